This design comes from an exercise in tuning for small area and a short achievable clock period on the open sky130 flow, not from production work.
At most, simulation tests tie the RTL to the original design; equivalence was not proved.
The runs stand in the order in which they began. Some may have run side by side, so a run need not build on the results above it, and the first need not be the original design.
Some runs may be left out. An edit can pass the tests and still lose a function that they never use.
Function not checked in runs 2, 3 and 6 to 8: the RTL went through the layout flow alone.

`flow/config.mk`:
```
export PLATFORM = sky130hd
export DESIGN_NAME = bus_responder
export DESIGN_NICKNAME = bus_responder
export VERILOG_FILES = /design/flow/design.v
export SDC_FILE = /design/flow/constraint.sdc
export NUM_CORES = 4
export LEC_CHECK = 0
export CAP_MARGIN = 20
export CORE_MARGIN = 2
export CORE_UTILIZATION = 45
export PLACE_DENSITY = 0.6
export SLEW_MARGIN = 20
```
`flow/design.v`:
```
package biu_pkg;
    localparam int PHYS_AW = 20;
    localparam int DATA_W = 8;
    localparam int MAX_WAIT_STATES = 7;
    typedef enum logic [2:0] {IDLE, ADDR, WAIT, ACCESS, HOLD, MISS} resp_state_t;
endpackage
module responder_mem
#(
    parameter int AW = 8
) (
    input  logic              clk,
    input  logic              we,
    input  logic [AW-1:0]     addr,
    input  logic [biu_pkg::DATA_W-1:0] wdata,
    output logic [biu_pkg::DATA_W-1:0] rdata
);
    logic [biu_pkg::DATA_W-1:0] mem [2**AW];
    always_ff @(posedge clk) begin
        if (we) mem[addr] <= wdata;
        rdata <= mem[addr];
    end
endmodule
module bus_responder
#(
    parameter logic [biu_pkg::PHYS_AW-1:0] BASE_ADDR   = 20'h00000,
    parameter int                 MEM_AW      = 8,
    parameter int                 WAIT_STATES = 1
) (
    input  logic               clk,
    input  logic               rst,
    input  logic [biu_pkg::PHYS_AW-1:0] addr_bus,
    input  logic               ale,
    input  logic               rd,
    input  logic               wr,
    input  logic [biu_pkg::DATA_W-1:0]  data_in,
    output logic [biu_pkg::DATA_W-1:0]  data_out,
    output logic               data_oe,
    output logic               ready,
    output logic               hit,
    output logic               err
);
    localparam logic [2:0] WS = 3'((WAIT_STATES > biu_pkg::MAX_WAIT_STATES) ? biu_pkg::MAX_WAIT_STATES : WAIT_STATES);
    biu_pkg::resp_state_t state, state_d;
    logic [MEM_AW-1:0] addr_q, addr_d;
    logic [2:0] cnt, cnt_d;
    logic [biu_pkg::DATA_W-1:0] dout_d, rdata;
    logic hit_d, rd_dir, rd_dir_d, ready_d, oe_d, err_d, in_win;
    assign in_win = addr_bus[biu_pkg::PHYS_AW-1:MEM_AW] == BASE_ADDR[biu_pkg::PHYS_AW-1:MEM_AW];
    responder_mem #(.AW(MEM_AW)) u_mem (
        .clk  (clk),
        .we   (state == biu_pkg::ACCESS && !rd_dir),
        .addr (addr_q),
        .wdata(data_in),
        .rdata(rdata)
    );
    always_ff @(posedge clk or negedge rst) begin
        if (!rst) begin
            state    <= biu_pkg::IDLE;
            addr_q   <= '0;
            hit      <= 1'b0;
            rd_dir   <= 1'b0;
            cnt      <= '0;
            ready    <= 1'b0;
            data_oe  <= 1'b0;
            data_out <= '0;
            err      <= 1'b0;
        end else begin
            state    <= state_d;
            addr_q   <= addr_d;
            hit      <= hit_d;
            rd_dir   <= rd_dir_d;
            cnt      <= cnt_d;
            ready    <= ready_d;
            data_oe  <= oe_d;
            data_out <= dout_d;
            err      <= err_d;
        end
    end
    always_comb begin
        state_d  = state;
        addr_d   = addr_q;
        hit_d    = hit;
        rd_dir_d = rd_dir;
        cnt_d    = cnt;
        ready_d  = ready;
        oe_d     = data_oe;
        dout_d   = data_out;
        err_d    = 1'b0;
        case (state)
            biu_pkg::IDLE, biu_pkg::ADDR: begin
                if (ale) begin
                    addr_d  = addr_bus[MEM_AW-1:0];
                    hit_d   = in_win;
                    state_d = biu_pkg::ADDR;
                end else if (state == biu_pkg::ADDR && rd && wr) begin
                    err_d   = 1'b1;
                    hit_d   = 1'b0;
                    state_d = biu_pkg::MISS;
                end else if (state == biu_pkg::ADDR && (rd || wr)) begin
                    rd_dir_d = rd;
                    cnt_d    = WS;
                    state_d  = !hit ? biu_pkg::MISS : (WS == 3'd0) ? biu_pkg::ACCESS : biu_pkg::WAIT;
                end
            end
            biu_pkg::WAIT: begin
                cnt_d   = cnt - 3'd1;
                state_d = !(rd_dir ? rd : wr) ? biu_pkg::IDLE : (cnt == 3'd1) ? biu_pkg::ACCESS : biu_pkg::WAIT;
            end
            biu_pkg::ACCESS: begin
                ready_d = 1'b1;
                oe_d    = rd_dir;
                dout_d  = rd_dir ? rdata : '0;
                state_d = biu_pkg::HOLD;
            end
            biu_pkg::HOLD: begin
                if (!rd && !wr) begin
                    ready_d = 1'b0;
                    oe_d    = 1'b0;
                    dout_d  = '0;
                    hit_d   = 1'b0;
                    state_d = biu_pkg::IDLE;
                end
            end
            biu_pkg::MISS: state_d = (!rd && !wr) ? biu_pkg::IDLE : biu_pkg::MISS;
            default: state_d = biu_pkg::IDLE;
        endcase
        if (ale && (state == biu_pkg::WAIT || state == biu_pkg::ACCESS || state == biu_pkg::HOLD || state == biu_pkg::MISS)) err_d = 1'b1;
    end
endmodule
```
`flow/constraint.sdc`:
```
create_clock -name core_clock -period 4.0 [get_ports {clk}]
set_input_delay 0.8000 -clock core_clock [delete_from_list [all_inputs] [get_ports {clk}]]
set_output_delay 0.8000 -clock core_clock [all_outputs]
set_load 0.01 [all_outputs]
```
`flow/run.sh`:
```
#!/bin/bash
# synth_recipe.tcl (not shown) runs the flow's synth.tcl, then flattens the netlist and writes it again
# the make line also repeats each setting of config.mk as NAME=value (left out here)
make -C /OpenROAD-flow-scripts/flow DESIGN_CONFIG=/design/flow/config.mk WORK_HOME=/design/flow/orfs CLKGATE_MAP_FILE= SYNTH_SCRIPT=/design/flow/synth_recipe.tcl finish
```
==> run summary, run 1 <==
RSZ-0062 raised after global routing -> false
slowest cell delay on critical path -> 0.88 ns
CTS clk-pin slew, worst paths -> 0.06 ns
Setup crit end kind -> register
Cell Area, Synth -> 79700 sq um
Final Wtd Congestion -> 0.824
DRT Wirelength -> 196000 um
setup_tns -> 0 ns
Rows -> 154
CTS tree -> built
final setup margin -> 0.176 ns
global-route wire length before repair -> 284000 um
Final Max Tran Viols -> 0
Detailed Place HPWL -> 120000 um
hold slack -> 0.383 ns
Layout Skew -> 0.0463 ns
Worst Hold Class -> input port to register
Area Overhead vs Synth -> 16.2%
Final min period -> 3.82 ns
Buffers on Ports -> 44
highest routed layer -> met4
Syn Area/Cell -> 21.9 sq um
EDFF count, synth -> 2048
clock root buffer -> clkbuf_16
n_diodes -> 0
CP delay by family, top -> compound AO/OA/AOI/OAI gates
gr usage total -> 21.8%
Reg area -> 62300 sq um
outcome -> timing/DRC/antenna clean
commonest cells after routing, fill and taps aside -> 2048 x edfxtp_1, 512 x mux4_2, 393 x buf_4
top post-synthesis cells by area -> edfxtp_1 77%, mux4_2 14%, a22oi_1 2.4%, nor2_1 1.3%, dfrtp_1 0.85%
Clk Latency, worst-skew pair -> 0.86 ns
ys async rst share -> 1.30%
Worst Setup Path Type -> register to register
Slew @ Worst Pin -> 1.12 ns
vias in the first global route -> 39400
fin crit share -> 95.6%
Std-Cell Core Area -> 176000 sq um
wire per inst -> 29.6 um
flop and latch count out of synthesis -> 2083
initial core utilization -> 45.3%
layout cell share with drive strength beyond 1 -> 30.3%
initial antenna violation count -> 4
postcts setup bufs -> 0
DR iter-0 viols -> 4734
highest-delay cell along the critical path -> o41ai_1
commonest non-fill, non-tap cell in the layout -> edfxtp_1
vias per cell -> 5.94
final hold vios -> 0
synth warn -> 2
metal2 WL -> 94900 um
multi-input logic area -> 16400 sq um
Synth Instances -> 3645
WP data required -> 4.70 ns
Die Width -> 425 um
Synth top area share -> 77.1%
Die Y -> 425 um
count of different cell masters after synthesis -> 45
H-tree levels -> 4
worst path arrival time -> 4.52 ns
worst-path maximum fanout -> 51
CTS Buffer Depth -> 3
crit path buf inv count -> 2
Metal-1 WL -> 83200 um
CP Cell Sequence -> buf_12, mux4_2, a22oi_1, a21oi_1, o41ai_1, buf_4, nand4_1
largest net degree at the start of global routing -> 129
Slew headroom -> 24.8%
number of fillers in the final layout -> 13600
CTS Buf Count -> 208
vias -> 39300
iteration count of the initial detailed-routing pass -> 5
post-route ant nets -> 0
Synth Net Count -> 3681
nets@finish -> 4143
die area -> 181000 sq um
sequential share of the synthesized area -> 78.2%
clk sinks -> 2083
Final Util -> 52.6%
Startpoint Class -> register
Post-synth top flop -> edfxtp_1
total of max-cap violations -> 0
met3 WL -> 13100 um
Max Clock Freq -> 261 MHz
drt drc -> 0
pre-CTS WS -> 0.182 ns
Final setup viols -> 0
grt ovf -> 0
I/O pin total -> 45
cell type with the largest total area after synthesis -> edfxtp_1
-- through the flow --
stage	area, sq um	instances
4_1_cts	92700	6621
5_1_grt	92700	6621
2_1_floorplan	79700	3645
6_report	92700	6621
3_3_place_gp	86000	6236
3_5_place_dp	86000	6236
-- cell families after synthesis --
logic type | synth area share, %
flip-flops | 78.2
multiplexers | 14.6
AO/OA/AOI/OAI | 3.99
AND/OR/NAND/NOR | 1.79
buffers and inverters | 1.38
adder cells (fa/ha/maj) | 0.0471
XOR/XNOR | 0.0220
-- registers in the layout, indices dropped and copies added (netlist names) --
signal / count
u_mem.mem: 2048
state: 3
u_mem.rdata: 8
hit: 1
addr_q: 8
data_out: 8
cnt: 3
rd_dir: 1
data_oe: 1
err: 1
ready: 1
-- final timing paths --
| path | startpoint | to | slack, ns | depth (start not counted) |
|---|---|---|---|---|
| max | addr_q[0] | u_mem.rdata[6] | 0.18 | 7 |
| min | data_in[6] | u_mem.mem[180][6] | 0.38 | 1 |
| max reg2reg | addr_q[0] | u_mem.rdata[6] | 0.18 | 7 |
| min reg2reg | u_mem.rdata[4] | data_out[4] | 0.46 | 1 |
| max in group asynchronous | rst | addr_q[0] | 2.87 | 2 |
| min in group asynchronous | rst | hit | 0.56 | 2 |
-- timing repair --
action,CTS,global route
gates resized for setup,0,0
hold buffers,1,0
endpoints found under the setup margin,0,0
endpoints found under the hold margin,16,0
-- cell type report --
class,instances,share of cell area (%)
timing repair buffer,482,4.66
clock buffer,261,5.89
clock inverter,123,1.34
inverter,7,0.0283
multi-input combinational,1325,17.7
sequential,2083,67.3
tap,2340,3.16
-- routing by layer --
layer  global-route usage [%]  vias up
li1                         -    16300
met1                     31.7    21300
met2                     34.3     1473
met3                     3.40      253
met4                     6.35        0
met5                        0        -
-- Yosys cell counts, types with 3 or more instances --
cell / count
a21oi_1: 132
a22o_1: 8
a22oi_1: 257
buf_1: 20
buf_2: 27
buf_4: 21
buf_6: 13
clkbuf_1: 149
dfrtp_1: 27
dfxtp_1: 8
edfxtp_1: 2048
ha_1: 3
inv_1: 7
mux2_2: 9
mux4_2: 512
nand2_1: 40
nand2b_1: 4
nand3_1: 6
nand4_1: 8
nor2_1: 268
nor2b_1: 7
nor3_1: 5
o21ai_0: 6
o41ai_1: 16
o41ai_2: 16
or3_1: 3
Power of run 1 is not shown: the default activity estimate is doubtful for this run.
==> run 2: changes to the inputs <==
==> flow/design.v (replaced) <==
package biu_pkg;
    localparam int PHYS_AW = 20;
    localparam int DATA_W = 8;
endpackage
module responder_mem (
    input  logic        clk,
    input  logic        we,
    input  logic [15:0] sel_hi,
    input  logic [15:0] sel_lo,
    input  logic [7:0]  wdata,
    output logic [7:0]  rdata
);
    logic [7:0] mem_q [256];
    logic [15:0] wsel_hi;
    assign wsel_hi = sel_hi & {16{we}};
    for (genvar w = 0; w < 256; w++) begin : g_word
        always_ff @(posedge clk)
            if (wsel_hi[w / 16] && sel_lo[w % 16]) mem_q[w] <= wdata;
    end
    always_comb begin
        rdata = '0;
        for (int w = 0; w < 256; w++)
            rdata = rdata | (mem_q[w] & {8{sel_hi[w / 16] & sel_lo[w % 16]}});
    end
endmodule
module bus_responder (
    input  logic                        clk,
    input  logic                        rst,
    input  logic [biu_pkg::PHYS_AW-1:0] addr_bus,
    input  logic                        ale,
    input  logic                        rd,
    input  logic                        wr,
    input  logic [biu_pkg::DATA_W-1:0]  data_in,
    output logic [biu_pkg::DATA_W-1:0]  data_out,
    output logic                        data_oe,
    output logic                        ready,
    output logic                        hit,
    output logic                        err
);
    logic s_addr, s_wait, s_acc, s_miss;
    logic rd_dir;
    logic [15:0] sel_hi, sel_lo;
    logic [7:0] wdata_q;
    logic       wpend;
    logic [7:0] rdata_c, rdata_q;
    logic idle, busy, latch, strobe, both, dir_strobe;
    assign busy       = s_wait | s_acc | ready | s_miss;
    assign idle       = !(busy | s_addr);
    assign latch      = ale && (idle || s_addr);
    assign strobe     = rd | wr;
    assign both       = rd & wr;
    assign dir_strobe = rd_dir ? rd : wr;
    responder_mem u_mem (
        .clk   (clk),
        .we    (wpend),
        .sel_hi(sel_hi),
        .sel_lo(sel_lo),
        .wdata (wdata_q),
        .rdata (rdata_c)
    );
    always_ff @(posedge clk or negedge rst) begin
        if (!rst) begin
            s_addr   <= 1'b0;
            s_wait   <= 1'b0;
            s_acc    <= 1'b0;
            s_miss   <= 1'b0;
            ready    <= 1'b0;
            hit      <= 1'b0;
            err      <= 1'b0;
            data_oe  <= 1'b0;
            data_out <= '0;
        end else begin
            s_addr   <= latch || (s_addr && !strobe);
            s_wait   <= s_addr && !ale && strobe && !both && hit;
            s_acc    <= s_wait && dir_strobe;
            s_miss   <= (s_addr && !ale && strobe && (both || !hit)) || (s_miss && strobe);
            ready    <= s_acc || (ready && strobe);
            if (latch)                      hit <= addr_bus[19:8] == 12'h000;
            else if (s_addr && both)        hit <= 1'b0;
            else if (ready && !strobe)      hit <= 1'b0;
            err      <= (s_addr && !ale && both) || (ale && busy);
            data_oe  <= s_acc ? rd_dir : (data_oe && ready && strobe);
            data_out <= s_acc ? (rdata_q & {8{rd_dir}}) : (data_out & {8{ready && strobe}});
        end
    end
    always_ff @(posedge clk) begin
        if (latch) begin
            sel_hi <= 16'(1) << addr_bus[7:4];
            sel_lo <= 16'(1) << addr_bus[3:0];
        end
        if (s_addr && !ale && strobe) rd_dir <= rd;
        wdata_q <= data_in;
        wpend   <= s_acc && !rd_dir;
        rdata_q <= rdata_c;
    end
endmodule
--- a/flow/config.mk
+++ b/flow/config.mk
@@ -10,3 +10,4 @@
 export CORE_UTILIZATION = 45
 export PLACE_DENSITY = 0.6
+export SETUP_SLACK_MARGIN = 2.2
 export SLEW_MARGIN = 20
==> run 2 against run 1 <==
Non-clock buffer count fell by 122. Flip-flop and latch count up 31. Maximum frequency is 28% higher. Register-to-register slack improved by 0.85 ns. Global-route usage is 7.7 points higher. Synthesized cell count up 25%. Die area down 0.75%. Critical path type unchanged.
==> run summary, run 2 <==
DP Area -> 83000 sq um (was 86000 sq um)
biggest regs -> u_mem.mem_q x2048, sel_hi x16, sel_lo x16
RSZ-0062 raised after global routing -> true (was false)
flop and latch count out of synthesis -> 2114 (was 2083)
reg-to-reg setup timing slack -> 1.02 ns (was 0.18 ns)
largest net degree at the start of global routing -> 114 (was 129)
post-route cell area -> 93100 sq um (was 92700 sq um)
Setup crit end kind -> register (unchanged)
Buffers on Ports -> 44 (unchanged)
final hold vios -> 0 (unchanged)
die area -> 179000 sq um (was 181000 sq um)
top post-synthesis cells by area -> edfxtp_1 79%, a22oi_1 4.1%, a22o_1 3.0%, and3_1 2.4%, a222oi_1 1.9% (was edfxtp_1 77%, mux4_2 14%, a22oi_1 2.4%, nor2_1 1.3%, dfrtp_1 0.85%)
CP delay by family, top -> compound AO/OA/AOI/OAI gates (unchanged)
initial antenna violation count -> 16 (was 4)
worst-path maximum fanout -> 12 (was 51)
DRT Wirelength -> 273000 um (was 196000 um)
vias -> 49500 (was 39300)
Layout Skew -> 0.0784 ns (was 0.0463 ns)
Max Clock Freq -> 336 MHz (was 261 MHz)
post-route ant nets -> 0 (unchanged)
Synth Net Count -> 4594 (was 3681)
crit path buf inv count -> 1 (was 2)
worst path arrival time -> 3.74 ns (was 4.52 ns)
Die Width -> 423 um (was 425 um)
vias in the first global route -> 46400 (was 39400)
non-filler instance count after layout -> 7228 (was 6621)
register with the most flip-flops -> u_mem.mem_q (was u_mem.mem)
Final Wtd Congestion -> 0.951 (was 0.824)
layout cell share with drive strength beyond 1 -> 19.5% (was 30.3%)
CTS Buffer Depth -> 3 (unchanged)
Slew @ Worst Pin -> 1.02 ns (was 1.12 ns)
drt drc -> 0 (unchanged)
hold slack -> 0.355 ns (was 0.383 ns)
synth warn -> 3 (was 2)
ys async rst share -> 0.757% (was 1.30%)
Die Y -> 423 um (was 425 um)
Startpoint Class -> register (unchanged)
Post-synth top flop -> edfxtp_1 (unchanged)
vias per cell -> 6.85 (was 5.94)
R2R Path End -> rdata_q[6] (was u_mem.rdata[6])
R2R Path Start -> sel_hi[7] (was addr_q[0])
Cell Area, Synth -> 79100 sq um (was 79700 sq um)
Worst Setup Path Type -> register to register (unchanged)
WP data required -> 4.76 ns (was 4.70 ns)
Final Max Tran Viols -> 0 (unchanged)
R2R cell count -> 6 (was 7)
nets@finish -> 4761 (was 4143)
wire per inst -> 37.8 um (was 29.6 um)
EDFF count, synth -> 2081 (was 2048)
fin crit share -> 74.5% (was 95.6%)
slowest cell delay on critical path -> 0.67 ns (was 0.88 ns)
Final setup viols -> 0 (unchanged)
H-tree levels -> 4 (unchanged)
highest-delay cell along the critical path -> a221oi_1 (was o41ai_1)
CP Cell Sequence -> buf_4, a221oi_1, a31oi_1, a2111oi_0, nand4_1, or4_1 (was buf_12, mux4_2, a22oi_1, a21oi_1, o41ai_1, buf_4, nand4_1)
Detailed Place HPWL -> 160000 um (was 120000 um)
Synth top area share -> 79.0% (was 77.1%)
Slew headroom -> 32.2% (was 24.8%)
outcome -> timing/DRC/antenna clean (unchanged)
gr usage total -> 29.5% (was 21.8%)
Final min period -> 2.98 ns (was 3.82 ns)
clock root buffer -> clkbuf_16 (unchanged)
Std-Cell Core Area -> 174000 sq um (was 176000 sq um)
clk sinks -> 2114 (was 2083)
commonest cells after routing, fill and taps aside -> 2081 x edfxtp_1, 408 x a22oi_1, 269 x a22o_1 (was 2048 x edfxtp_1, 512 x mux4_2, 393 x buf_4)
Largest register FFs -> 2048 (unchanged)
grt ovf -> 0 (unchanged)
most instantiated cells after synthesis -> 2081 x edfxtp_1, 432 x a22oi_1, 334 x clkbuf_1 (was 2048 x edfxtp_1, 512 x mux4_2, 268 x nor2_1)
CTS Buf Count -> 207 (was 208)
Worst Hold Class -> input port to async pin (was input port to register)
DR iter-0 viols -> 9079 (was 4734)
crit path from -> sel_hi[7] (was addr_q[0])
initial core utilization -> 45.4% (was 45.3%)
iteration count of the initial detailed-routing pass -> 10 (was 5)
Synth Instances -> 4561 (was 3645)
Area Overhead vs Synth -> 17.6% (was 16.2%)
CTS clk-pin slew, worst paths -> 0.06 ns (about the same)
cell type with the largest total area after synthesis -> edfxtp_1 (unchanged)
sequential share of the synthesized area -> 79.9% (was 78.2%)
cell with the most instances after synthesis -> edfxtp_1 (unchanged)
count of different cell masters after synthesis -> 49 (was 45)
setup_tns -> 0 ns (unchanged)
Syn Area/Cell -> 17.3 sq um (was 21.9 sq um)
total of max-cap violations -> 0 (unchanged)
commonest non-fill, non-tap cell in the layout -> edfxtp_1 (unchanged)
CTS tree -> built (unchanged)
Rows -> 153 (was 154)
global-route wire length before repair -> 372000 um (was 284000 um)
I/O pin total -> 45 (unchanged)
placed insts -> 6690 (was 6236)
Clk Latency, worst-skew pair -> 0.90 ns (was 0.86 ns)
==> run 2: worst max path at each step <==
stage | endpoint | slack, ns | cells after the start
finish | rdata_q[6] | 1.02 | 6
global route | rdata_q[6] | 1.08 | 9
CTS | rdata_q[6] | 1.16 | 7
detailed placement | rdata_q[6] | 0.41 | 6
global placement | rdata_q[7] | 0.08 | 6
floorplan | u_mem.mem_q[208][0] | 1.81 | 6
==> run 2: cells by family after synthesis <==
| logic type | share of synthesized area [%] |
|---|---|
| DFF | 79.9 |
| AOI/OAI and AO/OA | 11.9 |
| and+or+nand+nor | 6.10 |
| buffers and inverters | 2.02 |
| muxes | 0.0253 |
==> run 2: metal layers <==
metal  routed length [um]  vias to the layer above  track usage [%]
met4                15200                       10             14.1
met3                36300                      650             9.06
met2               121000                     3836             43.7
met5                  285                        -            0.511
li1                     -                    19600                -
met1               101000                    25400             39.7
==> run 2: final cells by class <==
cell class | instances | area, sq um
repair buffers | 360 | 4480
inverters | 16 | 77.6
well taps | 2325 | 2910
clock buffers | 258 | 5390
multi-input cells | 2029 | 15600
diodes | 2 | 5.00
fillers | 13700 | 81100
clock inverters | 124 | 1300
flip-flops and latches | 2114 | 63300
==> run 2: per-stage QoR <==
step / setup WS (ns) / util, %
finish: 1.02 / 53.4
global route: 1.08 / 53.4
CTS: 1.16 / 52.8
detailed placement: 0.407 / 47.6
global placement: 0.0802 / 47.6
floorplan: 1.81 / -
==> run 2: what timing repair did <==
| action | 4_1_cts | 5_1_grt |
|---|---|---|
| pin swaps | 84 | 60 |
| setup endpoints to repair | 2135 | 708 |
| hold buffers | 0 | 0 |
| setup buffers | 96 | 32 |
| cloned | 18 | 8 |
| gates resized for setup | 442 | 144 |
Power of run 2 is not shown: the default activity estimate is doubtful for this run.
==> run 3: changes to the inputs <==
--- a/flow/design.v
+++ b/flow/design.v
@@ -9,5 +9,5 @@
     input  logic [15:0] sel_lo,
     input  logic [7:0]  wdata,
-    output logic [7:0]  rdata
+    output logic [31:0] rpart
 );
     logic [7:0] mem_q [256];
@@ -18,9 +18,17 @@
             if (wsel_hi[w / 16] && sel_lo[w % 16]) mem_q[w] <= wdata;
     end
+    logic [7:0] grp [16];
+    logic [31:0] rpart_d;
     always_comb begin
-        rdata = '0;
-        for (int w = 0; w < 256; w++)
-            rdata = rdata | (mem_q[w] & {8{sel_hi[w / 16] & sel_lo[w % 16]}});
+        for (int h = 0; h < 16; h++) begin
+            grp[h] = '0;
+            for (int l = 0; l < 16; l++)
+                grp[h] = grp[h] | (mem_q[h*16+l] & {8{sel_lo[l]}});
+        end
+        rpart_d = '0;
+        for (int h = 0; h < 16; h++)
+            rpart_d[(h/4)*8 +: 8] = rpart_d[(h/4)*8 +: 8] | (grp[h] & {8{sel_hi[h]}});
     end
+    always_ff @(posedge clk) rpart <= rpart_d;
 endmodule
 module bus_responder (
@@ -43,5 +51,7 @@
     logic [7:0] wdata_q;
     logic       wpend;
-    logic [7:0] rdata_c, rdata_q;
+    logic [31:0] rpart;
+    logic [7:0]  rdata;
+    assign rdata = rpart[7:0] | rpart[15:8] | rpart[23:16] | rpart[31:24];
     logic idle, busy, latch, strobe, both, dir_strobe;
     assign busy       = s_wait | s_acc | ready | s_miss;
@@ -57,5 +67,5 @@
         .sel_lo(sel_lo),
         .wdata (wdata_q),
-        .rdata (rdata_c)
+        .rpart (rpart)
     );
     always_ff @(posedge clk or negedge rst) begin
@@ -81,5 +91,5 @@
             err      <= (s_addr && !ale && both) || (ale && busy);
             data_oe  <= s_acc ? rd_dir : (data_oe && ready && strobe);
-            data_out <= s_acc ? (rdata_q & {8{rd_dir}}) : (data_out & {8{ready && strobe}});
+            data_out <= s_acc ? (rdata & {8{rd_dir}}) : (data_out & {8{ready && strobe}});
         end
     end
@@ -92,5 +102,4 @@
         wdata_q <= data_in;
         wpend   <= s_acc && !rd_dir;
-        rdata_q <= rdata_c;
     end
 endmodule
--- a/flow/config.mk
+++ b/flow/config.mk
@@ -8,6 +8,6 @@
 export CAP_MARGIN = 20
 export CORE_MARGIN = 2
-export CORE_UTILIZATION = 45
-export PLACE_DENSITY = 0.6
-export SETUP_SLACK_MARGIN = 2.2
+export CORE_UTILIZATION = 60
+export PLACE_DENSITY = 0.7
+export SETUP_SLACK_MARGIN = 2.0
 export SLEW_MARGIN = 20
==> run 3 against run 2 <==
Wire length shrank 26%. Register-to-register slack improved by 0.70 ns. Utilization grew 16 points. Worst hold slack better by 0.044 ns.
==> run summary, run 3 <==
Largest register FFs -> 2048 (unchanged)
Buffers on Ports -> 44 (unchanged)
highest routed layer -> met5 (unchanged)
setup_tns -> 0 ns (unchanged)
Syn Area/Cell -> 18.8 sq um (was 17.3 sq um)
initial core utilization -> 60.3% (was 45.4%)
Setup crit end kind -> register (unchanged)
cell type with the largest total area after synthesis -> edfxtp_1 (unchanged)
worst-path maximum fanout -> 8 (was 12)
DR iter-0 viols -> 6238 (was 9079)
layout cell share with drive strength beyond 1 -> 18.5% (was 19.5%)
commonest cells after routing, fill and taps aside -> 2081 x edfxtp_1, 345 x a22o_1, 321 x a22oi_1 (was 2081 x edfxtp_1, 408 x a22oi_1, 269 x a22o_1)
register with the most flip-flops -> u_mem.mem_q (unchanged)
H-tree levels -> 4 (unchanged)
flop and latch count out of synthesis -> 2138 (was 2114)
Clk Latency, worst-skew pair -> 0.84 ns (was 0.90 ns)
metal2 WL -> 96000 um (was 121000 um)
CTS Buf Count -> 200 (was 207)
outcome -> timing/DRC/antenna clean (unchanged)
Slew headroom -> 28.8% (was 32.2%)
vias -> 43400 (was 49500)
Synth Instances -> 4155 (was 4561)
initial antenna violation count -> 12 (was 16)
wire per inst -> 32.8 um (was 37.8 um)
commonest non-fill, non-tap cell in the layout -> edfxtp_1 (unchanged)
I/O pin total -> 45 (unchanged)
met3 WL -> 22400 um (was 36300 um)
CTS clk-pin slew, worst paths -> 0.07 ns (was 0.06 ns)
worst path arrival time -> 2.97 ns (was 3.74 ns)
DRT Wirelength -> 203000 um (was 273000 um)
CTS Buffer Depth -> 3 (unchanged)
vias in the first global route -> 41700 (was 46400)
Worst Setup Path Type -> register to register (unchanged)
Worst Hold Depth -> 1
Synth top area share -> 80.2% (was 79.0%)
biggest regs -> u_mem.mem_q x2048, u_mem.rpart x32 (was u_mem.mem_q x2048, sel_hi x16, sel_lo x16)
Worst Hold Class -> input port to register (was input port to async pin)
die area -> 133000 sq um (was 179000 sq um)
Metal-1 WL -> 78000 um (was 101000 um)
Detailed Place HPWL -> 104000 um (was 160000 um)
largest net degree at the start of global routing -> 181 (was 114)
Synth Net Count -> 4188 (was 4594)
Die Y -> 364 um (was 423 um)
sequential share of the synthesized area -> 81.8% (was 79.9%)
RSZ-0062 raised after global routing -> true (unchanged)
clock root buffer -> clkbuf_16 (unchanged)
drt drc -> 0 (unchanged)
clk sinks -> 2138 (was 2114)
total of max-cap violations -> 0 (unchanged)
Post-synth top flop -> edfxtp_1 (unchanged)
most instantiated cells after synthesis -> 2081 x edfxtp_1, 352 x a22o_1, 352 x a22oi_1 (was 2081 x edfxtp_1, 432 x a22oi_1, 334 x clkbuf_1)
Slew @ Worst Pin -> 1.07 ns (was 1.02 ns)
nets@finish -> 4305 (was 4761)
fin crit share -> 57.1% (was 74.5%)
WP data required -> 4.69 ns (was 4.76 ns)
grt ovf -> 0 (unchanged)
Startpoint Class -> register (unchanged)
global-route wire length before repair -> 288000 um (was 372000 um)
Final Wtd Congestion -> 0.825 (was 0.951)
R2R cell count -> 9 (was 6)
Cell Area, Synth -> 77900 sq um (was 79100 sq um)
synth warn -> 4 (was 3)
Final Max Tran Viols -> 0 (unchanged)
post-route ant nets -> 0 (unchanged)
Max Clock Freq -> 438 MHz (was 336 MHz)
vias per cell -> 7.01 (was 6.85)
Final min period -> 2.28 ns (was 2.98 ns)
gr usage total -> 30.1% (was 29.5%)
Die Width -> 364 um (was 423 um)
EDFF count, synth -> 2081 (unchanged)
number of fillers in the final layout -> 7932 (was 13700)
final hold vios -> 0 (unchanged)
ys async rst share -> 0.748% (was 0.757%)
Area Overhead vs Synth -> 15.3% (was 17.6%)
top post-synthesis cells by area -> edfxtp_1 80%, a22o_1 4.0%, a221oi_1 3.7%, a22oi_1 3.4%, and3_1 2.1% (was edfxtp_1 79%, a22oi_1 4.1%, a22o_1 3.0%, and3_1 2.4%, a222oi_1 1.9%)
Final setup viols -> 0 (unchanged)
cell with the most instances after synthesis -> edfxtp_1 (unchanged)
iteration count of the initial detailed-routing pass -> 5 (was 10)
Std-Cell Core Area -> 129000 sq um (was 174000 sq um)
Rows -> 132 (was 153)
Layout Skew -> 0.0274 ns (was 0.0784 ns)
CTS tree -> built (unchanged)
count of different cell masters after synthesis -> 28 (was 49)
[run 3: changes by cell type after synthesis, sizes merged, moves of 48 or more]
cell    change
and2       -48
a32oi      -50
a22o       +83
nand2      -71
a22oi      -80
nand3      -75
clkbuf    -186
buf       +100
o21ai      +54
a221oi    +309
a222oi    -149
[run 3: path summary, 6_finish.rpt]
kind / from / end / slack (ns)
max: sel_lo[0] / u_mem.rpart[4] / 1.72
min: data_in[0] / wdata_q[0] / 0.40
max reg2reg: sel_lo[0] / u_mem.rpart[4] / 1.72
min reg2reg: rd_dir / wpend / 0.49
max in group asynchronous: rst / data_out[5] / 3.01
min in group asynchronous: rst / s_miss / 0.43
[run 3: what timing repair did]
action                                  in CTS  in global routing
cloned                                      17                  3
pin swaps                                   79                 62
endpoints found under the setup margin    1596                730
gates resized for setup                    367                114
endpoints found under the hold margin        0                  0
setup buffers                               55                 13
hold buffers                                 0                  0
[run 3: layer usage]
| layer | GRT usage (%) | vias up |
|---|---|---|
| met1 | 43.1 | 22400 |
| met3 | 7.42 | 384 |
| met4 | 10.4 | 10 |
| met5 | 0 | - |
| li1 | - | 18000 |
| met2 | 45.9 | 2571 |
[run 3: area by class of cell]
| class | instances | area [sq um] | area share, % |
|---|---|---|---|
| sequential | 2138 | 63700 | 71.0 |
| inverter | 2 | 7.51 | 0.00836 |
| timing repair buffer | 231 | 3160 | 3.51 |
| clock buffer | 265 | 5350 | 5.96 |
| clock inverter | 106 | 1040 | 1.16 |
| tap | 1742 | 2180 | 2.43 |
| antenna | 8 | 20.0 | 0.0223 |
| multi-input combinational | 1699 | 14300 | 15.9 |
[run 3: cells by family after synthesis]
logic type      synth area share (%)
flops                           81.8
buf+inv                         2.08
mux                           0.0257
compound gates                  12.0
simple gates                    4.17
[run 3: worst max-delay path, stage by stage (launching register included)]
cell	delay [ns]
edfxtp_1	0.45
buf_6	0.16
buf_6	0.11
buf_12	0.14
buf_16	0.18
a22o_1	0.23
a221oi_2	0.25
nand4_1	0.20
a22oi_2	0.28
nand3_1	0.14
[run 3: per-stage QoR]
| stage | cells | setup WS, ns | area [sq um] | utilization, % | hold slack (ns) |
|---|---|---|---|---|---|
| 5_1_grt | 6183 | 1.69 | 89800 | 69.5 | 0.379 |
| 4_1_cts | 6167 | 1.70 | 89200 | 69.1 | 0.353 |
| 3_5_place_dp | 5724 | 1.25 | 80200 | 62.1 | 0.462 |
| 2_1_floorplan | 4155 | 2.02 | 78000 | - | 0.456 |
| 6_report | 6191 | 1.72 | 89800 | 69.5 | 0.399 |
| 3_3_place_gp | 5723 | 1.27 | 80200 | 62.1 | 0.462 |
Power of run 3 is not shown: the default activity estimate is doubtful for this run.
==> run 4: changes to the inputs <==
--- a/flow/design.v
+++ b/flow/design.v
@@ -18,4 +18,10 @@
             if (wsel_hi[w / 16] && sel_lo[w % 16]) mem_q[w] <= wdata;
     end
+    logic [15:0] rsel_lo [4];
+    logic [15:0] rsel_hi;
+    always_ff @(posedge clk) begin
+        for (int c = 0; c < 4; c++) rsel_lo[c] <= sel_lo & {16{|sel_hi[c*4 +: 4]}};
+        rsel_hi <= sel_hi;
+    end
     logic [7:0] grp [16];
     logic [31:0] rpart_d;
@@ -24,9 +30,9 @@
             grp[h] = '0;
             for (int l = 0; l < 16; l++)
-                grp[h] = grp[h] | (mem_q[h*16+l] & {8{sel_lo[l]}});
+                grp[h] = grp[h] | (mem_q[h*16+l] & {8{rsel_lo[h/4][l]}});
         end
         rpart_d = '0;
         for (int h = 0; h < 16; h++)
-            rpart_d[(h/4)*8 +: 8] = rpart_d[(h/4)*8 +: 8] | (grp[h] & {8{sel_hi[h]}});
+            rpart_d[(h/4)*8 +: 8] = rpart_d[(h/4)*8 +: 8] | (grp[h] & {8{rsel_hi[h]}});
     end
     always_ff @(posedge clk) rpart <= rpart_d;
@@ -46,5 +52,5 @@
     output logic                        err
 );
-    logic s_addr, s_wait, s_acc, s_miss;
+    logic s_addr, s_wait, s_acc, s_hm, s_miss, s_hold, hit_a, miss_go;
     logic rd_dir;
     logic [15:0] sel_hi, sel_lo;
@@ -54,6 +60,7 @@
     logic [7:0]  rdata;
     assign rdata = rpart[7:0] | rpart[15:8] | rpart[23:16] | rpart[31:24];
-    logic idle, busy, latch, strobe, both, dir_strobe;
-    assign busy       = s_wait | s_acc | ready | s_miss;
+    logic idle, busy, latch, strobe, both, dir_strobe, drive, hit_d;
+    assign s_hold     = s_hm & !s_miss;
+    assign busy       = s_wait | s_acc | s_hm;
     assign idle       = !(busy | s_addr);
     assign latch      = ale && (idle || s_addr);
@@ -61,4 +68,12 @@
     assign both       = rd & wr;
     assign dir_strobe = rd_dir ? rd : wr;
+    assign drive      = (s_acc || (s_hold && strobe)) && rd_dir;
+    assign miss_go    = s_addr && !ale && strobe && (both || !hit_a);
+    always_comb begin
+        hit_d = hit;
+        if (latch)                  hit_d = addr_bus[19:8] == 12'h000;
+        else if (s_addr && both)    hit_d = 1'b0;
+        else if (s_hold && !strobe) hit_d = 1'b0;
+    end
     responder_mem u_mem (
         .clk   (clk),
@@ -74,4 +89,5 @@
             s_wait   <= 1'b0;
             s_acc    <= 1'b0;
+            s_hm     <= 1'b0;
             s_miss   <= 1'b0;
             ready    <= 1'b0;
@@ -82,14 +98,13 @@
         end else begin
             s_addr   <= latch || (s_addr && !strobe);
-            s_wait   <= s_addr && !ale && strobe && !both && hit;
+            s_wait   <= s_addr && !ale && strobe && !both && hit_a;
             s_acc    <= s_wait && dir_strobe;
-            s_miss   <= (s_addr && !ale && strobe && (both || !hit)) || (s_miss && strobe);
-            ready    <= s_acc || (ready && strobe);
-            if (latch)                      hit <= addr_bus[19:8] == 12'h000;
-            else if (s_addr && both)        hit <= 1'b0;
-            else if (ready && !strobe)      hit <= 1'b0;
+            s_hm     <= s_acc || (s_hm && strobe) || miss_go;
+            s_miss   <= miss_go || (s_miss && strobe);
+            ready    <= s_acc || (s_hold && strobe);
+            hit      <= hit_d;
             err      <= (s_addr && !ale && both) || (ale && busy);
-            data_oe  <= s_acc ? rd_dir : (data_oe && ready && strobe);
-            data_out <= s_acc ? (rdata & {8{rd_dir}}) : (data_out & {8{ready && strobe}});
+            data_oe  <= drive;
+            data_out <= rdata & {8{drive}};
         end
     end
@@ -98,4 +113,5 @@
             sel_hi <= 16'(1) << addr_bus[7:4];
             sel_lo <= 16'(1) << addr_bus[3:0];
+            hit_a  <= addr_bus[19:8] == 12'h000;
         end
         if (s_addr && !ale && strobe) rd_dir <= rd;
--- a/flow/config.mk
+++ b/flow/config.mk
@@ -9,4 +9,6 @@
 export CORE_MARGIN = 2
 export CORE_UTILIZATION = 60
+export CTS_CLUSTER_DIAMETER = 100
+export CTS_CLUSTER_SIZE = 25
 export PLACE_DENSITY = 0.7
 export SETUP_SLACK_MARGIN = 2.0
==> run 4 against run 3 <==
Maximum frequency rose by 4.2%. Cell count fell by 1.1%. First-iteration DRC count rose by 7.6%. Via count fell by 0.64%. Non-clock buffer count fell by 55. Worst hold slack improved by 0.069 ns. Wire length fell by 2.7%. Critical path depth fell by 8.
==> run summary, run 4 <==
drt drc -> 0 (unchanged)
Layout Skew -> 0.0400 ns (was 0.0274 ns)
vias per cell -> 7.04 (was 7.01)
Final Wtd Congestion -> 0.899 (was 0.825)
register with the most flip-flops -> u_mem.mem_q (unchanged)
H-tree levels -> 3 (was 4)
Max Clock Freq -> 456 MHz (was 438 MHz)
CTS tree -> built (unchanged)
Worst path depth -> 1 (was 9)
Buffers on Ports -> 44 (unchanged)
post-route ant nets -> 0 (unchanged)
Clk Latency, worst-skew pair -> 0.76 ns (was 0.84 ns)
Slew headroom -> 30.4% (was 28.8%)
cell type with the largest total area after synthesis -> edfxtp_1 (unchanged)
Startpoint Class -> register (unchanged)
EDFF count, synth -> 2082 (was 2081)
Worst Setup Path Type -> register to output pin (was register to register)
DRT Wirelength -> 198000 um (was 203000 um)
Worst Hold Depth -> 1 (unchanged)
DR iter-0 viols -> 6712 (was 6238)
initial antenna violation count -> 17 (was 12)
iteration count of the initial detailed-routing pass -> 6 (was 5)
wire per inst -> 32.3 um (was 32.8 um)
Post-synth top flop -> edfxtp_1 (unchanged)
number of fillers in the final layout -> 8624 (was 7932)
worst path arrival time -> 1.39 ns (was 2.97 ns)
DP Area -> 82000 sq um (was 80200 sq um)
global-route wire length before repair -> 284000 um (was 288000 um)
Slew @ Worst Pin -> 1.04 ns (was 1.07 ns)
clock root buffer -> clkbuf_16 (unchanged)
final hold vios -> 0 (unchanged)
Worst Hold Class -> input port to register (unchanged)
Std-Cell Core Area -> 132000 sq um (was 129000 sq um)
commonest cells after routing, fill and taps aside -> 2082 x edfxtp_1, 352 x a22o_1, 336 x a22oi_1 (was 2081 x edfxtp_1, 345 x a22o_1, 321 x a22oi_1)
CP Cell Sequence -> buf_6 (was buf_6, buf_6, buf_12, buf_16, a22o_1, a221oi_2, nand4_1, a22oi_2, nand3_1)
post-route cell area -> 86000 sq um (was 89800 sq um)
RSZ-0062 raised after global routing -> true (unchanged)
crit path buf inv count -> 1 (was 4)
GR peak layer -> met2 (unchanged)
Final Util -> 65.3% (was 69.5%)
highest-delay cell along the critical path -> dfrtp_2 (was edfxtp_1)
CTS clk-pin slew, worst paths -> 0.09 ns (was 0.07 ns)
vias in the first global route -> 41100 (was 41700)
fin crit share -> 54.8% (was 57.1%)
R2R cell count -> 2 (was 9)
slowest cell delay on critical path -> 0.50 ns (was 0.45 ns)
worst-path maximum fanout -> 1 (was 8)
sequential share of the synthesized area -> 82.2% (was 81.8%)
CTS Buf Count -> 98 (was 200)
Final setup viols -> 0 (unchanged)
most instantiated cells after synthesis -> 2082 x edfxtp_1, 352 x a221oi_1, 352 x a22o_1, 352 x a22oi_1, 257 x and3_1 (was 2081 x edfxtp_1, 352 x a22o_1, 352 x a22oi_1)
ys async rst share -> 0.766% (was 0.748%)
biggest regs -> u_mem.mem_q x2048, u_mem.rsel_lo x64, u_mem.rpart x32 (was u_mem.mem_q x2048, u_mem.rpart x32)
Setup crit end kind -> output pin (was register)
clk sinks -> 2220 (was 2138)
Rows -> 133 (was 132)
die area -> 136000 sq um (was 133000 sq um)
initial core utilization -> 60.4% (was 60.3%)
met1 usage -> 42.8% (was 43.1%)
gr usage total -> 28.8% (was 30.1%)
Die Width -> 368 um (was 364 um)
flop and latch count out of synthesis -> 2220 (was 2138)
setup_tns -> 0 ns (unchanged)
Final min period -> 2.19 ns (was 2.28 ns)
total of max-cap violations -> 0 (unchanged)
Detailed Place HPWL -> 117000 um (was 104000 um)
count of different cell masters after synthesis -> 30 (was 28)
I/O pin total -> 45 (unchanged)
Cell Area, Synth -> 79600 sq um (was 77900 sq um)
CP delay by family, top -> flip-flops (was compound AO/OA/AOI/OAI gates)
M2 GR Usage -> 45.1% (was 45.9%)
Die Y -> 368 um (was 364 um)
layout cell share with drive strength beyond 1 -> 11.2% (was 18.5%)
Syn Area/Cell -> 18.7 sq um (was 18.8 sq um)
nets@finish -> 4287 (was 4305)
commonest non-fill, non-tap cell in the layout -> edfxtp_1 (unchanged)
outcome -> timing/DRC/antenna clean (unchanged)
vias -> 43100 (was 43400)
Area Overhead vs Synth -> 8.05% (was 15.3%)
Largest register FFs -> 2048 (unchanged)
Final Max Tran Viols -> 0 (unchanged)
grt ovf -> 0 (unchanged)
cell with the most instances after synthesis -> edfxtp_1 (unchanged)
CTS Buffer Depth -> 3 (unchanged)
met3 Track Usage GR -> 4.50% (was 7.42%)
WP data required -> 3.20 ns (was 4.69 ns)
largest net degree at the start of global routing -> 149 (was 181)
top post-synthesis cells by area -> edfxtp_1 79%, a221oi_1 3.9%, a22o_1 3.9%, a22oi_1 3.3%, dfxtp_1 3.0% (was edfxtp_1 80%, a22o_1 4.0%, a221oi_1 3.7%, a22oi_1 3.4%, and3_1 2.1%)
Synth Instances -> 4258 (was 4155)
Synth Net Count -> 4291 (was 4188)
synth warn -> 5 (was 4)
Synth top area share -> 78.6% (was 80.2%)
[run 4: metrics by stage]
stage,instances,hold slack (ns),worst slack [ns]
2_1_floorplan,4258,0.426,2.00
3_3_place_gp,5880,0.468,1.57
3_5_place_dp,5882,0.467,1.59
4_1_cts,6077,0.431,1.76
5_1_grt,6089,0.454,1.77
6_report,6121,0.468,1.81
[run 4: path summary, 6_finish.rpt]
kind | startpoint | to | slack [ns]
min in group asynchronous | rst | s_addr | 0.62
max | data_out[3] | data_out[3] | 1.81
max reg2reg | sel_lo[6] | u_mem.mem_q[6][2] | 2.00
min reg2reg | s_miss | s_miss | 0.49
min | data_in[7] | wdata_q[7] | 0.47
max in group asynchronous | rst | data_out[3] | 2.70
[run 4: cell type report]
cell class	instances	area (sq um)	area share (%)
Sequential cell	2220	65500	76.2
Multi-Input combinational cell	1755	13600	15.8
Clock buffer	174	2800	3.26
Tap cell	1755	2200	2.55
Timing Repair Buffer	176	1760	2.05
Antenna cell	35	87.6	0.102
Clock inverter	3	25.0	0.0291
Inverter	3	11.3	0.0131
[run 4: repair_timing]
action / in CTS / in global routing
setup buffers: 18 / 9
hold buffers: 0 / 0
resized for setup: 156 / 167
setup endpoints to repair: 1640 / 969
pin swaps: 8 / 8
[run 4: per-layer routing]
layer	wire (um)	part of all wire, %	vias to the layer above
li1	-	-	18000
met1	76900	39	22200
met2	94500	48	2610
met3	21500	11	267
met4	4900	2.5	6
met5	39	0.020	-
[run 4: kinds of logic (layout without fill, tap and decap cells)]
group	after synthesis	in the layout	synth area share (%)
buf+inv	283	356	1.61
mux	2	2	0.0252
simple gates	627	627	4.69
flops	2220	2220	82.2
other cells	0	35	0
compound gates	1126	1126	11.5
[run 4: worst register-to-register path, delay by kind of cell (launching register included)]
kind                   cells  cell delay (ns)
buffers and inverters      1             0.55
flip-flops                 1             0.53
AND/OR/NAND/NOR            1             0.59
Power of run 4 is not shown: the default activity estimate is doubtful for this run.
==> run 5: changes to the inputs <==
--- a/flow/design.v
+++ b/flow/design.v
@@ -5,5 +5,6 @@
 module responder_mem (
     input  logic        clk,
-    input  logic        we,
+    input  logic [15:0] wsel_hi,
+    input  logic [15:0] nwsel_hi,
     input  logic [15:0] sel_hi,
     input  logic [15:0] sel_lo,
@@ -12,9 +13,10 @@
 );
     logic [7:0] mem_q [256];
-    logic [15:0] wsel_hi;
-    assign wsel_hi = sel_hi & {16{we}};
     for (genvar w = 0; w < 256; w++) begin : g_word
+        logic we, nwe;
+        assign we  = wsel_hi[w / 16] & sel_lo[w % 16];
+        assign nwe = nwsel_hi[w / 16] | ~sel_lo[w % 16];
         always_ff @(posedge clk)
-            if (wsel_hi[w / 16] && sel_lo[w % 16]) mem_q[w] <= wdata;
+            mem_q[w] <= (mem_q[w] & {8{nwe}}) | (wdata & {8{we}});
     end
     logic [15:0] rsel_lo [4];
@@ -56,5 +58,5 @@
     logic [15:0] sel_hi, sel_lo;
     logic [7:0] wdata_q;
-    logic       wpend;
+    logic [15:0] wsel_hi, nwsel_hi;
     logic [31:0] rpart;
     logic [7:0]  rdata;
@@ -78,5 +80,6 @@
     responder_mem u_mem (
         .clk   (clk),
-        .we    (wpend),
+        .wsel_hi (wsel_hi),
+        .nwsel_hi(nwsel_hi),
         .sel_hi(sel_hi),
         .sel_lo(sel_lo),
@@ -117,5 +120,6 @@
         if (s_addr && !ale && strobe) rd_dir <= rd;
         wdata_q <= data_in;
-        wpend   <= s_acc && !rd_dir;
+        wsel_hi  <= sel_hi & {16{s_acc && !rd_dir}};
+        nwsel_hi <= ~(sel_hi & {16{s_acc && !rd_dir}});
     end
 endmodule
==> run 5 against run 4 <==
Via count rose by 42%. Cell count rose by 36%. Non-clock buffer count fell by 23. Synthesized area rose by 2.5%. Worst hold slack got worse by 0.034 ns. Critical path type unchanged.
==> run summary, run 5 <==
DRT Wirelength -> 246000 um (was 198000 um)
DR iter-0 viols -> 7305 (was 6712)
clk sinks -> 2251 (was 2220)
Clk Latency, worst-skew pair -> 0.75 ns (was 0.76 ns)
synth warn -> 5 (unchanged)
Worst Hold Class -> register to register (was input port to register)
initial antenna violation count -> 10 (was 17)
biggest regs -> u_mem.mem_q x2048, u_mem.rsel_lo x64, u_mem.rpart x32 (unchanged)
reg-to-reg setup timing slack -> 1.95 ns (was 2.00 ns)
RSZ-0062 raised after global routing -> true (unchanged)
count of different cell masters after synthesis -> 33 (was 30)
Startpoint Class -> register (unchanged)
setup_tns -> 0 ns (unchanged)
register with the most flip-flops -> u_mem.mem_q (unchanged)
Rows -> 135 (was 133)
Synth top area share -> 54.0% (was 78.6%)
slowest cell delay on critical path -> 0.39 ns (was 0.50 ns)
Max Clock Freq -> 483 MHz (was 456 MHz)
Area Overhead vs Synth -> 3.84% (was 8.05%)
H-tree levels -> 3 (unchanged)
Slew @ Worst Pin -> 0.981 ns (was 1.04 ns)
highest-delay cell along the critical path -> dfrtp_1 (was dfrtp_2)
cts hold-fix bufs -> 0 (unchanged)
CP Cell Sequence -> buf_2 (was buf_6)
largest net degree at the start of global routing -> 93 (was 149)
CTS Buffer Depth -> 3 (unchanged)
worst-path maximum fanout -> 1 (unchanged)
sequential share of the synthesized area -> 55.8% (was 82.2%)
Synth Instances -> 7215 (was 4258)
Setup crit end kind -> output pin (unchanged)
ys async rst share -> 0.755% (was 0.766%)
Final setup viols -> 0 (unchanged)
Worst Hold Depth -> 0 (was 1)
cell type with the largest total area after synthesis -> dfxtp_1 (was edfxtp_1)
Final min period -> 2.07 ns (was 2.19 ns)
commonest cells after routing, fill and taps aside -> 2400 x a22o_1, 2164 x dfxtp_1, 330 x a22oi_1 (was 2082 x edfxtp_1, 352 x a22o_1, 336 x a22oi_1)
R2R Path Start -> u_mem.rsel_lo[3][10] (was sel_lo[6])
Layout Skew -> 0.0379 ns (was 0.0400 ns)
vias per cell -> 7.39 (was 7.04)
grt ovf -> 0 (unchanged)
Syn Area/Cell -> 11.3 sq um (was 18.7 sq um)
Synth Net Count -> 7248 (was 4291)
Buffers on Ports -> 44 (unchanged)
hold_sp -> sel_hi[5] (was data_in[7])
wire per inst -> 29.6 um (was 32.3 um)
Die Width -> 373 um (was 368 um)
total of max-cap violations -> 0 (unchanged)
nets@finish -> 6506 (was 4287)
crit path buf inv count -> 1 (unchanged)
Worst Setup Path Type -> register to output pin (unchanged)
Die Y -> 373 um (was 368 um)
layout cell share with drive strength beyond 1 -> 5.73% (was 11.2%)
gr usage total -> 33.8% (was 28.8%)
EDFF count, synth -> 34 (was 2082)
R2R cell count -> 6 (was 2)
WP data required -> 3.20 ns (about the same)
worst path arrival time -> 1.27 ns (was 1.39 ns)
vias in the first global route -> 58100 (was 41100)
Detailed Place HPWL -> 146000 um (was 117000 um)
vias -> 61300 (was 43100)
CP delay by family, top -> flip-flops (unchanged)
Worst Hold Endpoint -> u_mem.rsel_hi[5] (was wdata_q[7])
fin crit share -> 51.8% (was 54.8%)
CTS tree -> built (unchanged)
die area -> 139000 sq um (was 136000 sq um)
most instantiated cells after synthesis -> 2400 x a22o_1, 2200 x dfxtp_1, 520 x clkbuf_1 (was 2082 x edfxtp_1, 352 x a221oi_1, 352 x a22o_1, 352 x a22oi_1, 257 x and3_1)
initial core utilization -> 60.4% (about the same)
drt drc -> 0 (unchanged)
Slew headroom -> 34.6% (was 30.4%)
I/O pin total -> 45 (unchanged)
post-route ant nets -> 0 (unchanged)
clock root buffer -> clkbuf_16 (unchanged)
iteration count of the initial detailed-routing pass -> 6 (unchanged)
R2R Path End -> u_mem.rpart[24] (was u_mem.mem_q[6][2])
Final Max Tran Viols -> 0 (unchanged)
Largest register FFs -> 2048 (unchanged)
commonest non-fill, non-tap cell in the layout -> a22o_1 (was edfxtp_1)
CTS clk-pin slew, worst paths -> 0.10 ns (was 0.09 ns)
final hold vios -> 0 (unchanged)
Final Wtd Congestion -> 0.870 (was 0.899)
top post-synthesis cells by area -> dfxtp_1 54%, a22o_1 26%, a221oi_1 3.8%, a22oi_1 3.2%, clkbuf_1 2.4% (was edfxtp_1 79%, a221oi_1 3.9%, a22o_1 3.9%, a22oi_1 3.3%, dfxtp_1 3.0%)
Post-synth top flop -> dfxtp_1 (was edfxtp_1)
Cell Area, Synth -> 81600 sq um (was 79600 sq um)
CTS Buf Count -> 100 (was 98)
global-route wire length before repair -> 369000 um (was 284000 um)
Std-Cell Core Area -> 135000 sq um (was 132000 sq um)
cell with the most instances after synthesis -> a22o_1 (was edfxtp_1)
flop and latch count out of synthesis -> 2251 (was 2220)
outcome -> timing/DRC/antenna clean (unchanged)
run 5: cell count changes in the layout (fill, tap and decap cells not counted), sizes merged, moves of 16 or more:
| cell | change |
|---|---|
| clkbuf | -57 |
| buf | -23 |
| nand2 | +16 |
| and3 | -256 |
| nand2b | +253 |
| a22o | +2048 |
| edfxtp | -2048 |
| and2 | +128 |
| dfxtp | +2079 |
run 5: cells by family after synthesis:
family          after synthesis  synth area share (%)
mux                           2                0.0245
compound gates             3174                  33.2
buf+inv                    1017                  5.37
simple gates                771                  5.60
flops                      2251                  55.8
run 5: cell type report:
class,instances,area (sq um)
Fill cell,10600,50400
Antenna cell,31,77.6
Tap cell,1781,2230
Sequential cell,2251,45600
Timing Repair Buffer,153,1700
Timing Repair inverter,1,7.51
Inverter,19,75.1
Multi-Input combinational cell,3947,32300
Clock buffer,117,2630
Clock inverter,2,38.8
run 5: metal layers:
| layer | vias up | share of wire [%] | global-route usage (%) |
|---|---|---|---|
| met2 | 3459 | 44 | 50.6 |
| met1 | 30900 | 43 | 49.1 |
| met5 | - | 0.011 | 0 |
| met3 | 488 | 9.4 | 5.53 |
| li1 | 26500 | - | - |
| met4 | 4 | 3.5 | 12.3 |
run 5: worst max path at each step:
stage | startpoint | end | cells after the start
floorplan | ale | hit_a | 2
global placement | ale | sel_lo[3] | 3
detailed placement | ale | sel_lo[10] | 3
CTS | data_out[2] | data_out[2] | 1
global route | data_out[2] | data_out[2] | 1
finish | data_out[2] | data_out[2] | 1
run 5: repair_timing:
item,CTS,global route
pin swaps,11,18
setup endpoints to repair,1678,43
gates cloned,1,0
resized for setup,164,88
setup buffers,5,3
run 5: stage by stage:
stage	cell area [sq um]	utilization [%]	instances	hold WS [ns]	worst slack, ns
finish	84700	62.7	8302	0.434	1.93
global route	84600	62.6	8272	0.438	1.88
CTS	84200	62.3	8268	0.434	1.88
detailed placement	81100	60.0	8143	0.406	1.18
global placement	81100	60.0	8143	0.421	1.16
floorplan	81600	-	7215	0.390	2.08
Power of run 5 is not shown: the default activity estimate is doubtful for this run.
==> run 6: changes to the inputs <==
--- a/flow/design.v
+++ b/flow/design.v
@@ -10,5 +10,5 @@
     input  logic [15:0] sel_lo,
     input  logic [7:0]  wdata,
-    output logic [31:0] rpart
+    output logic [63:0] rpart
 );
     logic [7:0] mem_q [256];
@@ -27,5 +27,5 @@
     end
     logic [7:0] grp [16];
-    logic [31:0] rpart_d;
+    logic [63:0] rpart_d;
     always_comb begin
         for (int h = 0; h < 16; h++) begin
@@ -36,5 +36,5 @@
         rpart_d = '0;
         for (int h = 0; h < 16; h++)
-            rpart_d[(h/4)*8 +: 8] = rpart_d[(h/4)*8 +: 8] | (grp[h] & {8{rsel_hi[h]}});
+            rpart_d[(h/2)*8 +: 8] = rpart_d[(h/2)*8 +: 8] | (grp[h] & {8{rsel_hi[h]}});
     end
     always_ff @(posedge clk) rpart <= rpart_d;
@@ -59,7 +59,10 @@
     logic [7:0] wdata_q;
     logic [15:0] wsel_hi, nwsel_hi;
-    logic [31:0] rpart;
+    logic [63:0] rpart;
     logic [7:0]  rdata;
-    assign rdata = rpart[7:0] | rpart[15:8] | rpart[23:16] | rpart[31:24];
+    always_comb begin
+        rdata = '0;
+        for (int k = 0; k < 8; k++) rdata = rdata | rpart[k*8 +: 8];
+    end
     logic idle, busy, latch, strobe, both, dir_strobe, drive, hit_d;
     assign s_hold     = s_hm & !s_miss;
==> flow/flow/run.sh (new file) <==
#!/bin/bash
# The standard layout, with one change: after detailed placement, each output
# port's register is moved next to the port's output buffer (move_out_regs.tcl).
set -euo pipefail
export POST_DETAIL_PLACE_TCL="$PWD/flow/move_out_regs.tcl"
bash standard.sh POST_DETAIL_PLACE_TCL="$POST_DETAIL_PLACE_TCL" finish > standard.log 2>&1
test -f out/final.def
==> flow/flow/move_out_regs.tcl (new file) <==
# Hook run after detailed placement (POST_DETAIL_PLACE_TCL): place each output
# port's register next to that port's output buffer, so the register-to-port
# wire is short, then legalize the placement again.
set block [ord::get_db_block]
set core [$block getCoreArea]
set cx [expr {([$core xMin] + [$core xMax]) / 2}]
set cy [expr {([$core yMin] + [$core yMax]) / 2}]
set moved 0
foreach bt [$block getBTerms] {
  if {[$bt getIoType] ne "OUTPUT"} { continue }
  set net [$bt getNet]
  if {$net eq "NULL"} { continue }
  set buf ""
  foreach it [$net getITerms] { if {[$it isOutputSignal]} { set buf [$it getInst] } }
  if {$buf eq ""} { continue }
  set innet ""
  foreach it [$buf getITerms] { if {[$it isInputSignal]} { set innet [$it getNet] } }
  if {$innet eq "" || $innet eq "NULL"} { continue }
  set drv ""
  foreach it [$innet getITerms] { if {[$it isOutputSignal]} { set drv [$it getInst] } }
  if {$drv eq ""} { continue }
  if {![string match "*__df*" [[$drv getMaster] getName]]} { continue }
  set loc [$buf getLocation]
  set x [lindex $loc 0]
  set y [lindex $loc 1]
  # a few microns from the buffer toward the core's centre
  set dx [expr {$cx - $x}]
  set dy [expr {$cy - $y}]
  set d [expr {sqrt($dx * $dx + $dy * $dy)}]
  if {$d > 0} {
    set x [expr {int($x + 8000.0 * $dx / $d)}]
    set y [expr {int($y + 8000.0 * $dy / $d)}]
  }
  puts "move_out_regs: [$drv getName] from [$drv getLocation] to $x $y (buffer [$buf getName] at $loc)"
  $drv setLocation $x $y
  incr moved
}
puts "move_out_regs: moved $moved output registers"
detailed_placement
optimize_mirroring
utl::info FLW 12 "Placement violations [check_placement -verbose]."
==> flow/standard.sh (new file) <==
#!/bin/bash
# synth_recipe.tcl (not shown) runs the flow's synth.tcl, then flattens the netlist and writes it again
# the make line also repeats each setting of config.mk as NAME=value (left out here)
make -C /OpenROAD-flow-scripts/flow DESIGN_CONFIG=/design/flow/config.mk WORK_HOME=/design/flow/orfs CLKGATE_MAP_FILE= SYNTH_SCRIPT=/design/flow/synth_recipe.tcl "${@:-finish}"
removed: flow/run.sh
==> run 6 against run 5 <==
Global-route usage grew 0.33 points. First-iteration DRC count grew 4.3%. Largest cell class unchanged. Non-clock buffer count shrank 33. Highest routed layer unchanged. Sequential share of layout area grew 0.72 points. Utilization shrank 0.79 points. Still clean on timing, DRC and antenna. Via count is 0.23% lower. Clock skew is 0.019 ns lower. Synthesized cell count fell by 1.1%. Die area rose by 1.1%. Maximum frequency fell by 0.50%. Worst hold slack improved by 0.0039 ns.
==> run summary, run 6 <==
multi-input logic area -> 32100 sq um (was 32300 sq um)
sequential share of the synthesized area -> 55.9% (was 55.8%)
cell type with the largest total area after synthesis -> dfxtp_1 (unchanged)
Die Y -> 375 um (was 373 um)
Startpoint Class -> input port (was register)
Final setup viols -> 0 (unchanged)
non-filler instance count after layout -> 8190 (was 8302)
fin crit share -> 52.1% (was 51.8%)
wire per inst -> 30.5 um (was 29.6 um)
register with the most flip-flops -> u_mem.mem_q (unchanged)
layout cell share with drive strength beyond 1 -> 5.12% (was 5.73%)
R2R Path End -> data_out[3] (was u_mem.rpart[24])
post-synthesis mux area share -> 0.0243% (was 0.0245%)
vias -> 61200 (was 61300)
cell with the most instances after synthesis -> a22o_1 (unchanged)
Slew headroom -> 17.2% (was 34.6%)
Buffers on Ports -> 44 (unchanged)
R2R cell count -> 2 (was 6)
CTS Buffer Depth -> 3 (unchanged)
setup_tns -> 0 ns (unchanged)
Final min period -> 2.08 ns (was 2.07 ns)
highest-delay cell along the critical path -> nand2_1 (was dfrtp_1)
CP Cell Sequence -> clkdlybuf4s50_1, or2_2, a21o_1, nand2_1, a21oi_2 (was buf_2)
total of max-cap violations -> 0 (unchanged)
CTS tree -> built (unchanged)
largest net degree at the start of global routing -> 103 (was 93)
EDFF count, synth -> 34 (unchanged)
H-tree levels -> 3 (unchanged)
WP data required -> 4.52 ns (was 3.20 ns)
simple logic cell fraction of the synthesized area -> 5.04% (was 5.60%)
slowest cell delay on critical path -> 0.55 ns (was 0.39 ns)
CTS Buf Count -> 101 (was 100)
reg-to-reg setup timing slack -> 1.96 ns (was 1.95 ns)
Final Max Tran Viols -> 0 (unchanged)
global-route wire length before repair -> 373000 um (was 369000 um)
hold slack -> 0.438 ns (was 0.434 ns)
R2R Path Start -> u_mem.rpart[35] (was u_mem.rsel_lo[3][10])
Final Wtd Congestion -> 0.868 (was 0.870)
Synth Net Count -> 7168 (was 7248)
ys async rst share -> 0.745% (was 0.755%)
Worst Hold Class -> input port to async pin (was register to register)
Synth top area share -> 54.2% (was 54.0%)
Slew @ Worst Pin -> 1.23 ns (was 0.981 ns)
vias per cell -> 7.47 (was 7.39)
initial core utilization -> 60.2% (was 60.4%)
grt ovf -> 0 (unchanged)
compound-cell area share of the yosys netlist -> 33.4% (was 33.2%)
outcome -> timing/DRC/antenna clean (unchanged)
synth warn -> 5 (unchanged)
biggest regs -> u_mem.mem_q x2048, u_mem.rpart x64, u_mem.rsel_lo x64 (was u_mem.mem_q x2048, u_mem.rsel_lo x64, u_mem.rpart x32)
Die Width -> 375 um (was 373 um)
number of fillers in the final layout -> 10700 (was 10600)
adder and majority gate portion of the synthesized area -> 0% (unchanged)
post-route ant nets -> 0 (unchanged)
Detailed Place HPWL -> 146000 um (about the same)
count of different cell masters after synthesis -> 33 (unchanged)
Std-Cell Core Area -> 137000 sq um (was 135000 sq um)
commonest non-fill, non-tap cell in the layout -> a22o_1 (unchanged)
crit path buf inv count -> 1 (unchanged)
Area Overhead vs Synth -> 2.77% (was 3.84%)
Largest register FFs -> 2048 (unchanged)
clk sinks -> 2283 (was 2251)
CP delay by family, top -> simple AND/OR/NAND/NOR gates (was flip-flops)
Synth Instances -> 7135 (was 7215)
RSZ-0062 raised after global routing -> true (unchanged)
Clk Latency, worst-skew pair -> 0.75 ns (about the same)
worst path arrival time -> 2.60 ns (was 1.27 ns)
placed insts -> 8038 (was 8143)
flop and latch count out of synthesis -> 2283 (was 2251)
worst setup path endpoint -> data_out[3] (was data_out[2])
final hold vios -> 0 (unchanged)
worst-path maximum fanout -> 9 (was 1)
Layout Skew -> 0.0184 ns (was 0.0379 ns)
vias in the first global route -> 56900 (was 58100)
Setup crit end kind -> register (was output pin)
initial antenna violation count -> 13 (was 10)
Worst path depth -> 5 (was 1)
top post-synthesis cells by area -> dfxtp_1 54%, a22o_1 28%, a221oi_1 5.4%, clkbuf_1 2.3%, nand2b_1 2.0% (was dfxtp_1 54%, a22o_1 26%, a221oi_1 3.8%, a22oi_1 3.2%, clkbuf_1 2.4%)
CTS clk-pin slew, worst paths -> 0.10 ns (about the same)
gr usage total -> 34.1% (was 33.8%)
Cell Area, Synth -> 82500 sq um (was 81600 sq um)
crit path from -> wr (was data_out[2])
commonest cells after routing, fill and taps aside -> 2624 x a22o_1, 2169 x dfxtp_1, 460 x a221oi_1 (was 2400 x a22o_1, 2164 x dfxtp_1, 330 x a22oi_1)
Rows -> 136 (was 135)
drt drc -> 0 (unchanged)
clock root buffer -> clkbuf_16 (unchanged)
I/O pin total -> 45 (unchanged)
post-synthesis xor/xnor area fraction -> 0% (unchanged)
Reg area -> 46300 sq um (was 45600 sq um)
Worst Setup Path Type -> input port to register (was register to output pin)
nets@finish -> 6386 (was 6506)
Max Clock Freq -> 480 MHz (was 483 MHz)
iteration count of the initial detailed-routing pass -> 5 (was 6)
most instantiated cells after synthesis -> 2624 x a22o_1, 2232 x dfxtp_1, 512 x a221oi_1 (was 2400 x a22o_1, 2200 x dfxtp_1, 520 x clkbuf_1)
die area -> 140000 sq um (was 139000 sq um)
Post-synth top flop -> dfxtp_1 (unchanged)
DR iter-0 viols -> 7619 (was 7305)
largest family of logic cells by synthesized area -> compound AO/OA/AOI/OAI gates (unchanged)
DRT Wirelength -> 250000 um (was 246000 um)
Syn Area/Cell -> 11.6 sq um (was 11.3 sq um)
==> run 6: logic make-up (layout without fill, tap and decap cells) <==
group,count (synthesis),count (layout)
AND/OR/NAND/NOR,675,675
other,0,29
buffers and inverters,1025,257
AO/OA/AOI/OAI,3150,3150
flip-flops,2283,2283
multiplexers,2,2
==> run 6: per-stage QoR <==
step | setup slack [ns] | utilization, % | instance area (sq um)
after floorplan | 2.08 | - | 82500
after global placement | 1.12 | 59.5 | 81600
after detailed placement | 1.10 | 59.5 | 81600
after CTS | 1.84 | 61.6 | 84400
after global routing | 1.88 | 61.8 | 84700
final | 1.92 | 61.9 | 84800
==> run 6: area by class of cell <==
cell class                      instances  area share [%]
Sequential cell                      2283            54.6
Inverter                               19          0.0886
Timing Repair inverter                  1         0.00886
Multi-Input combinational cell       3827            37.9
Tap cell                             1794            2.65
Clock buffer                          116            3.15
Clock inverter                          1          0.0236
Antenna cell                           29          0.0856
Timing Repair Buffer                  120            1.55
==> run 6: worst min-delay path by stage <==
stage / slack, ns / startpoint / cells past startpoint / end
2_1_floorplan: 0.39 / sel_hi[3] / 0 / u_mem.rsel_hi[3]
3_3_place_gp: 0.46 / u_mem.mem_q[54][1] / 1 / u_mem.mem_q[54][1]
3_5_place_dp: 0.45 / u_mem.mem_q[151][3] / 1 / u_mem.mem_q[151][3]
4_1_cts: 0.44 / data_in[7] / 1 / wdata_q[7]
5_1_grt: 0.44 / rst / 2 / s_hm
6_report: 0.44 / rst / 2 / s_addr
==> run 6: timing repair <==
action	4_1_cts	5_1_grt
endpoints found under the hold margin	0	8
endpoints found under the setup margin	1940	89
cloned	0	1
setup buffers	1	2
pin swaps	1	6
gates resized for setup	97	56
hold buffers	0	1
==> run 6: metal layers <==
layer / vias to the layer above / GRT usage, % / wire length, um
li1: 26300 / - / -
met2: 3500 / 49.5 / 109000
met1: 31100 / 51.4 / 108000
met5: - / 0 / 57
met3: 360 / 6.02 / 26500
met4: 8 / 10.4 / 6470
==> run 6: worst reg2reg max path: cells and delay by family, from the launching register on <==
| kind | cells | cell delay, ns |
|---|---|---|
| AOI/OAI and AO/OA | 1 | 0.33 |
| and+or+nand+nor | 1 | 1.07 |
| DFF | 1 | 0.41 |
Power of run 6 is not shown: the default activity estimate is doubtful for this run.
==> run 7: changes to the inputs <==
--- a/flow/design.v
+++ b/flow/design.v
@@ -13,8 +13,10 @@
 );
     logic [7:0] mem_q [256];
+    logic [15:0] nsel_lo;
+    always_ff @(posedge clk) nsel_lo <= ~sel_lo;
     for (genvar w = 0; w < 256; w++) begin : g_word
         logic we, nwe;
-        assign we  = wsel_hi[w / 16] & sel_lo[w % 16];
-        assign nwe = nwsel_hi[w / 16] | ~sel_lo[w % 16];
+        assign we  = ~(nwsel_hi[w / 16] | nsel_lo[w % 16]);
+        assign nwe = ~(wsel_hi[w / 16] & sel_lo[w % 16]);
         always_ff @(posedge clk)
             mem_q[w] <= (mem_q[w] & {8{nwe}}) | (wdata & {8{we}});
==> flow/run.sh (new file) <==
#!/bin/bash
# synth_recipe.tcl (not shown) runs the flow's synth.tcl, then flattens the netlist and writes it again
# the make line also repeats each setting of config.mk as NAME=value (left out here)
make -C /OpenROAD-flow-scripts/flow DESIGN_CONFIG=/design/flow/config.mk WORK_HOME=/design/flow/orfs CLKGATE_MAP_FILE= SYNTH_SCRIPT=/design/flow/synth_recipe.tcl finish
removed: flow/flow/run.sh
removed: flow/flow/move_out_regs.tcl
removed: flow/standard.sh
==> run 7 against run 6 <==
Wire length increased by 7.0%. Cell count is 2.2% higher. Via count grew 3.3%. Clock skew grew 0.0096 ns. Die area is 2.8% lower. Clock-buffer cell count increased by 6. Synthesized area shrank 2.8%. Register-to-register slack worse by 0.03 ns. Non-clock buffer count grew 60. Synthesized cell count down 3.9%. Global-route usage grew 3.7 points. Flip-flop and latch count is 16 higher. Largest cell class unchanged. Highest routed layer unchanged.
==> run summary, run 7 <==
highest-delay cell along the critical path -> dfrtp_2 (was nand2_1)
Final min period -> 2.19 ns (was 2.08 ns)
Worst Hold Class -> input port to async pin (unchanged)
R2R cell count -> 3 (was 2)
Max Clock Freq -> 457 MHz (was 480 MHz)
reg-to-reg setup timing slack -> 1.93 ns (was 1.96 ns)
count of different cell masters after synthesis -> 29 (was 33)
Synth top area share -> 56.1% (was 54.2%)
wire per inst -> 31.9 um (was 30.5 um)
Area Overhead vs Synth -> 5.58% (was 2.77%)
outcome -> timing/DRC/antenna clean (unchanged)
DRT Wirelength -> 267000 um (was 250000 um)
grt ovf -> 0 (unchanged)
crit path buf inv count -> 1 (unchanged)
RSZ-0062 raised after global routing -> true (unchanged)
final hold vios -> 0 (unchanged)
largest family of logic cells by synthesized area -> compound AO/OA/AOI/OAI gates (unchanged)
iteration count of the initial detailed-routing pass -> 6 (was 5)
clk sinks -> 2299 (was 2283)
drt drc -> 0 (unchanged)
WP data required -> 3.20 ns (was 4.52 ns)
R2R Path End -> u_mem.mem_q[199][7] (was data_out[3])
sequential share of the synthesized area -> 57.9% (was 55.9%)
Worst Setup Path Type -> register to output pin (was input port to register)
post-route cell area -> 84600 sq um (was 84800 sq um)
Synth Instances -> 6855 (was 7135)
clock root buffer -> clkbuf_16 (unchanged)
layout cell share with drive strength beyond 1 -> 5.43% (was 5.12%)
largest net degree at the start of global routing -> 133 (was 103)
EDFF count, synth -> 34 (unchanged)
H-tree levels -> 3 (unchanged)
Cell Area, Synth -> 80200 sq um (was 82500 sq um)
worst path arrival time -> 1.39 ns (was 2.60 ns)
number of fillers in the final layout -> 10400 (was 10700)
post-synthesis xor/xnor area fraction -> 0% (unchanged)
synth warn -> 5 (unchanged)
commonest cells after routing, fill and taps aside -> 2624 x a22o_1, 2197 x dfxtp_1, 478 x a221oi_1 (was 2624 x a22o_1, 2169 x dfxtp_1, 460 x a221oi_1)
Rows -> 134 (was 136)
vias per cell -> 7.55 (was 7.47)
cell type with the largest total area after synthesis -> dfxtp_1 (unchanged)
top post-synthesis cells by area -> dfxtp_1 56%, a22o_1 29%, a221oi_1 5.6%, clkbuf_1 1.8%, nor2_1 1.5% (was dfxtp_1 54%, a22o_1 28%, a221oi_1 5.4%, clkbuf_1 2.3%, nand2b_1 2.0%)
I/O pin total -> 45 (unchanged)
global-route wire length before repair -> 392000 um (was 373000 um)
CP delay by family, top -> flip-flops (was simple AND/OR/NAND/NOR gates)
slowest cell delay on critical path -> 0.49 ns (was 0.55 ns)
CTS tree -> built (unchanged)
total of max-cap violations -> 0 (unchanged)
Final Max Tran Viols -> 0 (unchanged)
CTS Buf Count -> 101 (unchanged)
DR iter-0 viols -> 8695 (was 7619)
Startpoint Class -> register (was input port)
biggest regs -> u_mem.mem_q x2048, u_mem.rpart x64, u_mem.rsel_lo x64 (unchanged)
Final Wtd Congestion -> 0.921 (was 0.868)
gr usage total -> 37.8% (was 34.1%)
commonest non-fill, non-tap cell in the layout -> a22o_1 (unchanged)
placed insts -> 8232 (was 8038)
Die Width -> 370 um (was 375 um)
cts hold-fix bufs -> 0 (unchanged)
post-route ant nets -> 0 (unchanged)
Die Y -> 370 um (was 375 um)
Detailed Place HPWL -> 160000 um (was 146000 um)
cell with the most instances after synthesis -> a22o_1 (unchanged)
initial core utilization -> 60.3% (was 60.2%)
Clk Latency, worst-skew pair -> 0.77 ns (was 0.75 ns)
compound-cell area share of the yosys netlist -> 34.4% (was 33.4%)
most instantiated cells after synthesis -> 2624 x a22o_1, 2248 x dfxtp_1, 512 x a221oi_1 (was 2624 x a22o_1, 2232 x dfxtp_1, 512 x a221oi_1)
Final Util -> 63.7% (was 61.9%)
initial antenna violation count -> 15 (was 13)
setup_tns -> 0 ns (unchanged)
Layout Skew -> 0.0280 ns (was 0.0184 ns)
fin crit share -> 54.7% (was 52.1%)
vias -> 63200 (was 61200)
Final setup viols -> 0 (unchanged)
vias in the first global route -> 57800 (was 56900)
non-filler instance count after layout -> 8374 (was 8190)
die area -> 137000 sq um (was 140000 sq um)
CP Cell Sequence -> buf_6 (was clkdlybuf4s50_1, or2_2, a21o_1, nand2_1, a21oi_2)
Setup crit end kind -> output pin (was register)
R2R Path Start -> u_mem.nsel_lo[7] (was u_mem.rpart[35])
adder and majority gate portion of the synthesized area -> 0% (unchanged)
Synth Net Count -> 6888 (was 7168)
ys async rst share -> 0.739% (was 0.745%)
worst-path maximum fanout -> 1 (was 9)
CTS clk-pin slew, worst paths -> 0.10 ns (about the same)
Slew headroom -> 26.7% (was 17.2%)
Slew @ Worst Pin -> 1.10 ns (was 1.23 ns)
nets@finish -> 6606 (was 6386)
register with the most flip-flops -> u_mem.mem_q (unchanged)
Std-Cell Core Area -> 133000 sq um (was 137000 sq um)
Largest register FFs -> 2048 (unchanged)
Syn Area/Cell -> 11.7 sq um (was 11.6 sq um)
post-synthesis mux area share -> 0.0250% (was 0.0243%)
Buffers on Ports -> 44 (unchanged)
Post-synth top flop -> dfxtp_1 (unchanged)
CTS Buffer Depth -> 3 (unchanged)
crit path from -> data_out[4] (was wr)
flop and latch count out of synthesis -> 2299 (was 2283)
simple logic cell fraction of the synthesized area -> 4.37% (was 5.04%)
DP Area -> 81600 sq um (about the same)
-- run 7: what timing repair did --
action | in CTS | in global routing
cloned | 1 | 0
setup buffers | 1 | 4
endpoints found under the setup margin | 116 | 263
pin swaps | 1 | 12
resized for setup | 77 | 45
-- run 7: worst max-delay path by stage --
stage / cells after the start / slack, ns / endpoint
3_3_place_gp: 3 / 1.26 / sel_hi[5]
5_1_grt: 1 / 1.78 / data_out[4]
2_1_floorplan: 2 / 2.08 / hit_a
4_1_cts: 1 / 1.80 / data_out[4]
3_5_place_dp: 3 / 1.24 / sel_hi[13]
6_report: 1 / 1.81 / data_out[4]
-- run 7: cell type report --
cell class	count	area, sq um	share of cell area (%)
diodes	14	35.0	0.0414
clock buffers	122	2690	3.18
inverters	35	135	0.160
multi-input cells	3955	31300	37.0
flip-flops and latches	2299	46600	55.0
well taps	1768	2210	2.61
repair buffers	180	1720	2.03
repair inverters	1	7.51	0.00887
-- run 7: logic make-up after synthesis --
kind of cell    Yosys count
compound gates         3150
flops                  2299
simple gates            803
buf+inv                 601
mux                       2
-- run 7: routing by layer --
layer  vias to the layer above  routed length (um)  GRT usage, %
li1                      26800                   -             -
met1                     31700              112000          55.3
met2                      4015              111000          53.3
met3                       665               31800          8.73
met4                        14               12900          15.8
met5                         -                  94             0
-- run 7: through the flow --
step	hold WS, ns	worst slack (ns)
floorplan	0.390	2.08
global placement	0.416	1.26
detailed placement	0.420	1.24
CTS	0.426	1.80
global route	0.00743	1.78
finish	0.00582	1.81
Power of run 7 is not shown: the default activity estimate is doubtful for this run.
==> run 8: changes to the inputs <==
--- a/flow/design.v
+++ b/flow/design.v
@@ -10,5 +10,5 @@
     input  logic [15:0] sel_lo,
     input  logic [7:0]  wdata,
-    output logic [63:0] rpart
+    output logic [31:0] rpart
 );
     logic [7:0] mem_q [256];
@@ -29,5 +29,5 @@
     end
     logic [7:0] grp [16];
-    logic [63:0] rpart_d;
+    logic [31:0] rpart_d;
     always_comb begin
         for (int h = 0; h < 16; h++) begin
@@ -38,5 +38,5 @@
         rpart_d = '0;
         for (int h = 0; h < 16; h++)
-            rpart_d[(h/2)*8 +: 8] = rpart_d[(h/2)*8 +: 8] | (grp[h] & {8{rsel_hi[h]}});
+            rpart_d[(h/4)*8 +: 8] = rpart_d[(h/4)*8 +: 8] | (grp[h] & {8{rsel_hi[h]}});
     end
     always_ff @(posedge clk) rpart <= rpart_d;
@@ -61,9 +61,9 @@
     logic [7:0] wdata_q;
     logic [15:0] wsel_hi, nwsel_hi;
-    logic [63:0] rpart;
+    logic [31:0] rpart;
     logic [7:0]  rdata;
     always_comb begin
         rdata = '0;
-        for (int k = 0; k < 8; k++) rdata = rdata | rpart[k*8 +: 8];
+        for (int k = 0; k < 4; k++) rdata = rdata | rpart[k*8 +: 8];
     end
     logic idle, busy, latch, strobe, both, dir_strobe, drive, hit_d;
==> run 8 against run 7 <==
Register-to-register slack lost 0.09 ns. Global-route usage shrank 0.087 points. Sequential share of layout area fell by 0.80 points. First-iteration DRC count about the same. Clock skew fell by 0.0030 ns. Synthesized cell count increased by 1.2%. Critical path depth unchanged. Largest cell class unchanged. Highest routed layer unchanged.
==> run summary, run 8 <==
die area -> 135000 sq um (was 137000 sq um)
Slew @ Worst Pin -> 1.21 ns (was 1.10 ns)
vias -> 63000 (was 63200)
M2 GR Usage -> 54.3% (was 53.3%)
total of max-cap violations -> 0 (unchanged)
top post-synthesis cells by area -> dfxtp_1 56%, a22o_1 26%, a221oi_1 3.9%, a22oi_1 3.3%, clkbuf_1 1.7% (was dfxtp_1 56%, a22o_1 29%, a221oi_1 5.6%, clkbuf_1 1.8%, nor2_1 1.5%)
register with the most flip-flops -> u_mem.mem_q (unchanged)
hold_sp -> sel_hi[7]
CTS tree -> built (unchanged)
Std-Cell Core Area -> 131000 sq um (was 133000 sq um)
Rows -> 133 (was 134)
largest net degree at the start of global routing -> 125 (was 133)
Worst Hold Depth -> 0
DR iter-0 viols -> 8702 (was 8695)
Die Width -> 368 um (was 370 um)
largest family of logic cells by synthesized area -> compound AO/OA/AOI/OAI gates (unchanged)
Detailed Place HPWL -> 163000 um (was 160000 um)
compound-cell area share of the yosys netlist -> 34.2% (was 34.4%)
vias per cell -> 7.44 (was 7.55)
CP Cell Sequence -> buf_6 (unchanged)
setup_tns -> 0 ns (unchanged)
slowest cell delay on critical path -> 0.50 ns (was 0.49 ns)
Slew headroom -> 19.4% (was 26.7%)
Worst Setup Path Type -> register to output pin (unchanged)
Setup crit end kind -> output pin (unchanged)
initial antenna violation count -> 14 (was 15)
iteration count of the initial detailed-routing pass -> 8 (was 6)
Final Wtd Congestion -> 0.894 (was 0.921)
hold slack -> 0.462 ns (was 0.00582 ns)
commonest non-fill, non-tap cell in the layout -> a22o_1 (unchanged)
worst-path maximum fanout -> 1 (unchanged)
Worst Hold Endpoint -> u_mem.rsel_hi[7]
Area Overhead vs Synth -> 6.76% (was 5.58%)
grt ovf -> 0 (unchanged)
non-filler instance count after layout -> 8468 (was 8374)
RSZ-0062 raised after global routing -> true (unchanged)
wire per inst -> 31.4 um (was 31.9 um)
multi-input logic area -> 31700 sq um (was 31300 sq um)
fin crit share -> 55.5% (was 54.7%)
placed insts -> 8317 (was 8232)
post-route ant nets -> 0 (unchanged)
R2R Path End -> u_mem.rsel_lo[1][2] (was u_mem.mem_q[199][7])
Startpoint Class -> register (unchanged)
met3 Track Usage GR -> 8.42% (was 8.73%)
post-synthesis mux area share -> 0.0252% (was 0.0250%)
CTS clk-pin slew, worst paths -> 0.10 ns (about the same)
clk sinks -> 2267 (was 2299)
DRT Wirelength -> 266000 um (was 267000 um)
nets@finish -> 6715 (was 6606)
cts hold-fix bufs -> 0 (unchanged)
layout cell share with drive strength beyond 1 -> 6.66% (was 5.43%)
I/O pin total -> 45 (unchanged)
simple logic cell fraction of the synthesized area -> 4.91% (was 4.37%)
cell with the most instances after synthesis -> a22o_1 (unchanged)
drt drc -> 0 (unchanged)
vias in the first global route -> 57800 (about the same)
adder and majority gate portion of the synthesized area -> 0% (unchanged)
initial core utilization -> 60.4% (was 60.3%)
R2R cell count -> 3 (unchanged)
Final Util -> 64.5% (was 63.7%)
met1 usage -> 54.6% (was 55.3%)
Largest register FFs -> 2048 (unchanged)
post-synthesis xor/xnor area fraction -> 0% (unchanged)
GR peak layer -> met1 (unchanged)
highest-delay cell along the critical path -> dfrtp_2 (unchanged)
Cell Area, Synth -> 79400 sq um (was 80200 sq um)
Syn Area/Cell -> 11.4 sq um (was 11.7 sq um)
most instantiated cells after synthesis -> 2400 x a22o_1, 2216 x dfxtp_1, 367 x clkbuf_1 (was 2624 x a22o_1, 2248 x dfxtp_1, 512 x a221oi_1)
WP data required -> 3.20 ns (about the same)
gr usage total -> 37.7% (was 37.8%)
Synth Instances -> 6935 (was 6855)
R2R Path Start -> sel_lo[2] (was u_mem.nsel_lo[7])
final hold vios -> 0 (unchanged)
Synth Net Count -> 6968 (was 6888)
count of different cell masters after synthesis -> 30 (was 29)
Post-synth top flop -> dfxtp_1 (unchanged)
H-tree levels -> 3 (unchanged)
ys async rst share -> 0.750% (was 0.739%)
outcome -> timing/DRC/antenna clean (unchanged)
CTS Buf Count -> 100 (was 101)
cell type with the largest total area after synthesis -> dfxtp_1 (unchanged)
reg-to-reg setup timing slack -> 1.84 ns (was 1.93 ns)
clock root buffer -> clkbuf_16 (unchanged)
Die Y -> 368 um (was 370 um)
Worst Hold Class -> register to register (was input port to async pin)
global-route wire length before repair -> 390000 um (was 392000 um)
synth warn -> 5 (unchanged)
CP delay by family, top -> flip-flops (unchanged)
commonest cells after routing, fill and taps aside -> 2400 x a22o_1, 2170 x dfxtp_1, 347 x nor2_1 (was 2624 x a22o_1, 2197 x dfxtp_1, 478 x a221oi_1)
Layout Skew -> 0.0250 ns (was 0.0280 ns)
biggest regs -> u_mem.mem_q x2048, u_mem.rsel_lo x64, u_mem.rpart x32 (was u_mem.mem_q x2048, u_mem.rpart x64, u_mem.rsel_lo x64)
CTS Buffer Depth -> 3 (unchanged)
sequential share of the synthesized area -> 57.7% (was 57.9%)
EDFF count, synth -> 34 (unchanged)
Final setup viols -> 0 (unchanged)
Max Clock Freq -> 451 MHz (was 457 MHz)
crit path buf inv count -> 1 (unchanged)
worst path arrival time -> 1.42 ns (was 1.39 ns)
Clk Latency, worst-skew pair -> 0.75 ns (was 0.77 ns)
Final min period -> 2.22 ns (was 2.19 ns)
number of fillers in the final layout -> 10200 (was 10400)
flop and latch count out of synthesis -> 2267 (was 2299)
Buffers on Ports -> 44 (unchanged)
Reg area -> 45900 sq um (was 46600 sq um)
Synth top area share -> 55.9% (was 56.1%)
Final Max Tran Viols -> 0 (unchanged)
## run 8: layout make-up
cell class	count	share of cell area, %
clock buffer	120	3.17
sequential	2267	54.2
timing repair buffer	202	2.44
clock inverter	1	0.0103
timing repair inverter	1	0.00886
tap	1755	2.59
multi-input combinational	4075	37.4
antenna	12	0.0354
inverter	35	0.159
## run 8: what timing repair did
item	in CTS	in global routing
cloned	0	1
setup endpoints to repair	302	223
setup buffers	6	11
pin swaps	6	17
gates resized for setup	155	68
## run 8: stage by stage
step | instance area [sq um] | setup slack (ns)
3_3_place_gp | 80900 | 1.16
5_1_grt | 84700 | 1.73
2_1_floorplan | 79400 | 2.08
6_report | 84700 | 1.78
3_5_place_dp | 81100 | 1.16
4_1_cts | 84300 | 1.76
## run 8: worst max-delay path by stage
stage	startpoint	end	slack, ns	cells after the start
global placement	ale	sel_lo[0]	1.16	3
global route	data_out[2]	data_out[2]	1.73	1
floorplan	ale	hit_a	2.08	2
CTS	data_out[2]	data_out[2]	1.76	1
finish	data_out[5]	data_out[5]	1.78	1
detailed placement	ale	sel_lo[0]	1.16	3
## run 8: per-layer routing
metal / share of wire (%) / wire length (um)
met4: 4.4 / 11600
met5: 0.056 / 150
met3: 11 / 29800
met2: 43 / 113000
met1: 42 / 111000
## run 8: kinds of logic after synthesis
| logic type | Yosys count |
|---|---|
| compound gates | 3174 |
| flops | 2267 |
| simple gates | 899 |
| buf+inv | 593 |
| mux | 2 |
Power of run 8 is not shown: the default activity estimate is doubtful for this run.
==> run 9: changes to the inputs <==
--- a/flow/design.v
+++ b/flow/design.v
@@ -13,10 +13,8 @@
 );
     logic [7:0] mem_q [256];
-    logic [15:0] nsel_lo;
-    always_ff @(posedge clk) nsel_lo <= ~sel_lo;
     for (genvar w = 0; w < 256; w++) begin : g_word
         logic we, nwe;
-        assign we  = ~(nwsel_hi[w / 16] | nsel_lo[w % 16]);
-        assign nwe = ~(wsel_hi[w / 16] & sel_lo[w % 16]);
+        assign we  = wsel_hi[w / 16] & sel_lo[w % 16];
+        assign nwe = nwsel_hi[w / 16] | ~sel_lo[w % 16];
         always_ff @(posedge clk)
             mem_q[w] <= (mem_q[w] & {8{nwe}}) | (wdata & {8{we}});
@@ -63,8 +61,5 @@
     logic [31:0] rpart;
     logic [7:0]  rdata;
-    always_comb begin
-        rdata = '0;
-        for (int k = 0; k < 4; k++) rdata = rdata | rpart[k*8 +: 8];
-    end
+    assign rdata = rpart[7:0] | rpart[15:8] | rpart[23:16] | rpart[31:24];
     logic idle, busy, latch, strobe, both, dir_strobe, drive, hit_d;
     assign s_hold     = s_hm & !s_miss;
--- a/flow/config.mk
+++ b/flow/config.mk
@@ -12,4 +12,4 @@
 export CTS_CLUSTER_SIZE = 25
 export PLACE_DENSITY = 0.7
-export SETUP_SLACK_MARGIN = 2.0
+export SETUP_SLACK_MARGIN = 2.3
 export SLEW_MARGIN = 20
==> run 9 against run 8 <==
Clock skew rose by 0.013 ns. Flip-flop and latch count fell by 16. Global-route usage fell by 1.3 points. Utilization rose by 1.4 points. Clock-buffer cell count fell by 6. Largest cell class unchanged.
==> run summary, run 9 <==
Worst Setup Path Type -> register to output pin (unchanged)
Synth Instances -> 7215 (was 6935)
Synth top area share -> 54.0% (was 55.9%)
vias in the first global route -> 59100 (was 57800)
commonest non-fill, non-tap cell in the layout -> a22o_1 (unchanged)
vias per cell -> 7.58 (was 7.44)
R2R Path End -> u_mem.rpart[29] (was u_mem.rsel_lo[1][2])
nets@finish -> 6666 (was 6715)
synth warn -> 5 (unchanged)
met3 Track Usage GR -> 7.20% (was 8.42%)
Final setup viols -> 0 (unchanged)
Slew headroom -> 50.9% (was 19.4%)
I/O pin total -> 45 (unchanged)
Worst path depth -> 1 (unchanged)
number of fillers in the final layout -> 10200 (about the same)
Die Width -> 373 um (was 368 um)
Detailed Place HPWL -> 148000 um (was 163000 um)
total of max-cap violations -> 0 (unchanged)
Synth Net Count -> 7248 (was 6968)
initial antenna violation count -> 20 (was 14)
WP data required -> 3.20 ns (about the same)
largest family of logic cells by synthesized area -> compound AO/OA/AOI/OAI gates (unchanged)
final hold vios -> 0 (unchanged)
wire per inst -> 32.2 um (was 31.4 um)
reg-to-reg setup timing slack -> 2.11 ns (was 1.84 ns)
Largest register FFs -> 2048 (unchanged)
post-synthesis mux area share -> 0.0245% (was 0.0252%)
die area -> 139000 sq um (was 135000 sq um)
biggest regs -> u_mem.mem_q x2048, u_mem.rsel_lo x64, u_mem.rpart x32 (unchanged)
ys async rst share -> 0.755% (was 0.750%)
grt ovf -> 0 (unchanged)
DRT Wirelength -> 273000 um (was 266000 um)
Syn Area/Cell -> 11.3 sq um (was 11.4 sq um)
M2 GR Usage -> 53.9% (was 54.3%)
clk sinks -> 2251 (was 2267)
CTS tree -> built (unchanged)
Setup crit end kind -> output pin (unchanged)
Layout Skew -> 0.0379 ns (was 0.0250 ns)
compound-cell area share of the yosys netlist -> 33.2% (was 34.2%)
Buffers on Ports -> 44 (unchanged)
Final min period -> 2.09 ns (was 2.22 ns)
Clk Latency, worst-skew pair -> 0.77 ns (was 0.75 ns)
Die Y -> 373 um (was 368 um)
post-synthesis xor/xnor area fraction -> 0% (unchanged)
Std-Cell Core Area -> 135000 sq um (was 131000 sq um)
count of different cell masters after synthesis -> 33 (was 30)
Final Max Tran Viols -> 0 (unchanged)
CP delay by family, top -> flip-flops (unchanged)
EDFF count, synth -> 34 (unchanged)
Worst Hold Class -> input port to async pin (was register to register)
iteration count of the initial detailed-routing pass -> 6 (was 8)
Max Clock Freq -> 479 MHz (was 451 MHz)
R2R cell count -> 7 (was 3)
flop and latch count out of synthesis -> 2251 (was 2267)
post-route ant nets -> 0 (unchanged)
register with the most flip-flops -> u_mem.mem_q (unchanged)
R2R Path Start -> u_mem.rsel_lo[3][4] (was sel_lo[2])
CTS clk-pin slew, worst paths -> 0.10 ns (about the same)
Startpoint Class -> register (unchanged)
fin crit share -> 52.2% (was 55.5%)
met1 usage -> 52.4% (was 54.6%)
DR iter-0 viols -> 8530 (was 8702)
Final Util -> 65.9% (was 64.5%)
slowest cell delay on critical path -> 0.39 ns (was 0.50 ns)
GR peak layer -> met2 (was met1)
setup_tns -> 0 ns (unchanged)
global-route wire length before repair -> 392000 um (was 390000 um)
clock root buffer -> clkbuf_16 (unchanged)
drt drc -> 0 (unchanged)
Final Wtd Congestion -> 0.867 (was 0.894)
highest-delay cell along the critical path -> dfrtp_1 (was dfrtp_2)
worst path arrival time -> 1.29 ns (was 1.42 ns)
largest net degree at the start of global routing -> 84 (was 125)
CP Cell Sequence -> buf_2 (was buf_6)
H-tree levels -> 3 (unchanged)
CTS Buffer Depth -> 3 (unchanged)
Area Overhead vs Synth -> 9.24% (was 6.76%)
vias -> 64100 (was 63000)
gr usage total -> 36.4% (was 37.7%)
most instantiated cells after synthesis -> 2400 x a22o_1, 2200 x dfxtp_1, 520 x clkbuf_1 (was 2400 x a22o_1, 2216 x dfxtp_1, 367 x clkbuf_1)
Cell Area, Synth -> 81600 sq um (was 79400 sq um)
RSZ-0062 raised after global routing -> true (unchanged)
cell with the most instances after synthesis -> a22o_1 (unchanged)
top post-synthesis cells by area -> dfxtp_1 54%, a22o_1 26%, a221oi_1 3.8%, a22oi_1 3.2%, clkbuf_1 2.4% (was dfxtp_1 56%, a22o_1 26%, a221oi_1 3.9%, a22oi_1 3.3%, clkbuf_1 1.7%)
initial core utilization -> 60.4% (about the same)
sequential share of the synthesized area -> 55.8% (was 57.7%)
Slew @ Worst Pin -> 0.735 ns (was 1.21 ns)
Rows -> 135 (was 133)
Post-synth top flop -> dfxtp_1 (unchanged)
commonest cells after routing, fill and taps aside -> 2396 x a22o_1, 2146 x dfxtp_1, 317 x a22oi_1 (was 2400 x a22o_1, 2170 x dfxtp_1, 347 x nor2_1)
worst-path maximum fanout -> 2 (was 1)
crit path buf inv count -> 1 (unchanged)
simple logic cell fraction of the synthesized area -> 5.60% (was 4.91%)
CTS Buf Count -> 100 (unchanged)
cell type with the largest total area after synthesis -> dfxtp_1 (unchanged)
outcome -> timing/DRC/antenna clean (unchanged)
layout cell share with drive strength beyond 1 -> 13.9% (was 6.66%)
adder and majority gate portion of the synthesized area -> 0% (unchanged)
-- run 9: cell types whose count changed in the layout (fill, tap and decap cells not counted), moves of 35 or more --
cell and change:
nand2_1 -256, and2_2 +123, a221oi_1 -172, nor2b_1 +49
a221oi_2 +137, nor2_1 -320, nand2b_1 +228, a221oi_4 +35
-- run 9: logic make-up (layout without fill, tap and decap cells) --
group / count (synthesis) / in the layout
compound gates: 3174 / 3174
flops: 2251 / 2251
buf+inv: 1017 / 449
simple gates: 771 / 771
mux: 2 / 2
other cells: 0 / 32
-- run 9: area by class of cell --
cell class / instances / area [sq um] / share of cell area [%]
Clock inverter: 2 / 38.8 / 0.0435
Sequential cell: 2251 / 45700 / 51.3
Inverter: 19 / 75.1 / 0.0843
Multi-Input combinational cell: 3947 / 34200 / 38.4
Clock buffer: 114 / 2620 / 2.94
Tap cell: 1781 / 2230 / 2.50
Timing Repair inverter: 1 / 7.51 / 0.00843
Antenna cell: 32 / 80.1 / 0.0899
Timing Repair Buffer: 313 / 4110 / 4.62
-- run 9: per-layer routing --
| metal | share of wire, % | vias to the layer above | wire [um] |
|---|---|---|---|
| li1 | - | 26900 | - |
| met1 | 42 | 32300 | 114000 |
| met2 | 43 | 4248 | 118000 |
| met3 | 11 | 707 | 29400 |
| met4 | 4.3 | 16 | 11700 |
| met5 | 0.042 | - | 115 |
-- run 9: per-stage QoR --
| stage | hold WS [ns] | std cells | worst slack [ns] | area (sq um) |
|---|---|---|---|---|
| 2_1_floorplan | 0.390 | 7215 | 2.26 | 81600 |
| 3_3_place_gp | 0.432 | 8159 | 1.37 | 81200 |
| 3_5_place_dp | 0.449 | 8159 | 1.37 | 81200 |
| 4_1_cts | 0.448 | 8374 | 1.88 | 87100 |
| 5_1_grt | 0.457 | 8433 | 1.86 | 89000 |
| 6_report | 0.466 | 8460 | 1.91 | 89100 |
-- run 9: worst register-to-register path, delay by kind of cell, from the launching register on --
kind                   cells  cell delay [ns]
AND/OR/NAND/NOR            2             0.37
buffers and inverters      2             0.27
AO/OA/AOI/OAI              3             0.75
flip-flops                 1             0.36
-- run 9: worst max-delay path by stage --
stage                       to  slack (ns)  from
detailed placement   sel_lo[9]        1.37   ale
global route               hit        1.86   hit
finish                     hit        1.91   hit
floorplan                hit_a        2.26   ale
global placement    sel_lo[10]        1.37   ale
CTS                        hit        1.88   hit
-- run 9: timing repair --
| item | 4_1_cts | 5_1_grt |
|---|---|---|
| gates cloned | 19 | 11 |
| endpoints found under the setup margin | 2130 | 471 |
| resized for setup | 581 | 253 |
| hold buffers | 0 | 0 |
| pin swaps | 85 | 100 |
| setup buffers | 80 | 43 |
Power of run 9 is not shown: the default activity estimate is doubtful for this run.
==> run 10: changes to the inputs <==
--- a/flow/config.mk
+++ b/flow/config.mk
@@ -8,8 +8,8 @@
 export CAP_MARGIN = 20
 export CORE_MARGIN = 2
-export CORE_UTILIZATION = 60
+export CORE_UTILIZATION = 55
 export CTS_CLUSTER_DIAMETER = 100
 export CTS_CLUSTER_SIZE = 25
-export PLACE_DENSITY = 0.7
-export SETUP_SLACK_MARGIN = 2.3
+export PLACE_DENSITY = 0.62
+export SETUP_SLACK_MARGIN = 2.1
 export SLEW_MARGIN = 20
==> run 10 against run 9 <==
Final area decreased by 3.1%. Maximum frequency increased by 0.56%. Largest cell class unchanged. Critical path type unchanged. Still clean. Sequential share of layout area increased by 1.6 points. Critical path depth unchanged. Clock skew decreased by 0.0076 ns. First-iteration DRC count decreased by 22%.
==> run summary, run 10 <==
commonest cells after routing, fill and taps aside -> 2398 x a22o_1, 2149 x dfxtp_1, 332 x a22oi_1 (was 2396 x a22o_1, 2146 x dfxtp_1, 317 x a22oi_1)
DR iter-0 viols -> 6668 (was 8530)
Area Overhead vs Synth -> 5.89% (was 9.24%)
Syn Area/Cell -> 11.3 sq um (unchanged)
layout cell share with drive strength beyond 1 -> 8.86% (was 13.9%)
EDFF count, synth -> 34 (unchanged)
cell type with the largest total area after synthesis -> dfxtp_1 (unchanged)
WP data required -> 3.20 ns (about the same)
gr usage total -> 32.6% (was 36.4%)
Post-synth top flop -> dfxtp_1 (unchanged)
Layout Skew -> 0.0304 ns (was 0.0379 ns)
RSZ-0062 raised after global routing -> true (unchanged)
flop and latch count out of synthesis -> 2251 (unchanged)
initial antenna violation count -> 16 (was 20)
worst-path maximum fanout -> 1 (was 2)
vias per cell -> 7.16 (was 7.58)
CTS Buffer Depth -> 3 (unchanged)
fin crit share -> 51.9% (was 52.2%)
sequential share of the synthesized area -> 55.8% (unchanged)
I/O pin total -> 45 (unchanged)
drt drc -> 0 (unchanged)
CP Cell Sequence -> buf_2 (unchanged)
Worst Hold Class -> input port to async pin (unchanged)
cts hold-fix bufs -> 0 (unchanged)
vias -> 60900 (was 64100)
most instantiated cells after synthesis -> 2400 x a22o_1, 2200 x dfxtp_1, 520 x clkbuf_1 (unchanged)
Setup crit end kind -> output pin (unchanged)
final setup margin -> 1.92 ns (was 1.91 ns)
placed insts -> 8321 (was 8159)
non-filler instance count after layout -> 8503 (was 8460)
CTS tree -> built (unchanged)
iteration count of the initial detailed-routing pass -> 6 (unchanged)
final hold vios -> 0 (unchanged)
vias in the first global route -> 57700 (was 59100)
post-synthesis xor/xnor area fraction -> 0% (unchanged)
Final Wtd Congestion -> 0.880 (was 0.867)
H-tree levels -> 3 (unchanged)
highest-delay cell along the critical path -> dfrtp_1 (unchanged)
Std-Cell Core Area -> 147000 sq um (was 135000 sq um)
Synth Instances -> 7215 (unchanged)
Final setup viols -> 0 (unchanged)
Slew headroom -> 35.7% (was 50.9%)
count of different cell masters after synthesis -> 33 (unchanged)
CTS clk-pin slew, worst paths -> 0.10 ns (about the same)
Largest register FFs -> 2048 (unchanged)
Startpoint Class -> register (unchanged)
wire per inst -> 30.2 um (was 32.2 um)
crit path buf inv count -> 1 (unchanged)
post-route ant nets -> 0 (unchanged)
grt ovf -> 0 (unchanged)
DRT Wirelength -> 257000 um (was 273000 um)
Final Util -> 58.6% (was 65.9%)
register with the most flip-flops -> u_mem.mem_q (unchanged)
total of max-cap violations -> 0 (unchanged)
Synth Net Count -> 7248 (unchanged)
outcome -> timing/DRC/antenna clean (unchanged)
Slew @ Worst Pin -> 0.955 ns (was 0.735 ns)
largest family of logic cells by synthesized area -> compound AO/OA/AOI/OAI gates (unchanged)
CTS Buf Count -> 100 (unchanged)
Die Y -> 389 um (was 373 um)
Rows -> 141 (was 135)
Worst Setup Path Type -> register to output pin (unchanged)
Buffers on Ports -> 44 (unchanged)
Die Width -> 389 um (was 373 um)
clk sinks -> 2251 (unchanged)
pre-CTS WS -> 1.26 ns (was 1.37 ns)
Cell Area, Synth -> 81600 sq um (unchanged)
Clk Latency, worst-skew pair -> 0.76 ns (was 0.77 ns)
slowest cell delay on critical path -> 0.38 ns (was 0.39 ns)
adder and majority gate portion of the synthesized area -> 0% (unchanged)
Max Clock Freq -> 481 MHz (was 479 MHz)
Synth top area share -> 54.0% (unchanged)
clock root buffer -> clkbuf_16 (unchanged)
Detailed Place HPWL -> 159000 um (was 148000 um)
cell with the most instances after synthesis -> a22o_1 (unchanged)
post-synthesis mux area share -> 0.0245% (unchanged)
top post-synthesis cells by area -> dfxtp_1 54%, a22o_1 26%, a221oi_1 3.8%, a22oi_1 3.2%, clkbuf_1 2.4% (unchanged)
biggest regs -> u_mem.mem_q x2048, u_mem.rsel_lo x64, u_mem.rpart x32 (unchanged)
worst path arrival time -> 1.28 ns (was 1.29 ns)
nets@finish -> 6572 (was 6666)
simple logic cell fraction of the synthesized area -> 5.60% (unchanged)
ys async rst share -> 0.755% (unchanged)
synth warn -> 5 (unchanged)
largest net degree at the start of global routing -> 93 (was 84)
initial core utilization -> 55.3% (was 60.4%)
CP delay by family, top -> flip-flops (unchanged)
setup_tns -> 0 ns (unchanged)
Final Max Tran Viols -> 0 (unchanged)
die area -> 151000 sq um (was 139000 sq um)
compound-cell area share of the yosys netlist -> 33.2% (unchanged)
global-route wire length before repair -> 384000 um (was 392000 um)
commonest non-fill, non-tap cell in the layout -> a22o_1 (unchanged)
Final min period -> 2.08 ns (was 2.09 ns)
==> run 10: cell counts after synthesis <==
Identical to the previous run, type by type.
==> run 10: layout make-up <==
cell class | instances | area (sq um)
Fill cell | 12100 | 61100
Sequential cell | 2251 | 45700
Multi-Input combinational cell | 3947 | 33000
Clock buffer | 118 | 2680
Timing Repair Buffer | 220 | 2430
Tap cell | 1930 | 2410
Inverter | 19 | 75.1
Antenna cell | 17 | 42.5
Clock inverter | 1 | 30.0
==> run 10: worst paths after layout <==
path                                    start                  to  slack (ns)  depth (start not counted)
min                                       rst         data_out[2]        0.48                          1
max in group asynchronous                 rst               ready        3.05                          1
max reg2reg                             s_acc           sel_hi[2]        1.98                          3
min reg2reg                u_mem.mem_q[14][6]  u_mem.mem_q[14][6]        0.48                          1
min in group core_clock    u_mem.mem_q[14][6]  u_mem.mem_q[14][6]        0.48                          1
max                               data_out[5]         data_out[5]        1.92                          1
==> run 10: cell families (layout without fill, tap and decap cells) <==
kind of cell | Yosys count | after routing
AOI/OAI and AO/OA | 3174 | 3174
DFF | 2251 | 2251
buffers and inverters | 1017 | 358
and+or+nand+nor | 771 | 771
muxes | 2 | 2
other | 0 | 17
==> run 10: routing by layer <==
metal  track usage, %  wire (um)  part of all wire (%)  vias up
li1                 -          -                     -    26600
met1             47.5     114000                    44    31000
met2             50.1     115000                    45     2877
met3             5.00      20700                   8.1      370
met4             9.47       7210                   2.8       12
met5                0         70                 0.027        -
==> run 10: timing repair <==
item                                    4_1_cts  5_1_grt
gates cloned                                  0        2
setup buffers                                24       20
pin swaps                                    30       34
endpoints found under the setup margin     1759      475
resized for setup                           330      157
==> run 10: metrics by stage <==
step	instance area (sq um)	hold WS (ns)
floorplan	81600	0.390
global placement	81500	0.455
detailed placement	81500	0.454
CTS	85400	0.438
global route	86300	0.463
finish	86400	0.476
Power of run 10 is not shown: the default activity estimate is doubtful for this run.
==> run 11: changes to the inputs <==
--- a/flow/config.mk
+++ b/flow/config.mk
@@ -8,8 +8,8 @@
 export CAP_MARGIN = 20
 export CORE_MARGIN = 2
-export CORE_UTILIZATION = 55
+export CORE_UTILIZATION = 60
 export CTS_CLUSTER_DIAMETER = 100
 export CTS_CLUSTER_SIZE = 25
-export PLACE_DENSITY = 0.62
-export SETUP_SLACK_MARGIN = 2.1
+export PLACE_DENSITY = 0.7
+export SETUP_SLACK_MARGIN = 1.7
 export SLEW_MARGIN = 20
==> run 11 against run 10 <==
Still clean. Clock-buffer cell count decreased by 7. Cell count decreased by 2.6%. Global-route usage increased by 1.2 points. Synthesized cell count unchanged. Via count increased by 0.67%. Non-clock buffer count decreased by 72. Critical path type is now register to register.
==> run summary, run 11 <==
worst-path maximum fanout -> 17 (was 1)
Slew @ Worst Pin -> 1.19 ns (was 0.955 ns)
Worst Hold Class -> input port to async pin (unchanged)
Worst path depth -> 5 (was 1)
iteration count of the initial detailed-routing pass -> 7 (was 6)
die area -> 139000 sq um (was 151000 sq um)
layout cell share with drive strength beyond 1 -> 3.74% (was 8.86%)
I/O pin total -> 45 (unchanged)
total of max-cap violations -> 0 (unchanged)
DP Area -> 81000 sq um (was 81500 sq um)
reg-to-reg setup timing slack -> 1.58 ns (was 1.98 ns)
Final Util -> 62.0% (was 58.6%)
Final setup viols -> 0 (unchanged)
Setup crit end kind -> register (was output pin)
grt ovf -> 0 (unchanged)
Startpoint Class -> register (unchanged)
CP Cell Sequence -> buf_4, a22oi_1, nand4_1, o21ai_0, nand3_1 (was buf_2)
sequential share of the synthesized area -> 55.8% (unchanged)
Post-synth top flop -> dfxtp_1 (unchanged)
setup_tns -> 0 ns (unchanged)
number of fillers in the final layout -> 10700 (was 12100)
global-route wire length before repair -> 369000 um (was 384000 um)
count of different cell masters after synthesis -> 33 (unchanged)
R2R cell count -> 5 (was 3)
CTS clk-pin slew, worst paths -> 0.10 ns (about the same)
crit path buf inv count -> 1 (unchanged)
fin crit share -> 60.4% (was 51.9%)
worst setup path endpoint -> u_mem.rpart[22] (was data_out[5])
outcome -> timing/DRC/antenna clean (unchanged)
drt drc -> 0 (unchanged)
Synth top area share -> 54.0% (unchanged)
Area Overhead vs Synth -> 2.74% (was 5.89%)
Buffers on Ports -> 44 (unchanged)
final hold vios -> 0 (unchanged)
vias in the first global route -> 57500 (was 57700)
cell type with the largest total area after synthesis -> dfxtp_1 (unchanged)
wire per inst -> 29.7 um (was 30.2 um)
Std-Cell Core Area -> 135000 sq um (was 147000 sq um)
CP delay by family, top -> compound AO/OA/AOI/OAI gates (was flip-flops)
DRT Wirelength -> 246000 um (was 257000 um)
top post-synthesis cells by area -> dfxtp_1 54%, a22o_1 26%, a221oi_1 3.8%, a22oi_1 3.2%, clkbuf_1 2.4% (unchanged)
commonest non-fill, non-tap cell in the layout -> a22o_1 (unchanged)
slowest cell delay on critical path -> 0.67 ns (was 0.38 ns)
R2R Path Start -> u_mem.rsel_lo[2][3] (was s_acc)
post-route ant nets -> 0 (unchanged)
post-route cell area -> 83800 sq um (was 86400 sq um)
biggest regs -> u_mem.mem_q x2048, u_mem.rsel_lo x64, u_mem.rpart x32 (unchanged)
Final Wtd Congestion -> 0.861 (was 0.880)
DR iter-0 viols -> 7737 (was 6668)
Die Width -> 373 um (was 389 um)
Slew headroom -> 20.4% (was 35.7%)
commonest cells after routing, fill and taps aside -> 2400 x a22o_1, 2177 x dfxtp_1, 351 x a221oi_1, 351 x a22oi_1, 261 x nand2b_1 (was 2398 x a22o_1, 2149 x dfxtp_1, 332 x a22oi_1)
Final min period -> 2.42 ns (was 2.08 ns)
most instantiated cells after synthesis -> 2400 x a22o_1, 2200 x dfxtp_1, 520 x clkbuf_1 (unchanged)
EDFF count, synth -> 34 (unchanged)
Synth Net Count -> 7248 (unchanged)
crit path from -> u_mem.rsel_lo[2][3] (was data_out[5])
gr usage total -> 33.8% (was 32.6%)
R2R Path End -> u_mem.rpart[22] (was sel_hi[2])
cell with the most instances after synthesis -> a22o_1 (unchanged)
CTS Buffer Depth -> 3 (unchanged)
Detailed Place HPWL -> 147000 um (was 159000 um)
Final Max Tran Viols -> 0 (unchanged)
Clk Latency, worst-skew pair -> 0.75 ns (was 0.76 ns)
worst path arrival time -> 3.00 ns (was 1.28 ns)
clk sinks -> 2251 (unchanged)
highest-delay cell along the critical path -> o21ai_0 (was dfrtp_1)
Syn Area/Cell -> 11.3 sq um (unchanged)
Worst Setup Path Type -> register to register (was register to output pin)
ys async rst share -> 0.755% (unchanged)
cts hold-fix bufs -> 0 (unchanged)
CTS tree -> built (unchanged)
CTS Buf Count -> 100 (unchanged)
H-tree levels -> 3 (unchanged)
Synth Instances -> 7215 (unchanged)
initial core utilization -> 60.4% (was 55.3%)
Rows -> 135 (was 141)
Layout Skew -> 0.0325 ns (was 0.0304 ns)
initial antenna violation count -> 13 (was 16)
vias per cell -> 7.40 (was 7.16)
Largest register FFs -> 2048 (unchanged)
synth warn -> 5 (unchanged)
nets@finish -> 6500 (was 6572)
clock root buffer -> clkbuf_16 (unchanged)
flop and latch count out of synthesis -> 2251 (unchanged)
vias -> 61300 (was 60900)
largest net degree at the start of global routing -> 121 (was 93)
Max Clock Freq -> 414 MHz (was 481 MHz)
register with the most flip-flops -> u_mem.mem_q (unchanged)
Cell Area, Synth -> 81600 sq um (unchanged)
RSZ-0062 raised after global routing -> false (was true)
Die Y -> 373 um (was 389 um)
WP data required -> 4.58 ns (was 3.20 ns)
## run 11: cells by family (layout without fill, tap and decap cells)
group,Yosys count,after routing,share of synthesized area [%]
simple gates,771,771,5.60
buf+inv,1017,281,5.37
flops,2251,2251,55.8
compound gates,3174,3174,33.2
mux,2,2,0.0245
other cells,0,23,0
## run 11: worst min path at each step
stage	startpoint	endpoint	slack (ns)	cells past startpoint
after CTS	data_in[7]	wdata_q[7]	0.44	1
final	rst	data_out[7]	0.47	1
after floorplan	sel_hi[13]	u_mem.rsel_hi[13]	0.39	0
after global placement	sel_hi[5]	u_mem.rsel_hi[5]	0.45	0
after detailed placement	u_mem.mem_q[93][2]	u_mem.mem_q[93][2]	0.45	1
after global routing	data_in[2]	wdata_q[2]	0.45	1
## run 11: what timing repair did
| item | 4_1_cts | 5_1_grt |
|---|---|---|
| cloned | 0 | 0 |
| gates resized for setup | 13 | 5 |
| setup buffers | 0 | 3 |
| endpoints found under the setup margin | 13 | 19 |
## run 11: final cells by class
type,instances,area (sq um),area share (%)
well taps,1781,2230,2.66
clock inverters,3,33.8,0.0403
clock buffers,111,2610,3.11
diodes,23,57.6,0.0687
inverters,19,71.3,0.0851
multi-input cells,3947,31700,37.8
repair buffers,148,1570,1.88
flip-flops and latches,2251,45500,54.3
## run 11: through the flow
step                std cells  hold WS, ns  worst slack, ns
finish                   8283        0.470             1.58
global route             8264        0.449             1.70
CTS                      8256        0.439             1.70
detailed placement       8142        0.455             1.44
global placement         8142        0.446             1.43
floorplan                7215        0.390             2.00
## run 11: metal layers
| metal | GRT usage [%] | vias to the layer above | routed length (um) |
|---|---|---|---|
| met1 | 48.4 | 30900 | 105000 |
| met2 | 51.9 | 3545 | 111000 |
| met3 | 5.73 | 434 | 22900 |
| met5 | 0 | - | 50 |
| li1 | - | 26400 | - |
| met4 | 11.4 | 8 | 7310 |
Power of run 11 is not shown: the default activity estimate is doubtful for this run.
==> run 12: changes to the inputs <==
--- a/flow/config.mk
+++ b/flow/config.mk
@@ -12,4 +12,4 @@
 export CTS_CLUSTER_SIZE = 25
 export PLACE_DENSITY = 0.7
-export SETUP_SLACK_MARGIN = 1.7
+export SETUP_SLACK_MARGIN = 1.0
 export SLEW_MARGIN = 20
==> run 12 against run 11 <==
Sequential share of layout area is essentially flat. Still clean on timing, DRC and antenna. Non-clock buffer count shrank 3. Register-to-register slack is essentially flat. Worst hold slack is essentially flat. Cell count is essentially flat. Flip-flop and latch count is the same. Critical path depth shrank 4. Via count is essentially flat. Die area is the same. First-iteration DRC count shrank 1.5%. Synthesized area is the same. Synthesized cell count is the same.
==> run summary, run 12 <==
Max Clock Freq -> 408 MHz (was 414 MHz)
CP Cell Sequence -> clkdlybuf4s50_1 (was buf_4, a22oi_1, nand4_1, o21ai_0, nand3_1)
clk sinks -> 2251 (unchanged)
ys async rst share -> 0.755% (unchanged)
CTS Buf Count -> 100 (unchanged)
CTS clk-pin slew, worst paths -> 0.10 ns (about the same)
top post-synthesis cells by area -> dfxtp_1 54%, a22o_1 26%, a221oi_1 3.8%, a22oi_1 3.2%, clkbuf_1 2.4% (unchanged)
Layout Skew -> 0.0276 ns (was 0.0325 ns)
grt ovf -> 0 (unchanged)
Slew headroom -> 20.3% (was 20.4%)
Synth Net Count -> 7248 (unchanged)
Post-synth top flop -> dfxtp_1 (unchanged)
final hold vios -> 0 (unchanged)
CTS Buffer Depth -> 3 (unchanged)
count of different cell masters after synthesis -> 33 (unchanged)
sequential share of the synthesized area -> 55.8% (unchanged)
outcome -> timing/DRC/antenna clean (unchanged)
commonest cells after routing, fill and taps aside -> 2400 x a22o_1, 2181 x dfxtp_1, 352 x a221oi_1, 352 x a22oi_1, 261 x nand2b_1 (was 2400 x a22o_1, 2177 x dfxtp_1, 351 x a221oi_1, 351 x a22oi_1, 261 x nand2b_1)
pre-CTS WS -> 1.44 ns (unchanged)
cts hold-fix bufs -> 0 (unchanged)
wire per inst -> 29.7 um (about the same)
drt drc -> 0 (unchanged)
Final setup viols -> 0 (unchanged)
CP delay by family, top -> buffers and inverters (was compound AO/OA/AOI/OAI gates)
Syn Area/Cell -> 11.3 sq um (unchanged)
synth warn -> 5 (unchanged)
most instantiated cells after synthesis -> 2400 x a22o_1, 2200 x dfxtp_1, 520 x clkbuf_1 (unchanged)
crit path buf inv count -> 1 (unchanged)
Cell Area, Synth -> 81600 sq um (unchanged)
CTS tree -> built (unchanged)
H-tree levels -> 3 (unchanged)
initial antenna violation count -> 13 (unchanged)
Final Wtd Congestion -> 0.861 (unchanged)
vias -> 61200 (was 61300)
Synth top area share -> 54.0% (unchanged)
DRT Wirelength -> 246000 um (about the same)
Worst Setup Path Type -> register to output pin (was register to register)
total of max-cap violations -> 0 (unchanged)
Buffers on Ports -> 44 (unchanged)
Slew @ Worst Pin -> 1.20 ns (was 1.19 ns)
Worst Hold Class -> input port to async pin (unchanged)
cell type with the largest total area after synthesis -> dfxtp_1 (unchanged)
number of fillers in the final layout -> 10700 (about the same)
multi-input logic area -> 31700 sq um (about the same)
Largest register FFs -> 2048 (unchanged)
biggest regs -> u_mem.mem_q x2048, u_mem.rsel_lo x64, u_mem.rpart x32 (unchanged)
initial core utilization -> 60.4% (unchanged)
Synth Instances -> 7215 (unchanged)
highest-delay cell along the critical path -> clkdlybuf4s50_1 (was o21ai_0)
Std-Cell Core Area -> 135000 sq um (unchanged)
setup_tns -> 0 ns (unchanged)
vias per cell -> 7.39 (was 7.40)
clock root buffer -> clkbuf_16 (unchanged)
post-route ant nets -> 0 (unchanged)
Startpoint Class -> register (unchanged)
largest net degree at the start of global routing -> 121 (unchanged)
Die Width -> 373 um (unchanged)
die area -> 139000 sq um (unchanged)
Clk Latency, worst-skew pair -> 0.75 ns (about the same)
register with the most flip-flops -> u_mem.mem_q (unchanged)
fin crit share -> 61.2% (was 60.4%)
RSZ-0062 raised after global routing -> false (unchanged)
worst path arrival time -> 1.65 ns (was 3.00 ns)
final setup margin -> 1.55 ns (was 1.58 ns)
global-route wire length before repair -> 369000 um (unchanged)
Rows -> 135 (unchanged)
Reg area -> 45500 sq um (about the same)
EDFF count, synth -> 34 (unchanged)
Die Y -> 373 um (unchanged)
layout cell share with drive strength beyond 1 -> 3.60% (was 3.74%)
slowest cell delay on critical path -> 0.54 ns (was 0.67 ns)
commonest non-fill, non-tap cell in the layout -> a22o_1 (unchanged)
hold slack -> 0.470 ns (about the same)
flop and latch count out of synthesis -> 2251 (unchanged)
worst-path maximum fanout -> 2 (was 17)
DR iter-0 viols -> 7621 (was 7737)
WP data required -> 3.20 ns (was 4.58 ns)
cell with the most instances after synthesis -> a22o_1 (unchanged)
I/O pin total -> 45 (unchanged)
Final min period -> 2.45 ns (was 2.42 ns)
iteration count of the initial detailed-routing pass -> 6 (was 7)
nets@finish -> 6497 (was 6500)
Detailed Place HPWL -> 147000 um (unchanged)
vias in the first global route -> 57500 (unchanged)
postcts setup bufs -> 0 (unchanged)
# resized after CTS -> 0 (was 13)
Setup crit end kind -> output pin (was register)
Area Overhead vs Synth -> 2.71% (was 2.74%)
gr usage total -> 33.8% (unchanged)
Final Max Tran Viols -> 0 (unchanged)
run 12: cell counts after synthesis:
No cell type changed its count.
run 12: final cells by class:
| cell class | count | share of cell area [%] |
|---|---|---|
| diodes | 28 | 0.0836 |
| clock buffers | 111 | 3.11 |
| clock inverters | 3 | 0.0403 |
| inverters | 19 | 0.0851 |
| multi-input cells | 3947 | 37.8 |
| flip-flops and latches | 2251 | 54.3 |
| well taps | 1781 | 2.66 |
| repair buffers | 145 | 1.85 |
run 12: path summary, 6_finish.rpt:
path,start,to,slack (ns),depth (start not counted)
min,rst,data_out[7],0.47,1
max in group asynchronous,rst,data_out[3],3.08,1
min in group core_clock,u_mem.mem_q[145][2],u_mem.mem_q[145][2],0.48,1
min reg2reg,u_mem.mem_q[145][2],u_mem.mem_q[145][2],0.48,1
max reg2reg,u_mem.rsel_lo[3][13],u_mem.rpart[27],1.59,5
max,hit,hit,1.55,1
run 12: logic make-up after synthesis:
logic type      after synthesis  share of synthesized area, %
compound gates             3174                          33.2
simple gates                771                          5.60
flops                      2251                          55.8
mux                           2                        0.0245
buf+inv                    1017                          5.37
run 12: stage by stage:
| stage | std cells | instance area [sq um] | util [%] |
|---|---|---|---|
| 4_1_cts | 8256 | 83700 | 61.9 |
| 2_1_floorplan | 7215 | 81600 | - |
| 5_1_grt | 8261 | 83700 | 61.9 |
| 6_report | 8285 | 83800 | 62.0 |
| 3_3_place_gp | 8142 | 81000 | 60.0 |
| 3_5_place_dp | 8142 | 81000 | 60.0 |
run 12: metal layers:
metal  track usage (%)  part of all wire, %  up-vias
met4              11.4                  3.0        8
li1                  -                    -    26400
met3              5.73                  9.4      429
met1              48.4                   42    30900
met5                 0                0.020        -
met2              51.9                   45     3447
Power of run 12 is not shown: the default activity estimate is doubtful for this run.

-- what the ideal ports hide --
Ports are ideal in the flow. The routed layouts listed here were re-timed in OpenROAD.
Step 1 assumes that a clkbuf_16 drives the clock port and a buf_2 every other input.
Step 2 also shifts input and output timing later by t, the mid clock arrival at the registers, as if the neighbouring blocks saw the same clock.
a / b / c = ideal ports / drivers / drivers and shift; a / b = the first two.
run	t, ns	slack for setup (ns)	worst hold slack (ns)	worst setup path after step 2	clock arrival spread, ns	worst slew at a driven data input, ns
run 1	0.923	0.176 / 0.176 / 0.176	0.383 / 0.339 / 0.459	register to register	0.050 / 0.050	0.06
run 2	0.941	1.022 / 1.022 / 1.022	0.355 / 0.295 / 0.472	register to register	0.084 / 0.084	0.14
run 3	0.905	1.718 / 1.646 / 1.462	0.399 / 0.342 / 0.487	input to register	0.029 / 0.029	0.11
run 4	0.825	1.809 / 1.725 / 1.515	0.468 / 0.409 / 0.490	input to register	0.045 / 0.044	0.03
run 5	0.815	1.927 / 1.850 / 1.624	0.434 / 0.424 / 0.434	input to register	0.047 / 0.047	0.17
run 6	0.817	1.917 / 1.849 / 1.141	0.438 / 0.386 / 0.482	input to register	0.024 / 0.024	0.13
run 7	0.839	1.811 / 1.727 / 1.454	0.006 / -0.052 / 0.440	input to register	0.031 / 0.032	0.17
run 8	0.827	1.781 / 1.696 / 1.517	0.462 / 0.407 / 0.462	input to register	0.029 / 0.029	0.22
run 9	0.833	1.911 / 1.828 / 1.714	0.466 / 0.413 / 0.483	input to register	0.039 / 0.039	0.19
run 10	0.827	1.922 / 1.839 / 1.249	0.476 / 0.420 / 0.481	input to register	0.035 / 0.035	0.20
run 11	0.811	1.583 / 1.583 / 1.433	0.470 / 0.420 / 0.481	input to register	0.037 / 0.036	0.20
run 12	0.811	1.550 / 1.476 / 1.423	0.470 / 0.421 / 0.481	input to register	0.034 / 0.034	0.20
After both steps every run listed still meets setup and hold. The setup slack of run 6, which loses most, moves by -0.068 ns with the drivers and by -0.776 ns with both steps.
